This design comes from an exercise in tuning for small area, a short achievable clock period and few clock cycles on the open sky130 flow, not from production work. In this exercise RTL edits were held to simulation tests only and were not proved equivalent to the original. Order is by start time. A run may have started before the one above it ended, and the first run may already hold edits. Not every run is shown, and edits may drop behaviour that the tests do not exercise.

### flow/design.v
package rgu_pkg;
  typedef enum logic [2:0] {
    OP_NOP  = 3'd0,
    OP_MUL  = 3'd1,
    OP_SUB  = 3'd2,
    OP_ADD  = 3'd3,
    OP_HALF = 3'd4,
    OP_SQRT = 3'd5,
    OP_PUSH = 3'd6,
    OP_RSVD = 3'd7
  } op_e;
  typedef enum logic [2:0] {
    ST_IDLE,
    ST_FETCH,
    ST_RUN,
    ST_SQRT_WAIT,
    ST_FIFO_STALL
  } state_e;
  function automatic int insnWidth(input int rfAddrW);
    insnWidth = 4 + 3 * rfAddrW;
  endfunction
  function automatic int stopPos(input int rfAddrW);
    stopPos = 3 + 3 * rfAddrW;
  endfunction
  function automatic int opLsb(input int rfAddrW);
    opLsb = 3 * rfAddrW;
  endfunction
  function automatic int dstLsb(input int rfAddrW);
    dstLsb = 2 * rfAddrW;
  endfunction
  function automatic int srcALsb(input int rfAddrW);
    srcALsb = rfAddrW;
  endfunction
  function automatic int maxInt(input int a, input int b);
    maxInt = (a > b) ? a : b;
  endfunction
endpackage
module rgu_isqrt
#(
  parameter int DATA_W = 32,
  parameter int L0     = 4,
  parameter int IPC    = 3
) (
  input  logic                iClock,
  input  logic                iReset_n,
  input  logic                iLoad,
  input  logic [DATA_W-1:0]   iRadicand,
  output logic                oIter,
  output logic                oReady,
  output logic [DATA_W/2-1:0] oRoot
);
  localparam int HALF_W = DATA_W / 2;
  localparam int NCYC   = (HALF_W - L0) / IPC;    
  localparam int CNT_W  = $clog2(NCYC + 1);
  logic [DATA_W-1:0] radReg, ldRad, itRad;
  logic [HALF_W+1:0] remReg, ldRem, itRem;
  logic [HALF_W-1:0] rootReg, ldRoot, itRoot;
  logic [CNT_W-1:0]  cnt;
  logic              iter, ready;
  always_comb begin
    logic [HALF_W+1:0] sh, tr;
    ldRad  = iRadicand;
    ldRem  = '0;
    ldRoot = '0;
    for (int i = 0; i < L0; i++) begin
      sh    = {ldRem[HALF_W-1:0], ldRad[DATA_W-1 -: 2]};
      tr    = {ldRoot, 2'b01};
      ldRad = {ldRad[DATA_W-3:0], 2'b00};
      if (sh >= tr) begin
        ldRem  = sh - tr;
        ldRoot = {ldRoot[HALF_W-2:0], 1'b1};
      end else begin
        ldRem  = sh;
        ldRoot = {ldRoot[HALF_W-2:0], 1'b0};
      end
    end
  end
  always_comb begin
    logic [HALF_W+1:0] sh, tr;
    itRad  = radReg;
    itRem  = remReg;
    itRoot = rootReg;
    for (int i = 0; i < IPC; i++) begin
      sh    = {itRem[HALF_W-1:0], itRad[DATA_W-1 -: 2]};
      tr    = {itRoot, 2'b01};
      itRad = {itRad[DATA_W-3:0], 2'b00};
      if (sh >= tr) begin
        itRem  = sh - tr;
        itRoot = {itRoot[HALF_W-2:0], 1'b1};
      end else begin
        itRem  = sh;
        itRoot = {itRoot[HALF_W-2:0], 1'b0};
      end
    end
  end
  always_ff @(posedge iClock or negedge iReset_n) begin
    if (!iReset_n) begin
      iter  <= 1'b0;
      ready <= 1'b0;
      cnt   <= '0;
    end else if (iLoad) begin
      iter  <= 1'b1;
      ready <= 1'b0;
      cnt   <= CNT_W'(NCYC - 1);
    end else if (iter) begin
      cnt <= cnt - 1'b1;
      if (cnt == '0) begin
        iter  <= 1'b0;
        ready <= 1'b1;
      end
    end
  end
  always_ff @(posedge iClock) begin
    if (iLoad) begin
      radReg  <= ldRad;
      remReg  <= ldRem;
      rootReg <= ldRoot;
    end else if (iter) begin
      radReg  <= itRad;
      remReg  <= itRem;
      rootReg <= itRoot;
    end
  end
  assign oIter  = iter;
  assign oReady = ready;
  assign oRoot  = rootReg;
endmodule
module ray_gen_sequencer
#(
  parameter  int DATA_W    = 32,
  parameter  int SCALE     = 16,
  parameter  int RF_ADDR_W = 5,
  parameter  int IP_W      = 6,
  parameter  int INSN_W    = rgu_pkg::insnWidth(RF_ADDR_W),
  localparam int HOST_AW   = rgu_pkg::maxInt(IP_W, RF_ADDR_W),
  localparam int HOST_DW   = rgu_pkg::maxInt(DATA_W, INSN_W)
) (
  input  logic               iClock,
  input  logic               iReset_n,
  input  logic               iStart,
  output logic               oBusy,
  output logic               oDone,
  input  logic               iFifoFull,
  output logic               oFifoPush,
  output logic [DATA_W-1:0]  oFifoData,
  input  logic               iHostSelect,
  input  logic               iHostWrite,
  input  logic               iHostInsn,
  input  logic [HOST_AW-1:0] iHostAddr,
  input  logic [HOST_DW-1:0] iHostData,
  output logic [HOST_DW-1:0] oHostData
);
  localparam int HALF_W   = DATA_W / 2;
  localparam int STOP_POS = rgu_pkg::stopPos(RF_ADDR_W);
  localparam int OP_LSB   = rgu_pkg::opLsb(RF_ADDR_W);
  localparam int DST_LSB  = rgu_pkg::dstLsb(RF_ADDR_W);
  localparam int SRCA_LSB = rgu_pkg::srcALsb(RF_ADDR_W);
  localparam int RA       = RF_ADDR_W;
  logic [INSN_W-1:0] imem [2**IP_W];
  logic [DATA_W-1:0] rf   [2**RF_ADDR_W];
  logic            busy;
  logic [IP_W-1:0] ip;                      
  logic            hostWe, startNow;
  assign hostWe   = !busy && iHostSelect && iHostWrite;
  assign startNow = !busy && iStart;
  logic              vR;
  logic [INSN_W-1:0] insnR;
  logic [2:0]        opR;
  logic [RA-1:0]     dstR, saR, sbR;
  logic              lastR, usesAR, usesBR, wrR, mulR, sqrtR, pushR;
  assign opR   = insnR[OP_LSB +: 3];
  assign dstR  = insnR[DST_LSB +: RA];
  assign saR   = insnR[SRCA_LSB +: RA];
  assign sbR   = insnR[0 +: RA];
  assign lastR = insnR[STOP_POS] || (ip == '0);
  assign mulR  = (opR == rgu_pkg::OP_MUL);
  assign sqrtR = (opR == rgu_pkg::OP_SQRT);
  assign pushR = (opR == rgu_pkg::OP_PUSH);
  assign wrR   = (opR == rgu_pkg::OP_MUL) || (opR == rgu_pkg::OP_SUB) ||
                 (opR == rgu_pkg::OP_ADD) || (opR == rgu_pkg::OP_HALF);
  assign usesBR = (opR == rgu_pkg::OP_MUL) || (opR == rgu_pkg::OP_SUB) ||
                  (opR == rgu_pkg::OP_ADD);
  assign usesAR = wrR || sqrtR || pushR;
  logic              v1, mul1, sqrt1, push1, alu1, sub1, half1;
  logic [RA-1:0]     dst1;
  logic [DATA_W-1:0] opA1, opB1, aluRes1;
  logic signed [DATA_W+HALF_W:0] pLo1;
  logic              v2;
  logic [RA-1:0]     dst2;
  logic [DATA_W-1:0] a2, c2, res2;
  logic [HALF_W-1:0] bh2;
  logic              sqLoad, sqIter, sqReady, uPend, hPend, sqWr, xfer;
  logic [RA-1:0]     uDst, hDst;
  logic [HALF_W-1:0] sqRoot, hRoot;
  rgu_isqrt #(.DATA_W(DATA_W)) uIsqrt (
    .iClock    (iClock),
    .iReset_n  (iReset_n),
    .iLoad     (sqLoad),
    .iRadicand (opA1),
    .oIter     (sqIter),
    .oReady    (sqReady),
    .oRoot     (sqRoot)
  );
  logic stall1, stallR, issue, hzA1, hzSq, hzUnit, hzHold;
  logic cancelU, cancelH, cancelLd;
  logic readA1, readB1, readAU, readBU;
  assign readA1 = usesAR && (saR == dst1);
  assign readB1 = usesBR && (sbR == dst1);
  assign readAU = usesAR && (saR == uDst);
  assign readBU = usesBR && (sbR == uDst);
  assign stall1 = v1 && push1 && iFifoFull;
  assign hzA1   = v1 && (mul1 || sqrt1) && (readA1 || readB1);
  assign hzSq   = uPend && sqIter && (readAU || readBU);
  assign hzUnit = sqrtR && ((v1 && sqrt1) || (uPend && !xfer));
  assign hzHold = uPend && sqReady && hPend && v2;
  assign stallR = stall1 || hzA1 || hzSq || hzUnit || hzHold;
  assign issue  = vR && !stallR;
  assign cancelU  = issue && (wrR || sqrtR) && (dstR == uDst);
  assign cancelH  = issue && (wrR || sqrtR) && (dstR == hDst);
  assign cancelLd = issue && (wrR || sqrtR) && (dstR == dst1);
  assign sqLoad = v1 && sqrt1;
  assign sqWr   = hPend && !v2;
  assign xfer   = uPend && sqReady && (!hPend || sqWr);
  logic [RA-1:0]     rfAddrA;
  logic [IP_W-1:0]   imAddr;
  logic [DATA_W-1:0] rfA, rfB, opA, opB;
  logic [INSN_W-1:0] imRd;
  assign rfAddrA = busy ? saR : iHostAddr[RA-1:0];
  assign imAddr  = busy ? ip  : iHostAddr[IP_W-1:0];
  assign rfA     = rf[rfAddrA];
  assign rfB     = rf[sbR];
  assign imRd    = imem[imAddr];
  always_comb begin
    oHostData = '0;
    if (iHostInsn) oHostData[INSN_W-1:0] = imRd;
    else           oHostData[DATA_W-1:0] = rfA;
  end
  logic f1A, f1B, f2A, f2B, fsA, fsB;
  assign f1A = v1 && alu1 && (saR == dst1);
  assign f1B = v1 && alu1 && (sbR == dst1);
  assign f2A = v2 && (saR == dst2);
  assign f2B = v2 && (sbR == dst2);
  logic fuA, fuB;
  assign fsA = hPend && (saR == hDst);
  assign fsB = hPend && (sbR == hDst);
  assign fuA = uPend && sqReady && (saR == uDst);
  assign fuB = uPend && sqReady && (sbR == uDst);
  always_comb begin
    opA = rfA;
    opB = rfB;
    if (fsA) opA = {{(DATA_W-HALF_W){1'b0}}, hRoot};
    if (fsB) opB = {{(DATA_W-HALF_W){1'b0}}, hRoot};
    if (fuA) opA = {{(DATA_W-HALF_W){1'b0}}, sqRoot};
    if (fuB) opB = {{(DATA_W-HALF_W){1'b0}}, sqRoot};
    if (f1A) opA = aluRes1;
    if (f1B) opB = aluRes1;
    if (f2A && !f1A) opA = res2;
    if (f2B && !f1B) opB = res2;
  end
  always_comb begin
    if (half1)     aluRes1 = {opA1[DATA_W-1], opA1[DATA_W-1:1]};
    else if (sub1) aluRes1 = opA1 - opB1;
    else           aluRes1 = opA1 + opB1;
  end
  assign pLo1 = $signed(opA1) * $signed({1'b0, opB1[HALF_W-1:0]});
  assign res2 = DATA_W'($signed(a2) * $signed(bh2)) + c2;
  logic vRn, v1n, v2n, uPendN, hPendN, doneNext;
  assign vRn     = startNow || (vR && !(issue && lastR));
  assign v1n     = issue || stall1;
  assign v2n     = v1 && !stall1 && (alu1 || mul1);
  assign uPendN  = sqLoad ? !cancelLd : (uPend && !cancelU && !xfer);
  assign hPendN  = xfer ? !cancelU : (hPend && !cancelH && !sqWr);
  assign doneNext = busy && !(vRn || v1n || v2n || uPendN || hPendN);
  always_ff @(posedge iClock or negedge iReset_n) begin
    if (!iReset_n) begin
      busy   <= 1'b0;
      oDone  <= 1'b0;
      ip     <= '0;
      vR     <= 1'b0;
      v1     <= 1'b0;
      v2     <= 1'b0;
      uPend  <= 1'b0;
      hPend  <= 1'b0;
    end else begin
      busy   <= startNow || (busy && !doneNext);
      oDone  <= doneNext;
      vR     <= vRn;
      v1     <= v1n;
      v2     <= v2n;
      uPend  <= uPendN;
      hPend  <= hPendN;
      if (startNow)                ip <= IP_W'(1);
      else if (issue && !lastR)    ip <= ip + 1'b1;
    end
  end
  always_ff @(posedge iClock) begin
    if (startNow)
      insnR <= (hostWe && iHostInsn && (iHostAddr[IP_W-1:0] == '0))
               ? iHostData[INSN_W-1:0] : imem[0];
    else if (issue && !lastR)
      insnR <= imRd;
    if (!stall1) begin
      opA1  <= opA;
      opB1  <= opB;
      dst1  <= dstR;
      mul1  <= mulR;
      sqrt1 <= sqrtR;
      push1 <= pushR;
      alu1  <= (opR == rgu_pkg::OP_SUB) || (opR == rgu_pkg::OP_ADD) ||
               (opR == rgu_pkg::OP_HALF);
      sub1  <= (opR == rgu_pkg::OP_SUB);
      half1 <= (opR == rgu_pkg::OP_HALF);
    end
    dst2 <= dst1;
    a2   <= mul1 ? opA1 : '0;
    bh2  <= opB1[DATA_W-1 -: HALF_W];
    c2   <= mul1 ? DATA_W'(pLo1 >>> SCALE) : aluRes1;
    if (sqLoad) uDst <= dst1;
    if (xfer) begin
      hDst  <= uDst;
      hRoot <= sqRoot;
    end
  end
  logic              rfWe;
  logic [RA-1:0]     rfWaddr;
  logic [DATA_W-1:0] rfWdata;
  always_comb begin
    if (!busy) begin
      rfWe    = hostWe && !iHostInsn;
      rfWaddr = iHostAddr[RA-1:0];
      rfWdata = iHostData[DATA_W-1:0];
    end else begin
      rfWe    = v2 || sqWr;
      rfWaddr = v2 ? dst2 : hDst;
      rfWdata = v2 ? res2 : {{(DATA_W-HALF_W){1'b0}}, hRoot};
    end
  end
  always_ff @(posedge iClock) begin
    if (hostWe && iHostInsn) imem[iHostAddr[IP_W-1:0]] <= iHostData[INSN_W-1:0];
    if (rfWe) rf[rfWaddr] <= rfWdata;
  end
  assign oBusy     = busy;
  assign oFifoPush = v1 && push1 && !iFifoFull;
  assign oFifoData = opA1;
endmodule
### flow/run.sh
#!/bin/bash
# synth_recipe.tcl (not shown) runs the flow's synth.tcl, then flattens the netlist and writes it again
# the make line also repeats each setting of config.mk as NAME=value (left out here)
make -C /OpenROAD-flow-scripts/flow DESIGN_CONFIG=/design/flow/config.mk WORK_HOME=/design/flow/orfs CLKGATE_MAP_FILE= SYNTH_SCRIPT=/design/flow/synth_recipe.tcl finish
### flow/config.mk
export PLATFORM = sky130hd
export DESIGN_NAME = ray_gen_sequencer
export DESIGN_NICKNAME = ray_gen_sequencer
export VERILOG_FILES = /design/flow/design.v
export SDC_FILE = /design/flow/constraint.sdc
export NUM_CORES = 4
export LEC_CHECK = 0
export CAP_MARGIN = 20
export CORE_MARGIN = 2
export CORE_UTILIZATION = 30
export SLEW_MARGIN = 20
### flow/constraint.sdc
create_clock -name core_clock -period 12.0 [get_ports {iClock}]
set_input_delay 2.4000 -clock core_clock [delete_from_list [all_inputs] [get_ports {iClock}]]
set_output_delay 2.4000 -clock core_clock [all_outputs]
set_load 0.01 [all_outputs]
==> impl_metrics.csv, run 1 <==
group,metric,value,unit
sta,fin_crit,10320,ps
worst_hold_path,min_from,"uIsqrt.radReg[20]$_DFFE_PP_",
sta,setup_viol,0,
floorplanning,floorplan.initialDensity,30.1,%
cts,worstSkewPairLatency,940,ps
worst_setup_path,crit_chain,"clkdlybuf4s50_1, nor2b_1, a21oi_4, buf_4, buf_4, mux4_2, and2_1, a211oi_1, a311oi_1, a211oi_1, a21oi_1, inv_1, mux2i_1, clkdlybuf4s50_1",
worst_hold_path,hold_depth,2,
global_route,grt_pass1_wl,622000,um
flow_run,cap_violations,0,
cts,cts_setup_buffers,0,
cts,cts_root_buf,"clkbuf_16",
logic_synthesis,syn_area,143000,sq um
floorplanning,die_width,693,um
drt,firstDrtPassIters,6,
drt,drt.antenna.violating_nets,0,
layout,nFillCells,45400,
sta,slew_headroom,24.8,%
cts,cts.clk_slew.worst_paths,60,ps
place,place_congestion,0.876,
place,port_buffers,111,
drt,dr_total_vias,86900,
drt,wl_per_cell,25.9,um
drt,vias_per_cell,5.27,
cts,cts_hold_buf,0,
drt,drt_wl_total,428000,um
floorplanning,die_y,693,um
layout,regArea,74800,sq um
cts,cts_buffers,235,
cts,clock_path_buffers,4,
layout,finalNonFillerCells,16500,
worst_setup_path,reg2reg_from,"uIsqrt.rootReg[7]$_SDFFCE_PP0P_",
layout,multi_input_area,62600,sq um
worst_hold_path,holdPathEnd,"uIsqrt.radReg[26]$_DFFE_PP_",
logic_synthesis,yosys_warnings,2,
sta,finClkSkew,97.7,ps
sta,final-hold-violation-count,0,
worst_setup_path,arrival,7920,ps
place,dp_hpwl,275000,um
drt,drcViolationCount,0,
worst_setup_path,path_class,"primary input to output pin",
logic_synthesis,synth.avg_cell_area,14.3,sq um
sta,slew_violations,0,
worst_setup_path,cp_max_fo,23,
floorplanning,coreArea,474000,sq um
sta,grt_setup_unrepaired,"false",
worst_setup_path,end_kind,"output pin",
logic_synthesis,yosysTopAreaCellShare,50.9,%
worst_setup_path,cp_slowest_cell,"clkdlybuf4s50_1",
cts,cts_sinks,2524,
worst_setup_path,reg2reg_to,"uIsqrt.remReg[10]$_DFFE_PP_",
logic_synthesis,synth_edf_count,2416,
layout,layout-drive-gt1-share,17.5,%
layout,num-nets-final,11200,
run_status,status,"complete, no violations",
worst_setup_path,reg2reg_slack,2640,ps
global_route,grt_max_degree,114,
sta,max_freq,96.9,MHz
worst_setup_path,critPathBufInv,5,
cts,tritoncts,"done",
global_route,antenna_found_initial,15,
logic_synthesis,ys_ff_latch,2524,
worst_setup_path,crit_required,9600,ps
drt,drt_iter0_drc,9170,
worst_setup_path,setup.worst_path.start_class,"primary input",
logic_synthesis,synth_area_leaders,"edfxtp_1, mux4_2, fa_1, nand2_1, ha_1",
floorplanning,pin_count,112,
logic_synthesis,synth_cell_type_count,84,
worst_hold_path,hp-class,"flop to flop",
worst_setup_path,critPathMaxStageDelay,690,ps
global_route,grt_overflow,0,
logic_synthesis,synth_top_flop_cell,"edfxtp_1",
worst_setup_path,critical_path.top_delay_family,"buffers and inverters",
worst_setup_path,r2r_cells,32,
cts,htreeDepth,4,
sta,setup_tns,0,ps
floorplanning,dieArea,481000,sq um
floorplanning,rows,253,
logic_synthesis,yosys.area.top_type,"edfxtp_1",
sta,worstMarginPinSlew,1130,ps
layout,area_growth,12.3,%
layout,fin_util,33.8,%
place,dp_cells,16100,
sta,fin_crit_sh,86.0,%
cts,cts_resized,0,
logic_synthesis,syn_inst,9999,
sta,hold_ws,448,ps
logic_synthesis,yosysSeqAreaShare,52.5,%
logic_synthesis,synth_async_sr_flop_share,0.713,%
global_route,grt_usage,17.5,%
global_route,grt_pass1_vias,88300,
[cells in the final DEF, fill, tap and decap left out, types with 164 or more instances in the layout]
master / netlist / routed
a21oi_1: 254 / 230
nand2_1: 1275 / 1275
and2_1: 413 / 413
xnor2_1: 164 / 164
o21ai_0: 198 / 195
ha_1: 314 / 314
clkbuf_16: 0 / 240
inv_1: 967 / 967
edfxtp_1: 2416 / 2416
buf_4: 1 / 291
mux4_2: 880 / 880
fa_1: 817 / 817
nor2_1: 354 / 257
[worst min-delay path: stages, from the launching register on]
cell and delay, ps:
edfxtp_1 320, nand2_1 40, nand2_1 50
[cells in the mapped netlist, types with 12 or more instances]
cell type     n
nand3b_1     13
nand2_1    1275
o21ai_0     198
buf_1        99
xor2_1       95
nand4_1      16
o22ai_1      23
edfxtp_1   2416
nor2_1      354
dfxtp_1      90
a21oi_1     254
mux2_2       42
ha_1        314
a31oi_1      89
buf_2        45
and3_1       53
o311ai_0     12
clkbuf_1    466
or3_1        15
a311oi_1     72
o21bai_1     23
dfrtp_1      18
nor2b_1      50
mux4_2      880
and2_1      413
o21a_1       26
fa_1        817
inv_1       967
nor3_1       51
a21o_1       61
nor4_1       17
o211ai_1     34
xnor2_1     164
o221ai_1     13
nand2b_1     36
mux2i_1      99
a211oi_1    120
o31ai_1      18
nand3_1     118
[routing by layer]
metal  wire length (um)  part of all wire (%)  track usage (%)
met1             165000                    39             22.3
met2             207000                    48             29.3
met3              32700                   7.6             2.68
met4              22400                   5.2             7.96
met5                 26                0.0061                0
[kinds of logic after synthesis]
family / count (synthesis) / synth area share, %
multiplexers: 1021 / 14.9
AO/OA/AOI/OAI: 1024 / 4.66
buffers and inverters: 1582 / 4.22
other: 1 / 0.00263
flip-flops: 2524 / 52.5
XOR/XNOR: 260 / 1.60
AND/OR/NAND/NOR: 2456 / 7.86
adder cells (fa/ha/maj): 1131 / 14.2
[final cells by class]
cell class	instances	share of cell area, %
Antenna cell	6	0.00938
Tap cell	6247	4.88
Clock inverter	160	0.926
Sequential cell	2524	46.7
Timing Repair Buffer	421	2.23
Clock buffer	269	3.83
Inverter	969	2.27
Multi-Input combinational cell	5894	39.1
[registers in the layout, indices dropped and copies added (netlist names), 3 cells and up, named ones only]
name / count
imem: 1216
uIsqrt.radReg: 24
dst1: 5
dst2: 5
uIsqrt.rootReg: 16
opB1: 32
hDst: 5
uDst: 5
uIsqrt.cnt: 3
hRoot: 16
c2: 32
rf: 1024
bh2: 16
ip: 6
a2: 32
opA1: 32
uIsqrt.remReg: 16
insnR: 19
[stage by stage]
| stage | area, sq um | setup slack [ps] |
|---|---|---|
| after floorplan | 143000 | 3970 |
| after global placement | 152000 | 1740 |
| after detailed placement | 152000 | 1750 |
| after CTS | 160000 | 1740 |
| after global routing | 160000 | 1570 |
| final | 160000 | 1680 |
[how the worst max path moves through the flow]
stage / startpoint / slack [ps] / depth (start not counted) / endpoint
after CTS: iHostAddr[1] / 1740 / 14 / oHostData[16]
after detailed placement: iHostAddr[1] / 1750 / 14 / oHostData[16]
after global placement: iHostAddr[1] / 1740 / 14 / oHostData[16]
after global routing: iHostAddr[1] / 1570 / 14 / oHostData[16]
after floorplan: uIsqrt.rootReg[9]$_SDFFCE_PP0P_ / 3970 / 31 / uIsqrt.remReg[14]$_DFFE_PP_
final: iHostAddr[1] / 1680 / 14 / oHostData[16]
Testbench counts, summed over its fixed seeds: cycles 13,896.
Power of run 1 is left out: the tool's default activity adds up to more than one toggle a clock period on the data nets, which glitch-free logic cannot reach.
==> inputs of run 2 (changes only) <==
--- a/flow/design.v
+++ b/flow/design.v
@@ -46,6 +46,7 @@
   input  logic                iLoad,
   input  logic [DATA_W-1:0]   iRadicand,
   output logic                oIter,
+  output logic                oLast,
   output logic                oReady,
   output logic [DATA_W/2-1:0] oRoot
 );
@@ -122,6 +123,7 @@
     end
   end
   assign oIter  = iter;
+  assign oLast  = iter && (cnt == '0);
   assign oReady = ready;
   assign oRoot  = rootReg;
 endmodule
@@ -189,7 +191,7 @@
   logic [RA-1:0]     dst2;
   logic [DATA_W-1:0] a2, c2, res2;
   logic [HALF_W-1:0] bh2;
-  logic              sqLoad, sqIter, sqReady, uPend, hPend, sqWr, xfer;
+  logic              sqLoad, sqIter, sqLast, sqReady, uPend, hPend, sqWr, xfer;
   logic [RA-1:0]     uDst, hDst;
   logic [HALF_W-1:0] sqRoot, hRoot;
   rgu_isqrt #(.DATA_W(DATA_W)) uIsqrt (
@@ -198,6 +200,7 @@
     .iLoad     (sqLoad),
     .iRadicand (opA1),
     .oIter     (sqIter),
+    .oLast     (sqLast),
     .oReady    (sqReady),
     .oRoot     (sqRoot)
   );
@@ -211,7 +214,7 @@
   assign stall1 = v1 && push1 && iFifoFull;
   assign hzA1   = v1 && (mul1 || sqrt1) && (readA1 || readB1);
   assign hzSq   = uPend && sqIter && (readAU || readBU);
-  assign hzUnit = sqrtR && ((v1 && sqrt1) || (uPend && !xfer));
+  assign hzUnit = sqrtR && ((v1 && sqrt1) || (uPend && !xfer && !(sqLast && !hPend)));
   assign hzHold = uPend && sqReady && hPend && v2;
   assign stallR = stall1 || hzA1 || hzSq || hzUnit || hzHold;
   assign issue  = vR && !stallR;
@@ -227,9 +230,17 @@
   logic [INSN_W-1:0] imRd;
   assign rfAddrA = busy ? saR : iHostAddr[RA-1:0];
   assign imAddr  = busy ? ip  : iHostAddr[IP_W-1:0];
-  assign rfA     = rf[rfAddrA];
-  assign rfB     = rf[sbR];
-  assign imRd    = imem[imAddr];
+  always_comb begin
+    rfA  = '0;
+    rfB  = '0;
+    imRd = '0;
+    for (int i = 0; i < 2**RF_ADDR_W; i++) begin
+      rfA = rfA | (rf[i] & {DATA_W{rfAddrA == RA'(i)}});
+      rfB = rfB | (rf[i] & {DATA_W{sbR == RA'(i)}});
+    end
+    for (int i = 0; i < 2**IP_W; i++)
+      imRd = imRd | (imem[i] & {INSN_W{imAddr == IP_W'(i)}});
+  end
   always_comb begin
     oHostData = '0;
     if (iHostInsn) oHostData[INSN_W-1:0] = imRd;
--- a/flow/config.mk
+++ b/flow/config.mk
@@ -8,4 +8,5 @@
 export CAP_MARGIN = 20
 export CORE_MARGIN = 2
 export CORE_UTILIZATION = 30
+export SETUP_SLACK_MARGIN = 4.5
 export SLEW_MARGIN = 20
==> run 2 against run 1 <==
- still clean
- first-iteration DRC count up 150%
- wire length up 40%
- design area is 1.0% higher
==> impl_metrics.csv, run 2 <==
group,metric,value,unit
logic_synthesis,synth_area_leaders,"edfxtp_1, fa_1, a22oi_1, ha_1, a22o_1",
cts,cts.clk_slew.worst_paths,70,ps
sta,setup_viol,0,
cts,clock_path_buffers,4,
logic_synthesis,yosysSeqAreaShare,55.6,%
logic_synthesis,synth_async_sr_flop_share,0.715,%
cts,htreeDepth,4,
worst_hold_path,hold_depth,0,
sta,fin_crit,7980,ps
drt,firstDrtPassIters,15,
layout,area_growth,20.3,%
drt,drt.antenna.violating_nets,0,
logic_synthesis,yosys_warnings,2,
layout,largest_reg_flops,1216,
global_route,grt_pass1_wl,807000,um
worst_hold_path,hp-class,"flop to flop",
logic_synthesis,synth_cell_type_count,93,
worst_setup_path,critPathMaxStageDelay,640,ps
logic_synthesis,synth.most_common_cell,"edfxtp_1",
sta,worstMarginPinSlew,1310,ps
layout,layout-drive-gt1-share,17.5,%
sta,grt_setup_unrepaired,"true",
cts,cts_hold_buf,0,
sta,final-hold-violation-count,0,
sta,max_freq,125,MHz
worst_setup_path,arrival,5580,ps
floorplanning,rows,245,
place,port_buffers,111,
logic_synthesis,syn_area,134000,sq um
worst_setup_path,cp_max_fo,8,
drt,dr_total_vias,106000,
logic_synthesis,ys_ff_latch,2519,
cts,tritoncts,"done",
floorplanning,pin_count,112,
floorplanning,die_width,673,um
logic_synthesis,yosysTopAreaCellShare,54.0,%
cts,cts_buffers,249,
cts,cts_root_buf,"clkbuf_16",
drt,wl_per_cell,34.8,um
place,dp_hpwl,360000,um
cts,cts_sinks,2519,
worst_setup_path,r2r_cells,23,
sta,fin_crit_sh,66.5,%
floorplanning,floorplan.initialDensity,30.2,%
logic_synthesis,synth_commonest_cells,"edfxtp_1, nand2_1, inv_1, fa_1, a22oi_1",
worst_setup_path,crit_required,9600,ps
flow_run,cap_violations,0,
worst_setup_path,cp_slowest_cell,"or4_4",
global_route,grt_pass1_vias,99500,
worst_setup_path,path_class,"primary input to output pin",
worst_setup_path,end_kind,"output pin",
global_route,antenna_found_initial,42,
drt,drcViolationCount,0,
sta,slew_violations,0,
run_status,status,"complete, no violations",
place,place_congestion,0.967,
cts,worstSkewPairLatency,1020,ps
worst_setup_path,setup.worst_path.start_class,"primary input",
logic_synthesis,syn_inst,10500,
drt,vias_per_cell,6.18,
worst_setup_path,crit_chain,"buf_12, nor3b_4, a31oi_4, buf_6, buf_12, nor3_2, clkbuf_16, buf_4, a221oi_2, nand4_1, or4_4, mux2_4, buf_6",
sta,slew_headroom,12.2,%
sta,setup_tns,0,ps
global_route,grt_max_degree,79,
layout,layout_common_cells,"edfxtp_1, nand2_1, inv_1, fa_1, a22oi_1",
drt,drt_iter0_drc,22500,
floorplanning,coreArea,446000,sq um
drt,drt_wl_total,599000,um
logic_synthesis,synth_edf_count,2416,
logic_synthesis,yosys.area.top_type,"edfxtp_1",
sta,finClkSkew,93.7,ps
global_route,grt_usage,25.3,%
layout,num-nets-final,12200,
global_route,grt_overflow,0,
logic_synthesis,synth_top_flop_cell,"edfxtp_1",
logic_synthesis,synth.avg_cell_area,12.9,sq um
layout,nFillCells,42500,
floorplanning,dieArea,453000,sq um
floorplanning,die_y,673,um
layout,mostFrequentLayoutCell,"edfxtp_1",
run 2: changes by cell type after synthesis, sizes merged, moves of 73 or more:
cell | before | now
mux4 | 880 | 0
a22oi | 3 | 805
a22o | 1 | 423
a221oi | 5 | 377
nand2 | 1275 | 954
nand4 | 16 | 233
a211oi | 120 | 27
nor3 | 52 | 144
buf | 147 | 72
nor2 | 354 | 427
run 2: final cells by class:
| cell class | count | area [sq um] | share of cell area [%] |
|---|---|---|---|
| flip-flops and latches | 2519 | 74800 | 46.2 |
| clock inverters | 168 | 1790 | 1.10 |
| well taps | 5928 | 7420 | 4.59 |
| diodes | 31 | 77.6 | 0.0480 |
| inverters | 955 | 3590 | 2.22 |
| multi-input cells | 6400 | 58400 | 36.1 |
| clock buffers | 290 | 6470 | 4.00 |
| repair buffers | 919 | 9290 | 5.74 |
run 2: critical path, delay by kind of cell:
| kind | cells | cell delay (ps) |
|---|---|---|
| compound gates | 2 | 710 |
| simple gates | 4 | 1220 |
| buf+inv | 6 | 890 |
| mux | 1 | 350 |
run 2: logic make-up (layout without fill, tap and decap cells):
group | after synthesis | in the layout | synth area share (%)
xor+xnor | 266 | 266 | 1.73
mux | 111 | 111 | 0.863
simple gates | 2498 | 2501 | 8.90
fa+ha+maj | 1131 | 1131 | 15.1
flops | 2519 | 2519 | 55.6
buf+inv | 1541 | 2332 | 4.33
other cells | 1 | 33 | 0.00279
compound gates | 2383 | 2389 | 13.5
run 2: final timing paths:
kind | start | slack, ps | endpoint
max | iHostAddr[0] | 4020 | oHostData[10]
min | opB1[21]$_DFFE_PN_ | 430 | bh2[5]$_DFF_P_
max reg2reg | bh2[5]$_DFF_P_ | 4590 | opA1[20]$_DFFE_PN_
min reg2reg | opB1[21]$_DFFE_PN_ | 430 | bh2[5]$_DFF_P_
max in group asynchronous | iReset_n | 9200 | busy$_DFF_PN0_
min in group asynchronous | iReset_n | 2030 | busy$_DFF_PN0_
run 2: what timing repair did:
item	4_1_cts	5_1_grt
cloned	20	10
setup buffers	276	75
setup endpoints to repair	641	314
resized for setup	826	229
pin swaps	155	95
run 2: routing by layer:
layer | track usage (%) | part of all wire, % | routed length, um
met3 | 10.4 | 16 | 96700
met5 | 0.872 | 0.20 | 1210
met2 | 36.6 | 41 | 244000
met1 | 31.8 | 35 | 208000
met4 | 14.3 | 8.2 | 48900
run 2: metrics by stage:
stage,hold WS (ps),setup slack (ps),cells,utilization [%],cell area (sq um)
final,435,4020,17200,36.3,162000
after global routing,447,4080,17200,36.3,162000
after CTS,430,4210,17100,35.8,160000
after detailed placement,406,1720,16300,32.7,146000
after global placement,401,1810,16300,32.6,145000
after floorplan,368,4540,10500,-,134000
Testbench counts for the RTL of run 2, summed over its fixed seeds: cycles 13,688.
Power of run 2 is left out for the same reason.
==> inputs of run 3 (changes only) <==
--- a/flow/design.v
+++ b/flow/design.v
@@ -53,7 +53,9 @@
   localparam int HALF_W = DATA_W / 2;
   localparam int NCYC   = (HALF_W - L0) / IPC;    
   localparam int CNT_W  = $clog2(NCYC + 1);
-  logic [DATA_W-1:0] radReg, ldRad, itRad;
+  localparam int RAD_W  = DATA_W - 2 * L0;         
+  logic [DATA_W-1:0] ldRad;
+  logic [RAD_W-1:0]  radReg, itRad;
   logic [HALF_W+1:0] remReg, ldRem, itRem;
   logic [HALF_W-1:0] rootReg, ldRoot, itRoot;
   logic [CNT_W-1:0]  cnt;
@@ -82,9 +84,9 @@
     itRem  = remReg;
     itRoot = rootReg;
     for (int i = 0; i < IPC; i++) begin
-      sh    = {itRem[HALF_W-1:0], itRad[DATA_W-1 -: 2]};
+      sh    = {itRem[HALF_W-1:0], itRad[RAD_W-1 -: 2]};
       tr    = {itRoot, 2'b01};
-      itRad = {itRad[DATA_W-3:0], 2'b00};
+      itRad = {itRad[RAD_W-3:0], 2'b00};
       if (sh >= tr) begin
         itRem  = sh - tr;
         itRoot = {itRoot[HALF_W-2:0], 1'b1};
@@ -112,15 +114,10 @@
     end
   end
   always_ff @(posedge iClock) begin
-    if (iLoad) begin
-      radReg  <= ldRad;
-      remReg  <= ldRem;
-      rootReg <= ldRoot;
-    end else if (iter) begin
-      radReg  <= itRad;
-      remReg  <= itRem;
-      rootReg <= itRoot;
-    end
+    radReg <= iLoad ? ldRad[DATA_W-1 -: RAD_W] : itRad;
+    remReg <= iLoad ? ldRem : itRem;
+    if (iLoad)     rootReg <= ldRoot;
+    else if (iter) rootReg <= itRoot;
   end
   assign oIter  = iter;
   assign oLast  = iter && (cnt == '0);
@@ -186,11 +183,11 @@
   logic              v1, mul1, sqrt1, push1, alu1, sub1, half1;
   logic [RA-1:0]     dst1;
   logic [DATA_W-1:0] opA1, opB1, aluRes1;
-  logic signed [DATA_W+HALF_W:0] pLo1;
+  logic [DATA_W+HALF_W-1:0] pLo1;
   logic              v2;
   logic [RA-1:0]     dst2;
   logic [DATA_W-1:0] a2, c2, res2;
-  logic [HALF_W-1:0] bh2;
+  logic [HALF_W:0]   bh2;
   logic              sqLoad, sqIter, sqLast, sqReady, uPend, hPend, sqWr, xfer;
   logic [RA-1:0]     uDst, hDst;
   logic [HALF_W-1:0] sqRoot, hRoot;
@@ -224,28 +221,30 @@
   assign sqLoad = v1 && sqrt1;
   assign sqWr   = hPend && !v2;
   assign xfer   = uPend && sqReady && (!hPend || sqWr);
-  logic [RA-1:0]     rfAddrA;
-  logic [IP_W-1:0]   imAddr;
   logic [DATA_W-1:0] rfA, rfB, opA, opB;
   logic [INSN_W-1:0] imRd;
-  assign rfAddrA = busy ? saR : iHostAddr[RA-1:0];
-  assign imAddr  = busy ? ip  : iHostAddr[IP_W-1:0];
+  logic [2**RF_ADDR_W-1:0] selA, selB;
+  logic [2**IP_W-1:0]      selI;
   always_comb begin
+    for (int i = 0; i < 2**RF_ADDR_W; i++) begin
+      selA[i] = busy ? (saR == RA'(i))
+                     : (!iHostInsn && (iHostAddr[RA-1:0] == RA'(i)));
+      selB[i] = (sbR == RA'(i));
+    end
+    for (int i = 0; i < 2**IP_W; i++)
+      selI[i] = busy ? (ip == IP_W'(i))
+                     : (iHostInsn && (iHostAddr[IP_W-1:0] == IP_W'(i)));
     rfA  = '0;
     rfB  = '0;
     imRd = '0;
     for (int i = 0; i < 2**RF_ADDR_W; i++) begin
-      rfA = rfA | (rf[i] & {DATA_W{rfAddrA == RA'(i)}});
-      rfB = rfB | (rf[i] & {DATA_W{sbR == RA'(i)}});
+      rfA = rfA | (rf[i] & {DATA_W{selA[i]}});
+      rfB = rfB | (rf[i] & {DATA_W{selB[i]}});
     end
     for (int i = 0; i < 2**IP_W; i++)
-      imRd = imRd | (imem[i] & {INSN_W{imAddr == IP_W'(i)}});
-  end
-  always_comb begin
-    oHostData = '0;
-    if (iHostInsn) oHostData[INSN_W-1:0] = imRd;
-    else           oHostData[DATA_W-1:0] = rfA;
+      imRd = imRd | (imem[i] & {INSN_W{selI[i]}});
   end
+  assign oHostData = HOST_DW'(rfA) | HOST_DW'(imRd);
   logic f1A, f1B, f2A, f2B, fsA, fsB;
   assign f1A = v1 && alu1 && (saR == dst1);
   assign f1B = v1 && alu1 && (sbR == dst1);
@@ -273,8 +272,35 @@
     else if (sub1) aluRes1 = opA1 - opB1;
     else           aluRes1 = opA1 + opB1;
   end
-  assign pLo1 = $signed(opA1) * $signed({1'b0, opB1[HALF_W-1:0]});
-  assign res2 = DATA_W'($signed(a2) * $signed(bh2)) + c2;
+  always_comb begin
+    logic [HALF_W:0]          bb;
+    logic [DATA_W:0]          m;
+    logic                     neg, one, two;
+    bb   = {opB1[HALF_W-1:0], 1'b0};
+    pLo1 = '0;
+    for (int i = 0; i < HALF_W/2; i++) begin
+      neg  = bb[2*i+2];
+      one  = bb[2*i+1] ^ bb[2*i];
+      two  = (bb[2*i+2] & ~bb[2*i+1] & ~bb[2*i]) | (~bb[2*i+2] & bb[2*i+1] & bb[2*i]);
+      m    = one ? {opA1[DATA_W-1], opA1} : (two ? {opA1, 1'b0} : '0);
+      m    = m ^ {(DATA_W+1){neg}};
+      pLo1 = pLo1 + ((DATA_W+HALF_W)'($signed(m)) << (2*i))
+                  + ((DATA_W+HALF_W)'(neg) << (2*i));
+    end
+  end
+  always_comb begin
+    logic [DATA_W-1:0] m;
+    logic              neg, one, two;
+    res2 = c2;
+    for (int i = 0; i < HALF_W/2; i++) begin
+      neg  = bh2[2*i+2];
+      one  = bh2[2*i+1] ^ bh2[2*i];
+      two  = (bh2[2*i+2] & ~bh2[2*i+1] & ~bh2[2*i]) | (~bh2[2*i+2] & bh2[2*i+1] & bh2[2*i]);
+      m    = one ? a2 : (two ? {a2[DATA_W-2:0], 1'b0} : '0);
+      m    = m ^ {DATA_W{neg}};
+      res2 = res2 + (m << (2*i)) + (DATA_W'(neg) << (2*i));
+    end
+  end
   logic vRn, v1n, v2n, uPendN, hPendN, doneNext;
   assign vRn     = startNow || (vR && !(issue && lastR));
   assign v1n     = issue || stall1;
@@ -312,20 +338,20 @@
       insnR <= imRd;
     if (!stall1) begin
       opA1  <= opA;
-      opB1  <= opB;
-      dst1  <= dstR;
       mul1  <= mulR;
       sqrt1 <= sqrtR;
       push1 <= pushR;
       alu1  <= (opR == rgu_pkg::OP_SUB) || (opR == rgu_pkg::OP_ADD) ||
                (opR == rgu_pkg::OP_HALF);
-      sub1  <= (opR == rgu_pkg::OP_SUB);
-      half1 <= (opR == rgu_pkg::OP_HALF);
     end
+    opB1  <= opB;
+    dst1  <= dstR;
+    sub1  <= (opR == rgu_pkg::OP_SUB);
+    half1 <= (opR == rgu_pkg::OP_HALF);
     dst2 <= dst1;
-    a2   <= mul1 ? opA1 : '0;
-    bh2  <= opB1[DATA_W-1 -: HALF_W];
-    c2   <= mul1 ? DATA_W'(pLo1 >>> SCALE) : aluRes1;
+    a2   <= opA1;
+    bh2  <= mul1 ? opB1[DATA_W-1 -: HALF_W+1] : '0;
+    c2   <= mul1 ? pLo1[SCALE +: DATA_W] : aluRes1;
     if (sqLoad) uDst <= dst1;
     if (xfer) begin
       hDst  <= uDst;
--- a/flow/config.mk
+++ b/flow/config.mk
@@ -7,6 +7,8 @@
 export LEC_CHECK = 0
 export CAP_MARGIN = 20
 export CORE_MARGIN = 2
-export CORE_UTILIZATION = 30
-export SETUP_SLACK_MARGIN = 4.5
+export CORE_UTILIZATION = 50
+export CTS_CLUSTER_DIAMETER = 60
+export CTS_CLUSTER_SIZE = 30
+export SETUP_SLACK_MARGIN = 4.6
 export SLEW_MARGIN = 20
==> run 3 against run 2 <==
- sequential cell count grew 1
- worst hold slack lost 95 ps
- wire length grew 7.3%
- area after synthesis shrank 0.39%
- die area shrank 40%
- largest cell class unchanged
- via count grew 8.9%
- core utilization grew 24 points
- critical path depth shrank 1
- design area shrank 1.5%
==> impl_metrics.csv, run 3 <==
group,metric,value,unit
run_status,status,"complete, no violations",
global_route,grt_usage,45.3,%
drt,dr_total_vias,116000,
global_route,grt_overflow,0,
drt,drcViolationCount,0,
logic_synthesis,synth.most_common_cell,"edfxtp_1",
worst_setup_path,r2r_cells,24,
floorplanning,pin_count,112,
layout,mostFrequentLayoutCell,"edfxtp_1",
worst_hold_path,hold_depth,2,
drt,drt.antenna.violating_nets,0,
drt,wl_per_cell,41.6,um
layout,nFillCells,20600,
logic_synthesis,yosys_warnings,2,
cts,htreeDepth,4,
sta,hold_ws,340,ps
sta,max_freq,129,MHz
sta,finClkSkew,163,ps
logic_synthesis,yosys.area.top_type,"edfxtp_1",
floorplanning,coreArea,266000,sq um
sta,fin_crit_sh,64.8,%
cts,worstSkewPairLatency,950,ps
cts,cts_root_buf,"clkbuf_16",
global_route,antenna_found_initial,45,
logic_synthesis,synth_cell_type_count,100,
layout,num-nets-final,12500,
place,place_congestion,0.995,
floorplanning,floorplan.initialDensity,50.4,%
worst_setup_path,critical_path.top_delay_family,"simple AND/OR/NAND/NOR gates",
logic_synthesis,yosysSeqAreaShare,55.2,%
sta,slew_headroom,8.35,%
worst_setup_path,critPathMaxStageDelay,700,ps
sta,fin_crit,7780,ps
logic_synthesis,synth_area_leaders,"edfxtp_1, fa_1, a22oi_1, a221oi_1, a22o_1",
floorplanning,die_width,521,um
worst_setup_path,crit_required,9600,ps
logic_synthesis,synth_top_flop_cell,"edfxtp_1",
cts,tritoncts,"done",
worst_setup_path,cp_max_fo,19,
drt,drt_iter0_drc,22800,
cts,cts_buffers,179,
layout,area_growth,18.9,%
worst_setup_path,cp.depth,12,
sta,setup_tns,0,ps
worst_setup_path,path_class,"primary input to output pin",
logic_synthesis,syn_area,134000,sq um
logic_synthesis,synth.avg_cell_area,11.9,sq um
global_route,grt_max_degree,111,
layout,layout_common_cells,"edfxtp_1, a22oi_1, nand2_1, nor2_1, buf_4",
logic_synthesis,ys_ff_latch,2520,
sta,final-hold-violation-count,0,
worst_setup_path,cp_common_cell,"buf_6",
floorplanning,rows,189,
sta,slew_violations,0,
sta,worstMarginPinSlew,1360,ps
worst_setup_path,critPathBufInv,4,
worst_setup_path,setup.worst_path.start_class,"primary input",
global_route,grt_pass1_wl,856000,um
drt,vias_per_cell,7.49,
place,dp_hpwl,361000,um
floorplanning,dieArea,272000,sq um
logic_synthesis,synth_async_sr_flop_share,0.714,%
logic_synthesis,syn_inst,11300,
worst_hold_path,hp-class,"flop to flop",
layout,layout-drive-gt1-share,18.2,%
place,port_buffers,111,
cts,cts_sinks,2520,
logic_synthesis,synth_commonest_cells,"edfxtp_1, a22oi_1, nand2_1, nor2_1, clkbuf_1",
flow_run,cap_violations,0,
floorplanning,die_y,521,um
sta,grt_setup_unrepaired,"true",
worst_setup_path,arrival,5380,ps
drt,firstDrtPassIters,10,
sta,setup_viol,0,
drt,drt_wl_total,643000,um
cts,clock_path_buffers,4,
cts,cts.clk_slew.worst_paths,100,ps
logic_synthesis,synth_edf_count,2337,
cts,cts_hold_buf,0,
global_route,grt_pass1_vias,106000,
worst_setup_path,cp_slowest_cell,"or4_4",
worst_setup_path,crit_chain,"buf_12, nor2_2, nand3_4, buf_6, o22ai_2, buf_6, a22o_1, a221oi_2, nand4_1, or4_4, or2_4, buf_6",
layout,largest_reg_flops,1216,
worst_setup_path,end_kind,"output pin",
logic_synthesis,yosysTopAreaCellShare,52.4,%
[run 3: cell types whose count changed after synthesis, sizes merged, moves of 167 or more]
| cell | change |
|---|---|
| and2 | -316 |
| clkbuf | +211 |
| fa | -430 |
| inv | -451 |
| mux2i | +167 |
| nor2 | +438 |
| o21ai | +344 |
| xnor2 | +224 |
[run 3: worst min-delay path, cell delays in order, from the launching register on]
cell	delay [ps]
dfxtp_1	300
nand2_1	50
nand2_1	50
[run 3: area by class of cell]
type	count	area [sq um]	share of cell area [%]
Tap cell	3533	4420	2.78
Timing Repair Buffer	1125	12500	7.87
Timing Repair inverter	1	7.51	0.00471
Sequential cell	2520	74000	46.5
Multi-Input combinational cell	7420	59900	37.6
Inverter	505	1930	1.21
Clock inverter	138	1870	1.17
Clock buffer	186	4550	2.86
Antenna cell	37	92.6	0.0581
[run 3: what timing repair did]
item,CTS,global route
cloned,27,11
setup endpoints to repair,651,469
setup buffers,432,117
gates resized for setup,843,277
pin swaps,190,124
[run 3: path summary, 6_finish.rpt]
path	startpoint	endpoint	slack, ps
worst max-delay path	iHostAddr[4]	oHostData[10]	4220
worst min-delay path	uIsqrt.radReg[9]$_DFF_P_	uIsqrt.radReg[15]$_DFF_P_	340
worst max register to register	opB1[4]$_DFF_P_	c2[24]$_DFF_P_	4730
worst min register to register	uIsqrt.radReg[9]$_DFF_P_	uIsqrt.radReg[15]$_DFF_P_	340
max in group asynchronous	iReset_n	v2$_DFF_PN0_	10010
min in group asynchronous	iReset_n	ip[4]$_DFFE_PN0P_	1470
[run 3: metal layers]
metal	track usage, %	routed length (um)
met5	1.02	1490
met4	30.5	59300
met3	19.7	110000
met2	63.6	259000
met1	56.4	213000
[run 3: stage by stage]
step / worst slack [ps] / instances / cell area [sq um] / utilization (%)
final: 4220 / 15500 / 159000 / 59.9
after global routing: 4330 / 15400 / 159000 / 59.9
after CTS: 4380 / 15300 / 156000 / 58.8
after detailed placement: 2070 / 14500 / 142000 / 53.3
after global placement: 2070 / 14500 / 141000 / 53.1
after floorplan: 4670 / 11300 / 134000 / -
[run 3: cells by family (layout without fill, tap and decap cells)]
kind of cell | after synthesis | after routing | share of synthesized area (%)
mux | 261 | 261 | 1.97
simple gates | 2564 | 2565 | 8.68
compound gates | 3260 | 3264 | 17.4
other cells | 1 | 39 | 0.00280
flops | 2520 | 2520 | 55.2
fa+ha+maj | 819 | 819 | 9.54
xor+xnor | 509 | 509 | 3.33
buf+inv | 1361 | 1955 | 3.85
Testbench counts for the RTL of run 3, summed over its fixed seeds: cycles 13,688.
Power of run 3 is left out for the same reason.
==> inputs of run 4 (changes only) <==
--- a/flow/design.v
+++ b/flow/design.v
@@ -222,29 +222,39 @@
   assign sqWr   = hPend && !v2;
   assign xfer   = uPend && sqReady && (!hPend || sqWr);
   logic [DATA_W-1:0] rfA, rfB, opA, opB;
-  logic [INSN_W-1:0] imRd;
+  logic [INSN_W-1:0] imE, imO, w0, w1;
   logic [2**RF_ADDR_W-1:0] selA, selB;
-  logic [2**IP_W-1:0]      selI;
+  logic [2**(IP_W-1)-1:0]  selE, selO;
+  logic [IP_W-1:0]         ipNext1;
   always_comb begin
     for (int i = 0; i < 2**RF_ADDR_W; i++) begin
       selA[i] = busy ? (saR == RA'(i))
                      : (!iHostInsn && (iHostAddr[RA-1:0] == RA'(i)));
       selB[i] = (sbR == RA'(i));
     end
-    for (int i = 0; i < 2**IP_W; i++)
-      selI[i] = busy ? (ip == IP_W'(i))
-                     : (iHostInsn && (iHostAddr[IP_W-1:0] == IP_W'(i)));
+    ipNext1 = ip + 1'b1;
+    for (int j = 0; j < 2**(IP_W-1); j++) begin
+      selE[j] = busy ? (ipNext1[IP_W-1:1] == (IP_W-1)'(j))
+                     : (iHostInsn && !iHostAddr[0] && (iHostAddr[IP_W-1:1] == (IP_W-1)'(j)));
+      selO[j] = busy ? (ip[IP_W-1:1] == (IP_W-1)'(j))
+                     : (iHostInsn && iHostAddr[0] && (iHostAddr[IP_W-1:1] == (IP_W-1)'(j)));
+    end
     rfA  = '0;
     rfB  = '0;
-    imRd = '0;
+    imE  = '0;
+    imO  = '0;
     for (int i = 0; i < 2**RF_ADDR_W; i++) begin
       rfA = rfA | (rf[i] & {DATA_W{selA[i]}});
       rfB = rfB | (rf[i] & {DATA_W{selB[i]}});
     end
-    for (int i = 0; i < 2**IP_W; i++)
-      imRd = imRd | (imem[i] & {INSN_W{selI[i]}});
+    for (int j = 0; j < 2**(IP_W-1); j++) begin
+      imE = imE | (imem[2*j]   & {INSN_W{selE[j]}});
+      imO = imO | (imem[2*j+1] & {INSN_W{selO[j]}});
+    end
   end
-  assign oHostData = HOST_DW'(rfA) | HOST_DW'(imRd);
+  assign oHostData = HOST_DW'(rfA) | HOST_DW'(imE) | HOST_DW'(imO);
+  assign w0 = ip[0] ? imO : imE;
+  assign w1 = ip[0] ? imE : imO;
   logic f1A, f1B, f2A, f2B, fsA, fsB;
   assign f1A = v1 && alu1 && (saR == dst1);
   assign f1B = v1 && alu1 && (sbR == dst1);
@@ -302,7 +312,11 @@
     end
   end
   logic vRn, v1n, v2n, uPendN, hPendN, doneNext;
-  assign vRn     = startNow || (vR && !(issue && lastR));
+  logic nop0, skip0, endAt0;
+  assign nop0   = (w0[OP_LSB +: 3] == rgu_pkg::OP_NOP) || (w0[OP_LSB +: 3] == rgu_pkg::OP_RSVD);
+  assign endAt0 = nop0 && (w0[STOP_POS] || (ip == '1));
+  assign skip0  = nop0 && !endAt0;
+  assign vRn     = startNow || (vR && !(issue && (lastR || endAt0)));
   assign v1n     = issue || stall1;
   assign v2n     = v1 && !stall1 && (alu1 || mul1);
   assign uPendN  = sqLoad ? !cancelLd : (uPend && !cancelU && !xfer);
@@ -327,7 +341,7 @@
       uPend  <= uPendN;
       hPend  <= hPendN;
       if (startNow)                ip <= IP_W'(1);
-      else if (issue && !lastR)    ip <= ip + 1'b1;
+      else if (issue && !lastR)    ip <= skip0 ? ip + 2'd2 : ip + 1'b1;
     end
   end
   always_ff @(posedge iClock) begin
@@ -335,7 +349,7 @@
       insnR <= (hostWe && iHostInsn && (iHostAddr[IP_W-1:0] == '0))
                ? iHostData[INSN_W-1:0] : imem[0];
     else if (issue && !lastR)
-      insnR <= imRd;
+      insnR <= skip0 ? w1 : w0;
     if (!stall1) begin
       opA1  <= opA;
       mul1  <= mulR;
--- a/flow/config.mk
+++ b/flow/config.mk
@@ -5,10 +5,11 @@
 export SDC_FILE = /design/flow/constraint.sdc
 export NUM_CORES = 4
 export LEC_CHECK = 0
+export ABC_AREA = 1
 export CAP_MARGIN = 20
 export CORE_MARGIN = 2
 export CORE_UTILIZATION = 50
 export CTS_CLUSTER_DIAMETER = 60
-export CTS_CLUSTER_SIZE = 30
-export SETUP_SLACK_MARGIN = 4.6
+export CTS_CLUSTER_SIZE = 25
+export SETUP_SLACK_MARGIN = 4.35
 export SLEW_MARGIN = 20
==> run 4 against run 3 <==
- still clean on timing, DRC and antenna
- sequential cell count unchanged
- wire length decreased by 9.6%
- fmax shrank 1.0%
- critical path type unchanged
- critical endpoint is now oHostData[16]
- highest routed layer unchanged
==> impl_metrics.csv, run 4 <==
group,metric,value,unit
sta,setup_viol,0,
layout,largest_reg_flops,1216,
worst_setup_path,critPathMaxStageDelay,510,ps
drt,wl_per_cell,33.8,um
cts,cts_root_buf,"clkbuf_16",
worst_setup_path,reg2reg_slack,4590,ps
worst_setup_path,setup.worst_path.start_class,"primary input",
worst_hold_path,hp-class,"flop to flop",
floorplanning,die_y,522,um
worst_setup_path,end_kind,"output pin",
global_route,grt_max_degree,79,
worst_setup_path,endpoint,"oHostData[16]",
logic_synthesis,synth.most_common_cell,"nand2_1",
worst_setup_path,cp_common_cell,"buf_6",
worst_hold_path,min_from,"uIsqrt.radReg[3]$_SDFF_PN0_",
logic_synthesis,yosysTopAreaCellShare,52.3,%
logic_synthesis,synth_cell_type_count,76,
floorplanning,floorplan.initialDensity,50.2,%
worst_setup_path,crit_chain,"buf_4, inv_2, nand2_1, nor3_2, buf_4, a22oi_2, buf_6, inv_1, buf_6, a21o_1, a221oi_2, nand4_1, buf_6, nor2_1, nand2_1, clkdlybuf4s15_2",
worst_setup_path,reg2reg_to,"c2[24]$_DFF_P_",
sta,finClkSkew,88.8,ps
place,dp_hpwl,376000,um
floorplanning,rows,190,
global_route,met3_usage,12.6,%
logic_synthesis,syn_inst,13000,
worst_setup_path,cp_slowest_cell,"a221oi_2",
logic_synthesis,synth_area_leaders,"edfxtp_1, nand2_1, fa_1, inv_1, xor2_1",
layout,num-nets-final,14200,
sta,grt_setup_unrepaired,"true",
cts,cts_hold_buf,0,
logic_synthesis,synth_edf_count,2337,
cts,tritoncts,"done",
floorplanning,pin_count,112,
worst_hold_path,hold_depth,2,
cts,clock_path_buffers,4,
global_route,grt_pass1_wl,797000,um
sta,slew_headroom,8.38,%
drt,drcViolationCount,0,
layout,nFillCells,22700,
layout,multi_input_area,55300,sq um
sta,max_freq,127,MHz
global_route,grt_overflow,0,
worst_setup_path,crit_start,"iHostAddr[2]",
logic_synthesis,yosys_warnings,2,
global_route,grt_pass1_vias,105000,
global_route,grtUsageMet1,53.1,%
global_route,grt_usage,41.5,%
logic_synthesis,synth_commonest_cells,"nand2_1, edfxtp_1, inv_1, o21ai_0, xor2_1",
logic_synthesis,yosys.area.top_type,"edfxtp_1",
floorplanning,coreArea,268000,sq um
sta,fin_crit_sh,65.5,%
layout,regArea,74000,sq um
sta,worstMarginPinSlew,1370,ps
drt,dr_total_vias,112000,
layout,area_growth,14.9,%
run_status,status,"complete, no violations",
logic_synthesis,synth_async_sr_flop_share,0.714,%
worst_setup_path,cp_max_fo,21,
floorplanning,die_width,522,um
worst_setup_path,path_class,"primary input to output pin",
sta,slew_violations,0,
drt,vias_per_cell,6.52,
cts,cts_buffers,185,
drt,drt.antenna.violating_nets,0,
logic_synthesis,synth.avg_cell_area,10.3,sq um
cts,htreeDepth,4,
logic_synthesis,syn_area,134000,sq um
global_route,grt.busiest_layer,"met2",
sta,setup_tns,0,ps
sta,final-hold-violation-count,0,
layout,mostFrequentLayoutCell,"nand2_1",
worst_setup_path,r2r_cells,25,
flow_run,cap_violations,0,
logic_synthesis,ys_ff_latch,2520,
layout,fin_util,57.7,%
drt,drt_wl_total,581000,um
place,port_buffers,111,
cts,cts_sinks,2520,
drt,firstDrtPassIters,9,
worst_setup_path,reg2reg_from,"opB1[7]$_DFF_P_",
drt,drt_iter0_drc,19000,
sta,fin_crit,7860,ps
layout,layout-drive-gt1-share,12.8,%
cts,cts.clk_slew.worst_paths,80,ps
global_route,grtUsageMet2,61.0,%
global_route,antenna_found_initial,55,
logic_synthesis,yosysSeqAreaShare,55.0,%
layout,layout_common_cells,"nand2_1, edfxtp_1, inv_1, o21ai_0, buf_4",
floorplanning,dieArea,273000,sq um
cts,worstSkewPairLatency,940,ps
logic_synthesis,synth_top_flop_cell,"edfxtp_1",
worst_setup_path,arrival,5460,ps
worst_setup_path,crit_required,9600,ps
place,place_congestion,1.04,
==> run 4: changes by cell type in the layout (fill, tap and decap cells not counted), moves of 240 or more <==
cell     previous run  this run
nor2_1            728       466
xor2_1            107       562
o22ai_1            30       398
inv_1             484      1483
a22o_1            395       142
a22oi_1           924        21
nand2_1           871      2957
nand3_1           108       348
xnor2_1           391        72
==> run 4: area by class of cell <==
class                           instances  area share [%]
Sequential cell                      2520            47.9
Multi-Input combinational cell       8303            35.8
Timing Repair Buffer                  870            5.12
Inverter                             1608            4.11
Clock buffer                          199            3.07
Tap cell                             3552            2.88
Clock inverter                        131            1.03
Antenna cell                           18          0.0292
Timing Repair inverter                  5          0.0235
==> run 4: kinds of logic after synthesis <==
kind of cell / after synthesis / share of synthesized area [%]
AND/OR/NAND/NOR: 4458 / 13.8
AO/OA/AOI/OAI: 2525 / 12.4
flip-flops: 2520 / 55.0
buffers and inverters: 2191 / 6.20
adder cells (fa/ha/maj): 671 / 8.41
XOR/XNOR: 638 / 4.17
multiplexers: 6 / 0.0447
other: 1 / 0.00279
==> run 4: worst min path at each step <==
stage,endpoint,slack (ps)
2_1_floorplan,dst2[1]$_DFF_P_,390
3_3_place_gp,uIsqrt.radReg[9]$_DFF_P_,410
3_5_place_dp,uIsqrt.radReg[19]$_DFF_P_,420
4_1_cts,uIsqrt.radReg[11]$_DFF_P_,430
5_1_grt,uIsqrt.radReg[11]$_DFF_P_,440
6_report,uIsqrt.radReg[9]$_DFF_P_,440
==> run 4: per-layer routing <==
metal | wire length, um | vias to the layer above
li1 | - | 46500
met1 | 208000 | 54900
met2 | 246000 | 8734
met3 | 78900 | 2030
met4 | 47600 | 48
met5 | 359 | -
==> run 4: critical path: cells and delay by family <==
kind            cells  cell delay [ps]
compound gates      3              950
buf+inv             8             1250
simple gates        5              770
==> run 4: timing repair <==
action,in CTS,in global routing
setup buffers,246,64
gates resized for setup,598,179
pin swaps,131,83
cloned,8,3
endpoints found under the setup margin,404,386
==> run 4: through the flow <==
stage / worst slack [ps] / std cells / hold slack (ps) / area, sq um
6_report: 4140 / 17200 / 436 / 154000
5_1_grt: 4080 / 17200 / 439 / 154000
4_1_cts: 4230 / 17100 / 426 / 153000
3_5_place_dp: 1270 / 16500 / 420 / 142000
3_3_place_gp: 1290 / 16500 / 413 / 142000
2_1_floorplan: 4350 / 13000 / 385 / 134000
Testbench counts for the RTL of run 4, summed over its fixed seeds: cycles 13,488.
Power of run 4 is left out for the same reason.
==> inputs of run 5 (changes only) <==
==> flow/design.v: back to that of run 3 <==
==> run 5 against run 4 <==
- critical endpoint is now oHostData[18]
- synthesized cell count fell by 2.6%
- critical path depth fell by 1
- still clean on timing, DRC and antenna
- highest routed layer unchanged
- sequential cell count did not move
- worst hold slack got worse by 7.6 ps
- die area fell by 1.4%
- clock skew rose by 34 ps
- design area rose by 0.67%
- area after synthesis fell by 1.4%
- non-clock buffer count rose by 154
- register-to-register slack got worse by 90 ps
- count of clock-buffer cells in the layout rose by 8
- cell count fell by 1.0%
==> impl_metrics.csv, run 5 <==
group,metric,value,unit
run_status,status,"complete, no violations",
place,place_congestion,1.03,
worst_setup_path,cp_common_cell,"buf_4",
cts,cts_buffers,188,
layout,area_growth,17.3,%
drt,drcViolationCount,0,
cts,worstSkewPairLatency,960,ps
logic_synthesis,yosysTopAreaCellShare,53.0,%
sta,slew_violations,0,
worst_setup_path,r2r_cells,27,
sta,max_freq,125,MHz
logic_synthesis,synth_commonest_cells,"nand2_1, edfxtp_1, inv_1, o21ai_0, xor2_1",
layout,mostFrequentLayoutCell,"nand2_1",
worst_hold_path,hold_depth,2,
drt,drt_iter0_drc,18000,
layout,layout-drive-gt1-share,15.1,%
logic_synthesis,yosysSeqAreaShare,55.8,%
global_route,grt_overflow,0,
sta,setup_viol,0,
drt,drt.antenna.violating_nets,0,
worst_setup_path,arrival,5600,ps
place,port_buffers,111,
place,place_area,140000,sq um
logic_synthesis,ys_ff_latch,2520,
logic_synthesis,synth_cell_type_count,75,
drt,firstDrtPassIters,7,
drt,vias_per_cell,6.46,
cts,cts_hold_buf,0,
place,dp_hpwl,379000,um
cts,tritoncts,"done",
logic_synthesis,synth.avg_cell_area,10.5,sq um
logic_synthesis,synth_async_sr_flop_share,0.714,%
sta,finClkSkew,123,ps
global_route,grt_max_degree,70,
logic_synthesis,synth_edf_count,2337,
worst_setup_path,critPathMaxStageDelay,760,ps
global_route,grt_pass1_wl,793000,um
layout,final_cell_area,155000,sq um
sta,grt_setup_unrepaired,"true",
floorplanning,coreArea,263000,sq um
cts,cts_sinks,2520,
floorplanning,die_width,519,um
layout,regArea,73900,sq um
worst_setup_path,crit_required,9600,ps
sta,setup_tns,0,ps
layout,layout_common_cells,"nand2_1, edfxtp_1, inv_1, buf_4, o21ai_0",
layout,largest_reg_flops,1216,
cts,cts_root_buf,"clkbuf_16",
floorplanning,rows,188,
logic_synthesis,synth_top_flop_cell,"edfxtp_1",
global_route,antenna_found_initial,37,
drt,drt_wl_total,574000,um
cts,htreeDepth,4,
sta,worstMarginPinSlew,1310,ps
worst_hold_path,holdPathEnd,"uIsqrt.radReg[17]$_DFF_P_",
floorplanning,floorplan.initialDensity,50.4,%
worst_setup_path,cp_slowest_cell,"o211ai_1",
cts,cts.clk_slew.worst_paths,50,ps
worst_hold_path,min_from,"uIsqrt.radReg[11]$_DFF_P_",
floorplanning,pin_count,112,
worst_setup_path,cp.depth,15,
worst_setup_path,crit_chain,"buf_12, clkinv_8, buf_4, nand2_1, nor2_2, clkinvlp_4, buf_4, o22ai_4, inv_1, buf_4, o211ai_1, nor4_2, buf_6, nand2_2, dlygate4sd2_1",
floorplanning,dieArea,269000,sq um
worst_hold_path,hp-class,"flop to flop",
worst_setup_path,reg2reg_slack,4500,ps
sta,fin_crit_sh,66.7,%
worst_setup_path,end_kind,"output pin",
worst_setup_path,cp_max_fo,5,
worst_setup_path,critPathBufInv,9,
sta,final-hold-violation-count,0,
layout,num-nets-final,14000,
logic_synthesis,yosys_warnings,2,
global_route,grt_pass1_vias,103000,
cts,clock_path_buffers,4,
worst_setup_path,reg2reg_from,"opB1[3]$_DFF_P_",
logic_synthesis,yosys.area.top_type,"edfxtp_1",
worst_setup_path,path_class,"primary input to output pin",
layout,multi_input_area,54700,sq um
logic_synthesis,synth_area_leaders,"edfxtp_1, nand2_1, fa_1, inv_1, xor2_1",
worst_setup_path,critical_path.top_delay_family,"buffers and inverters",
drt,wl_per_cell,33.7,um
sta,slew_headroom,11.6,%
drt,dr_total_vias,110000,
worst_setup_path,reg2reg_to,"c2[29]$_DFF_P_",
layout,nFillCells,22100,
sta,fin_crit,8000,ps
flow_run,cap_violations,0,
floorplanning,die_y,519,um
logic_synthesis,synth.most_common_cell,"nand2_1",
logic_synthesis,syn_area,132000,sq um
logic_synthesis,syn_inst,12700,
global_route,grt_usage,41.6,%
worst_setup_path,setup.worst_path.start_class,"primary input",
-- run 5: layout make-up --
| type | count | share of cell area, % |
|---|---|---|
| clock inverters | 142 | 1.18 |
| repair buffers | 1024 | 6.09 |
| flip-flops and latches | 2520 | 47.6 |
| well taps | 3515 | 2.83 |
| diodes | 22 | 0.0354 |
| inverters | 1492 | 3.84 |
| multi-input cells | 8099 | 35.2 |
| repair inverters | 7 | 0.0322 |
| clock buffers | 207 | 3.18 |
-- run 5: metal layers --
metal	part of all wire, %	vias to the layer above	track usage, %	wire [um]
li1	-	45800	-	-
met1	37	54000	55.8	214000
met2	42	8386	59.8	240000
met3	14	1707	13.7	82400
met4	6.4	28	22.0	37000
met5	0.063	-	0.480	361
-- run 5: repair_timing --
item                                    in CTS  in global routing
setup buffers                              322                 97
gates cloned                                11                  5
pin swaps                                  168                125
endpoints found under the setup margin     570                381
gates resized for setup                    865                238
-- run 5: cell families after synthesis --
group | after synthesis | share of synthesized area [%]
compound gates | 2457 | 12.0
simple gates | 4339 | 13.6
xor+xnor | 627 | 4.16
fa+ha+maj | 667 | 8.49
mux | 3 | 0.0227
other cells | 1 | 0.00283
buf+inv | 2055 | 5.90
flops | 2520 | 55.8
-- run 5: metrics by stage --
step	instances	hold slack (ps)	setup slack [ps]	utilization, %
floorplan	12700	373	4470	-
global placement	16200	408	953	53.4
detailed placement	16200	415	1130	53.4
CTS	16900	427	4140	58.3
global route	17000	441	4000	59.1
finish	17000	428	4000	59.1
-- run 5: how the worst max path moves through the flow --
stage                      start                   to  slack, ps
6_report               iHostInsn        oHostData[18]       4000
5_1_grt             iHostAddr[3]         oHostData[1]       4000
4_1_cts                iHostInsn         oHostData[8]       4140
3_5_place_dp        iHostAddr[3]         oHostData[4]       1130
3_3_place_gp        iHostAddr[3]         oHostData[8]        950
2_1_floorplan  bh2[4]$_SDFF_PN0_  rf[0][23]$_DFFE_PP_       4470
-- run 5: worst reg2reg max path, cell delays in order, from the launching register on --
cell and delay, ps:
dfxtp_2 340, buf_8 370, inv_2 220, ha_1 380, buf_12 310, nand3b_1 180, buf_6 350, nand2_1 200
xor2_2 390, fa_1 530, fa_1 540, fa_1 520, inv_1 60, fa_1 440, ha_1 450, nand2_1 150
nor2_1 170, inv_1 90, nor2_1 210, inv_1 100, nor4_2 300, nand4_1 220, o21ai_4 340, nand3_1 120
o211ai_1 150, or2_2 160, nand3_1 60, nand2_1 80
Testbench counts for the RTL of run 5, summed over its fixed seeds: cycles 13,688.
Power of run 5 is left out for the same reason.
==> inputs of run 6 (changes only) <==
==> flow/design.v: back to that of run 4 <==
--- a/flow/config.mk
+++ b/flow/config.mk
@@ -9,7 +9,8 @@
 export CAP_MARGIN = 20
 export CORE_MARGIN = 2
 export CORE_UTILIZATION = 50
-export CTS_CLUSTER_DIAMETER = 60
-export CTS_CLUSTER_SIZE = 25
-export SETUP_SLACK_MARGIN = 4.35
+export CTS_BUF_LIST = sky130_fd_sc_hd__clkbuf_8
+export CTS_CLUSTER_DIAMETER = 50
+export CTS_CLUSTER_SIZE = 20
+export SETUP_SLACK_MARGIN = 4.2
 export SLEW_MARGIN = 20
==> run 6 against run 5 <==
- count of clock-buffer cells in the layout rose by 79
- via count grew 1.9%
- fmax rose by 0.40%
- cell count is 2.1% higher
- synthesized cell count grew 2.7%
- sequential share of layout area rose by 0.44 points
- clock skew shrank 15 ps
- design area is 0.92% lower
==> impl_metrics.csv, run 6 <==
group,metric,value,unit
sta,fin_crit_sh,66.4,%
sta,worstMarginPinSlew,1360,ps
worst_setup_path,reg2reg_slack,4370,ps
drt,dr_total_vias,112000,
worst_setup_path,setup.worst_path.start_class,"primary input",
cts,cts_root_buf,"clkbuf_8",
cts,cts.clk_slew.worst_paths,80,ps
sta,setup_tns,0,ps
logic_synthesis,yosys_warnings,2,
worst_setup_path,end_kind,"flop",
worst_setup_path,path_class,"primary input to flop",
place,port_buffers,111,
worst_setup_path,endpoint,"insnR[12]$_DFFE_PP_",
worst_setup_path,critPathMaxStageDelay,360,ps
logic_synthesis,synth.avg_cell_area,10.3,sq um
worst_setup_path,cp_max_fo,8,
floorplanning,dieArea,273000,sq um
worst_hold_path,hp-class,"flop to flop",
global_route,grt_pass1_vias,106000,
worst_setup_path,cp.depth,51,
worst_setup_path,crit_required,12930,ps
global_route,grt_usage,41.8,%
sta,setup_viol,0,
floorplanning,pin_count,112,
floorplanning,coreArea,268000,sq um
layout,layout_common_cells,"nand2_1, edfxtp_1, inv_1, o21ai_0, buf_4",
floorplanning,floorplan.initialDensity,50.2,%
flow_run,cap_violations,0,
place,dp_hpwl,382000,um
run_status,status,"complete, no violations",
layout,area_growth,14.6,%
sta,slew_headroom,8.34,%
worst_setup_path,cp_common_cell,"buf_4",
sta,grt_setup_unrepaired,"true",
global_route,grt_pass1_wl,803000,um
global_route,antenna_found_initial,42,
worst_setup_path,reg2reg_from,"bh2[2]$_SDFF_PN0_",
sta,final-hold-violation-count,0,
sta,max_freq,125,MHz
drt,vias_per_cell,6.45,
global_route,grt.busiest_layer,"met2",
worst_setup_path,r2r_cells,31,
cts,tritoncts,"done",
cts,clock_path_buffers,4,
logic_synthesis,synth_edf_count,2337,
global_route,met3_usage,11.0,%
worst_setup_path,reg2reg_to,"rf[2][25]$_DFFE_PP_",
global_route,grt_max_degree,79,
sta,slew_violations,0,
logic_synthesis,synth_commonest_cells,"nand2_1, edfxtp_1, inv_1, o21ai_0, xor2_1",
cts,worstSkewPairLatency,1130,ps
cts,htreeDepth,5,
worst_setup_path,crit_start,"iHostAddr[1]",
logic_synthesis,synth_cell_type_count,76,
place,place_congestion,1.04,
worst_setup_path,critical_path.top_delay_family,"buffers and inverters",
layout,largest_reg_flops,1216,
worst_setup_path,arrival,8910,ps
logic_synthesis,syn_area,134000,sq um
logic_synthesis,synth_top_flop_cell,"edfxtp_1",
logic_synthesis,yosys.area.top_type,"edfxtp_1",
drt,wl_per_cell,33.5,um
sta,fin_crit,7970,ps
logic_synthesis,syn_inst,13000,
layout,final_cell_area,154000,sq um
logic_synthesis,ys_ff_latch,2520,
logic_synthesis,yosysTopAreaCellShare,52.3,%
drt,drt.antenna.violating_nets,0,
drt,firstDrtPassIters,11,
global_route,grt_overflow,0,
drt,drt_wl_total,583000,um
floorplanning,die_width,522,um
global_route,grtUsageMet2,61.9,%
worst_setup_path,critPathBufInv,36,
layout,mostFrequentLayoutCell,"nand2_1",
cts,cts_buffers,276,
logic_synthesis,synth.most_common_cell,"nand2_1",
drt,drcViolationCount,0,
drt,drt_iter0_drc,18000,
logic_synthesis,yosysSeqAreaShare,55.0,%
logic_synthesis,synth_async_sr_flop_share,0.714,%
logic_synthesis,synth_area_leaders,"edfxtp_1, nand2_1, fa_1, inv_1, xor2_1",
worst_setup_path,cp_slowest_cell,"o22ai_4",
layout,num-nets-final,14300,
layout,layout-drive-gt1-share,13.8,%
cts,cts_sinks,2520,
sta,finClkSkew,107,ps
floorplanning,rows,190,
floorplanning,die_y,522,um
global_route,grtUsageMet1,54.1,%
place,place_area,142000,sq um
[run 6: tightest hold or removal path, delay by kind of cell, from the launching register on]
kind	cells	cell delay (ps)
compound gates	1	50
flops	1	310
simple gates	1	40
[run 6: metal layers]
metal	routed length [um]	vias up
met2	250000	8627
li1	-	46700
met3	74900	1962
met4	46700	18
met5	118	-
met1	211000	54900
[run 6: repair_timing]
item | CTS | global route
endpoints found under the setup margin | 342 | 350
gates cloned | 7 | 6
pin swaps | 119 | 103
setup buffers | 244 | 55
hold buffers | 0 | 0
gates resized for setup | 535 | 202
[run 6: metrics by stage]
stage | hold slack [ps] | util [%] | setup slack, ps | instances
floorplan | 385 | - | 4310 | 13000
global placement | 414 | 53.0 | 174 | 16500
global route | 460 | 57.5 | 4020 | 17400
detailed placement | 416 | 53.1 | 1530 | 16500
CTS | 443 | 57.0 | 4080 | 17300
finish | 439 | 57.5 | 4030 | 17400
[run 6: cells by family (layout without fill, tap and decap cells)]
| family | count (synthesis) | after routing | synth area share [%] |
|---|---|---|---|
| AOI/OAI and AO/OA | 2525 | 2526 | 12.4 |
| and+or+nand+nor | 4458 | 4460 | 13.8 |
| muxes | 6 | 6 | 0.0447 |
| other | 1 | 29 | 0.00279 |
| adders and majority gates | 671 | 671 | 8.41 |
| xor gates and xnor gates | 638 | 638 | 4.17 |
| DFF | 2520 | 2520 | 55.0 |
| buffers and inverters | 2191 | 2981 | 6.20 |
[run 6: layout make-up]
cell class | count | area (sq um)
multi-input cells | 8303 | 55100
clock buffers | 286 | 3940
fillers | 23000 | 114000
inverters | 1608 | 6310
well taps | 3552 | 4440
repair buffers | 866 | 7810
flip-flops and latches | 2520 | 73900
clock inverters | 215 | 2250
diodes | 27 | 67.6
repair inverters | 6 | 38.8
[run 6: how the worst min path moves through the flow]
stage                                           start                        end  depth (start not counted)
after CTS                 uIsqrt.radReg[1]$_SDFF_PN0_   uIsqrt.radReg[7]$_DFF_P_                          2
final                     uIsqrt.radReg[1]$_SDFF_PN0_   uIsqrt.radReg[7]$_DFF_P_                          2
after detailed placement    uIsqrt.radReg[14]$_DFF_P_  uIsqrt.radReg[20]$_DFF_P_                          2
after global routing        uIsqrt.radReg[11]$_DFF_P_  uIsqrt.radReg[17]$_DFF_P_                          2
after floorplan                       dst1[1]$_DFF_P_            dst2[1]$_DFF_P_                          0
after global placement    uIsqrt.radReg[5]$_SDFF_PN0_  uIsqrt.radReg[11]$_DFF_P_                          2
Testbench counts for the RTL of run 6, summed over its fixed seeds: cycles 13,488.
Power of run 6 is left out for the same reason.
==> inputs of run 7 (changes only) <==
--- a/flow/design.v
+++ b/flow/design.v
@@ -35,51 +35,69 @@
     maxInt = (a > b) ? a : b;
   endfunction
 endpackage
+module rgu_isqrt_pre
+#(
+  parameter int DATA_W = 32,
+  parameter int L0     = 4,
+  localparam int HALF_W = DATA_W / 2,
+  localparam int RAD_W  = DATA_W - 2 * L0
+) (
+  input  logic [DATA_W-1:0]   iRadicand,
+  output logic [RAD_W-1:0]    oRad,
+  output logic [HALF_W+1:0]   oRem,
+  output logic [HALF_W-1:0]   oRoot
+);
+  logic [DATA_W-1:0] rad;
+  logic [HALF_W+1:0] rem, sh, tr;
+  logic [HALF_W-1:0] root;
+  always_comb begin
+    rad  = iRadicand;
+    rem  = '0;
+    root = '0;
+    for (int i = 0; i < L0; i++) begin
+      sh  = {rem[HALF_W-1:0], rad[DATA_W-1 -: 2]};
+      tr  = {root, 2'b01};
+      rad = {rad[DATA_W-3:0], 2'b00};
+      if (sh >= tr) begin
+        rem  = sh - tr;
+        root = {root[HALF_W-2:0], 1'b1};
+      end else begin
+        rem  = sh;
+        root = {root[HALF_W-2:0], 1'b0};
+      end
+    end
+  end
+  assign oRad  = rad[DATA_W-1 -: RAD_W];
+  assign oRem  = rem;
+  assign oRoot = root;
+endmodule
 module rgu_isqrt
 #(
   parameter int DATA_W = 32,
   parameter int L0     = 4,
-  parameter int IPC    = 3
+  parameter int IPC    = 3,
+  localparam int HALF_W = DATA_W / 2,
+  localparam int RAD_W  = DATA_W - 2 * L0
 ) (
   input  logic                iClock,
   input  logic                iReset_n,
   input  logic                iLoad,
-  input  logic [DATA_W-1:0]   iRadicand,
+  input  logic [RAD_W-1:0]    iRad,
+  input  logic [HALF_W+1:0]   iRem,
+  input  logic [HALF_W-1:0]   iRoot,
   output logic                oIter,
-  output logic                oLast,
   output logic                oReady,
-  output logic [DATA_W/2-1:0] oRoot
+  output logic [HALF_W-1:0]   oRoot
 );
-  localparam int HALF_W = DATA_W / 2;
   localparam int NCYC   = (HALF_W - L0) / IPC;    
   localparam int CNT_W  = $clog2(NCYC + 1);
-  localparam int RAD_W  = DATA_W - 2 * L0;         
-  logic [DATA_W-1:0] ldRad;
   logic [RAD_W-1:0]  radReg, itRad;
-  logic [HALF_W+1:0] remReg, ldRem, itRem;
-  logic [HALF_W-1:0] rootReg, ldRoot, itRoot;
+  logic [HALF_W+1:0] remReg, itRem;
+  logic [HALF_W-1:0] rootReg, itRoot;
   logic [CNT_W-1:0]  cnt;
   logic              iter, ready;
   always_comb begin
     logic [HALF_W+1:0] sh, tr;
-    ldRad  = iRadicand;
-    ldRem  = '0;
-    ldRoot = '0;
-    for (int i = 0; i < L0; i++) begin
-      sh    = {ldRem[HALF_W-1:0], ldRad[DATA_W-1 -: 2]};
-      tr    = {ldRoot, 2'b01};
-      ldRad = {ldRad[DATA_W-3:0], 2'b00};
-      if (sh >= tr) begin
-        ldRem  = sh - tr;
-        ldRoot = {ldRoot[HALF_W-2:0], 1'b1};
-      end else begin
-        ldRem  = sh;
-        ldRoot = {ldRoot[HALF_W-2:0], 1'b0};
-      end
-    end
-  end
-  always_comb begin
-    logic [HALF_W+1:0] sh, tr;
     itRad  = radReg;
     itRem  = remReg;
     itRoot = rootReg;
@@ -114,13 +132,12 @@
     end
   end
   always_ff @(posedge iClock) begin
-    radReg <= iLoad ? ldRad[DATA_W-1 -: RAD_W] : itRad;
-    remReg <= iLoad ? ldRem : itRem;
-    if (iLoad)     rootReg <= ldRoot;
+    radReg <= iLoad ? iRad : itRad;
+    remReg <= iLoad ? iRem : itRem;
+    if (iLoad)     rootReg <= iRoot;
     else if (iter) rootReg <= itRoot;
   end
   assign oIter  = iter;
-  assign oLast  = iter && (cnt == '0);
   assign oReady = ready;
   assign oRoot  = rootReg;
 endmodule
@@ -188,39 +205,62 @@
   logic [RA-1:0]     dst2;
   logic [DATA_W-1:0] a2, c2, res2;
   logic [HALF_W:0]   bh2;
-  logic              sqLoad, sqIter, sqLast, sqReady, uPend, hPend, sqWr, xfer;
-  logic [RA-1:0]     uDst, hDst;
+  localparam int SQ_L0  = 4;
+  localparam int SQ_RAD = DATA_W - 2 * SQ_L0;
+  logic              sqIter, sqReady, uPend, hPend, qV, sqWr, xfer;
+  logic              sqEx, unitAvail, ldQ, ldEx, toQ, sqLoad;
+  logic [RA-1:0]     uDst, hDst, qDst;
   logic [HALF_W-1:0] sqRoot, hRoot;
-  rgu_isqrt #(.DATA_W(DATA_W)) uIsqrt (
+  logic [SQ_RAD-1:0] preRad, qRad;
+  logic [HALF_W+1:0] preRem, qRem;
+  logic [HALF_W-1:0] preRoot, qRoot;
+  rgu_isqrt_pre #(.DATA_W(DATA_W), .L0(SQ_L0)) uIsqrtPre (
+    .iRadicand (opA1),
+    .oRad      (preRad),
+    .oRem      (preRem),
+    .oRoot     (preRoot)
+  );
+  rgu_isqrt #(.DATA_W(DATA_W), .L0(SQ_L0)) uIsqrt (
     .iClock    (iClock),
     .iReset_n  (iReset_n),
     .iLoad     (sqLoad),
-    .iRadicand (opA1),
+    .iRad      (ldQ ? qRad  : preRad),
+    .iRem      (ldQ ? qRem  : preRem),
+    .iRoot     (ldQ ? qRoot : preRoot),
     .oIter     (sqIter),
-    .oLast     (sqLast),
     .oReady    (sqReady),
     .oRoot     (sqRoot)
   );
-  logic stall1, stallR, issue, hzA1, hzSq, hzUnit, hzHold;
-  logic cancelU, cancelH, cancelLd;
-  logic readA1, readB1, readAU, readBU;
+  logic stall1, stallR, issue, hzA1, hzSq, hzQ, hzUnit, hzHold, qBusyN;
+  logic cancelU, cancelH, cancelQ, cancelLd;
+  logic readA1, readB1, readAU, readBU, readAQ, readBQ;
   assign readA1 = usesAR && (saR == dst1);
   assign readB1 = usesBR && (sbR == dst1);
   assign readAU = usesAR && (saR == uDst);
   assign readBU = usesBR && (sbR == uDst);
+  assign readAQ = usesAR && (saR == qDst);
+  assign readBQ = usesBR && (sbR == qDst);
+  assign sqEx      = v1 && sqrt1;
+  assign sqWr      = hPend && !v2;
+  assign xfer      = uPend && sqReady && (!hPend || sqWr);
+  assign unitAvail = !uPend || xfer;
+  assign ldQ       = qV && unitAvail;
+  assign ldEx      = sqEx && unitAvail && !qV;
+  assign toQ       = sqEx && !ldEx;
+  assign sqLoad    = ldQ || ldEx;
+  assign qBusyN    = (qV && !unitAvail) || toQ;
   assign stall1 = v1 && push1 && iFifoFull;
   assign hzA1   = v1 && (mul1 || sqrt1) && (readA1 || readB1);
   assign hzSq   = uPend && sqIter && (readAU || readBU);
-  assign hzUnit = sqrtR && ((v1 && sqrt1) || (uPend && !xfer && !(sqLast && !hPend)));
+  assign hzQ    = qV && (readAQ || readBQ);
+  assign hzUnit = sqrtR && qBusyN;
   assign hzHold = uPend && sqReady && hPend && v2;
-  assign stallR = stall1 || hzA1 || hzSq || hzUnit || hzHold;
+  assign stallR = stall1 || hzA1 || hzSq || hzQ || hzUnit || hzHold;
   assign issue  = vR && !stallR;
   assign cancelU  = issue && (wrR || sqrtR) && (dstR == uDst);
   assign cancelH  = issue && (wrR || sqrtR) && (dstR == hDst);
+  assign cancelQ  = issue && (wrR || sqrtR) && (dstR == qDst);
   assign cancelLd = issue && (wrR || sqrtR) && (dstR == dst1);
-  assign sqLoad = v1 && sqrt1;
-  assign sqWr   = hPend && !v2;
-  assign xfer   = uPend && sqReady && (!hPend || sqWr);
   logic [DATA_W-1:0] rfA, rfB, opA, opB;
   logic [INSN_W-1:0] imE, imO, w0, w1;
   logic [2**RF_ADDR_W-1:0] selA, selB;
@@ -311,7 +351,7 @@
       res2 = res2 + (m << (2*i)) + (DATA_W'(neg) << (2*i));
     end
   end
-  logic vRn, v1n, v2n, uPendN, hPendN, doneNext;
+  logic vRn, v1n, v2n, uPendN, hPendN, qVN, doneNext;
   logic nop0, skip0, endAt0;
   assign nop0   = (w0[OP_LSB +: 3] == rgu_pkg::OP_NOP) || (w0[OP_LSB +: 3] == rgu_pkg::OP_RSVD);
   assign endAt0 = nop0 && (w0[STOP_POS] || (ip == '1));
@@ -319,9 +359,12 @@
   assign vRn     = startNow || (vR && !(issue && (lastR || endAt0)));
   assign v1n     = issue || stall1;
   assign v2n     = v1 && !stall1 && (alu1 || mul1);
-  assign uPendN  = sqLoad ? !cancelLd : (uPend && !cancelU && !xfer);
+  assign uPendN  = ldQ  ? !cancelQ
+                 : ldEx ? !cancelLd
+                        : (uPend && !cancelU && !xfer);
   assign hPendN  = xfer ? !cancelU : (hPend && !cancelH && !sqWr);
-  assign doneNext = busy && !(vRn || v1n || v2n || uPendN || hPendN);
+  assign qVN     = toQ  ? !cancelLd : (qV && !ldQ && !cancelQ);
+  assign doneNext = busy && !(vRn || v1n || v2n || uPendN || hPendN || qVN);
   always_ff @(posedge iClock or negedge iReset_n) begin
     if (!iReset_n) begin
       busy   <= 1'b0;
@@ -332,6 +375,7 @@
       v2     <= 1'b0;
       uPend  <= 1'b0;
       hPend  <= 1'b0;
+      qV     <= 1'b0;
     end else begin
       busy   <= startNow || (busy && !doneNext);
       oDone  <= doneNext;
@@ -340,6 +384,7 @@
       v2     <= v2n;
       uPend  <= uPendN;
       hPend  <= hPendN;
+      qV     <= qVN;
       if (startNow)                ip <= IP_W'(1);
       else if (issue && !lastR)    ip <= skip0 ? ip + 2'd2 : ip + 1'b1;
     end
@@ -366,7 +411,13 @@
     a2   <= opA1;
     bh2  <= mul1 ? opB1[DATA_W-1 -: HALF_W+1] : '0;
     c2   <= mul1 ? pLo1[SCALE +: DATA_W] : aluRes1;
-    if (sqLoad) uDst <= dst1;
+    if (sqLoad) uDst <= ldQ ? qDst : dst1;
+    if (toQ) begin
+      qDst  <= dst1;
+      qRad  <= preRad;
+      qRem  <= preRem;
+      qRoot <= preRoot;
+    end
     if (xfer) begin
       hDst  <= uDst;
       hRoot <= sqRoot;
--- a/flow/config.mk
+++ b/flow/config.mk
@@ -9,8 +9,7 @@
 export CAP_MARGIN = 20
 export CORE_MARGIN = 2
 export CORE_UTILIZATION = 50
-export CTS_BUF_LIST = sky130_fd_sc_hd__clkbuf_8
-export CTS_CLUSTER_DIAMETER = 50
-export CTS_CLUSTER_SIZE = 20
-export SETUP_SLACK_MARGIN = 4.2
+export CTS_CLUSTER_DIAMETER = 60
+export CTS_CLUSTER_SIZE = 25
+export SETUP_SLACK_MARGIN = 4.35
 export SLEW_MARGIN = 20
==> run 7 against run 6 <==
- sequential cell count rose by 50
- core utilization rose by 1.6 points
- clock skew is 2.8 ps higher
- synthesized cell count grew 0.57%
- fmax down 0.42%
- first-iteration DRC count is 0.23% higher
- non-clock buffer count up 242
- global-route usage is 0.34 points lower
- design area up 3.8%
- worst setup slack got worse by 33 ps
- highest routed layer unchanged
==> impl_metrics.csv, run 7 <==
group,metric,value,unit
place,dp_hpwl,384000,um
logic_synthesis,yosysTopAreaCellShare,52.7,%
worst_setup_path,cp_slowest_cell,"nor2_4",
worst_setup_path,end_kind,"flop",
worst_setup_path,arrival,8680,ps
logic_synthesis,yosys.area.top_type,"edfxtp_1",
sta,worstMarginPinSlew,1270,ps
global_route,grt_overflow,0,
sta,fin_crit_sh,66.7,%
logic_synthesis,synth_comb_area_leader,"simple AND/OR/NAND/NOR gates",
sta,hold_ws,436,ps
cts,htreeDepth,4,
drt,drt.antenna.violating_nets,0,
sta,max_freq,125,MHz
floorplanning,die_y,525,um
worst_setup_path,cp.depth,49,
worst_setup_path,endpoint,"insnR[7]$_DFFE_PP_",
cts,tritoncts,"done",
floorplanning,floorplan.initialDensity,50.3,%
drt,firstDrtPassIters,6,
worst_setup_path,crit_required,12670,ps
logic_synthesis,synth_commonest_cells,"nand2_1, edfxtp_1, inv_1, o21ai_0, xor2_1",
drt,vias_per_cell,6.45,
drt,drcViolationCount,0,
place,place_congestion,0.988,
sta,finClkSkew,110,ps
worst_setup_path,cp_max_fo,8,
logic_synthesis,syn_area,136000,sq um
cts,worstSkewPairLatency,980,ps
layout,num-nets-final,14500,
worst_setup_path,r2r_cells,48,
sta,setup_viol,0,
drt,wl_per_cell,33.8,um
cts,cts_hold_buf,0,
cts,clock_path_buffers,4,
run_status,status,"complete, no violations",
global_route,grt_pass1_wl,810000,um
logic_synthesis,synth_compound_area_share,12.3,%
worst_setup_path,crit_start,"iHostAddr[4]",
sta,slew_violations,0,
worst_setup_path,reg2reg_to,"insnR[7]$_DFFE_PP_",
layout,layout_common_cells,"nand2_1, edfxtp_1, inv_1, buf_4, o21ai_0",
cts,cts.clk_slew.worst_paths,80,ps
floorplanning,coreArea,271000,sq um
logic_synthesis,synth_area_leaders,"edfxtp_1, nand2_1, fa_1, inv_1, xor2_1",
worst_setup_path,cp_common_cell,"buf_4",
floorplanning,die_width,525,um
layout,largest_reg_flops,1216,
global_route,antenna_found_initial,25,
layout,mostFrequentLayoutCell,"nand2_1",
cts,cts_buffers,196,
drt,drt_iter0_drc,18000,
drt,dr_total_vias,113000,
worst_hold_path,hp-class,"flop to flop",
floorplanning,rows,191,
sta,grt_setup_unrepaired,"true",
logic_synthesis,synthSimpleGateAreaFrac,13.7,%
logic_synthesis,muxShareOfSynthArea,0.0147,%
worst_setup_path,critPathMaxStageDelay,260,ps
sta,fin_crit,8000,ps
floorplanning,dieArea,276000,sq um
sta,slew_headroom,15.0,%
worst_setup_path,setup.worst_path.start_class,"primary input",
logic_synthesis,synth_async_sr_flop_share,0.739,%
worst_setup_path,reg2reg_slack,4280,ps
logic_synthesis,synth_edf_count,2386,
global_route,grt_max_degree,67,
cts,cts_sinks,2570,
floorplanning,pin_count,112,
logic_synthesis,synth_cell_type_count,75,
global_route,grt_usage,41.4,%
logic_synthesis,synth.avg_cell_area,10.4,sq um
sta,setup_tns,0,ps
logic_synthesis,syn_inst,13100,
logic_synthesis,yosysSeqAreaShare,55.5,%
logic_synthesis,synth.most_common_cell,"nand2_1",
flow_run,cap_violations,0,
worst_setup_path,critPathBufInv,35,
global_route,grt_pass1_vias,107000,
sta,final-hold-violation-count,0,
worst_setup_path,critical_path.top_delay_family,"buffers and inverters",
worst_setup_path,reg2reg_from,"busy$_DFF_PN0_",
layout,layout-drive-gt1-share,15.3,%
logic_synthesis,synth_xor_area_share,4.14,%
logic_synthesis,synth_top_flop_cell,"edfxtp_1",
layout,area_growth,17.5,%
logic_synthesis,synthAdderAreaFrac,8.31,%
logic_synthesis,yosys_warnings,3,
place,port_buffers,111,
logic_synthesis,ys_ff_latch,2570,
drt,drt_wl_total,594000,um
worst_setup_path,path_class,"primary input to flop",
cts,cts_root_buf,"clkbuf_16",
run 7: kinds of logic (layout without fill, tap and decap cells):
logic type | count (synthesis) | after routing
XOR/XNOR | 641 | 641
flip-flops | 2570 | 2570
other | 1 | 22
AO/OA/AOI/OAI | 2551 | 2552
AND/OR/NAND/NOR | 4463 | 4464
buffers and inverters | 2185 | 3066
multiplexers | 2 | 2
adder cells (fa/ha/maj) | 671 | 671
run 7: through the flow:
stage	std cells	worst slack (ps)	instance area, sq um	utilization [%]
floorplan	13100	4460	136000	-
global placement	16600	1390	144000	53.1
detailed placement	16600	1450	144000	53.1
global route	17500	3980	160000	59.1
finish	17600	4000	160000	59.1
CTS	17400	4190	157000	57.9
run 7: repair_timing:
item                       CTS  global route
setup buffers              389           133
gates resized for setup    655           439
setup endpoints to repair  476           709
gates cloned                12            24
pin swaps                  150           140
run 7: layout make-up:
| cell class | instances | area (sq um) |
|---|---|---|
| fill | 22500 | 111000 |
| sequential | 2570 | 75400 |
| multi-input combinational | 8332 | 55800 |
| timing repair buffer | 1108 | 10500 |
| inverter | 1591 | 6410 |
| clock buffer | 209 | 5040 |
| tap | 3570 | 4470 |
| clock inverter | 150 | 2030 |
| antenna | 20 | 50.0 |
| timing repair inverter | 8 | 43.8 |
run 7: metal layers:
layer  global-route usage [%]  vias up  share of wire, %
li1                         -    47300                 -
met5                        0        -             0.041
met4                     26.6       24               7.8
met2                     62.7     8152                44
met3                     10.0     1835                12
met1                     53.4    55900                36
run 7: worst min-delay path by stage:
stage | to | from | slack [ps] | cells after the start
floorplan | dst1[4]$_DFF_P_ | insnR[14]$_DFFE_PP_ | 350 | 0
global placement | dst2[0]$_DFF_P_ | dst1[0]$_DFF_P_ | 410 | 0
detailed placement | dst2[0]$_DFF_P_ | dst1[0]$_DFF_P_ | 420 | 0
CTS | dst2[0]$_DFF_P_ | dst1[0]$_DFF_P_ | 430 | 0
global route | dst2[0]$_DFF_P_ | dst1[0]$_DFF_P_ | 450 | 0
finish | dst2[0]$_DFF_P_ | dst1[0]$_DFF_P_ | 440 | 0
run 7: worst reg2reg max path: cells and delay by family, from the launching register on:
kind                   cells  cell delay [ps]
buffers and inverters     35             4610
AND/OR/NAND/NOR           11             1880
AO/OA/AOI/OAI              2              550
flip-flops                 1              410
Testbench counts for the RTL of run 7, summed over its fixed seeds: cycles 13,320.
Power of run 7 is left out for the same reason.
==> inputs of run 8 (changes only) <==
--- a/flow/config.mk
+++ b/flow/config.mk
@@ -9,7 +9,5 @@
 export CAP_MARGIN = 20
 export CORE_MARGIN = 2
 export CORE_UTILIZATION = 50
-export CTS_CLUSTER_DIAMETER = 60
-export CTS_CLUSTER_SIZE = 25
-export SETUP_SLACK_MARGIN = 4.35
+export SETUP_SLACK_MARGIN = 4.45
 export SLEW_MARGIN = 20
==> run 8 against run 7 <==
- register-to-register slack improved by 190 ps
- worst setup slack improved by 37 ps
- area after synthesis did not move
- largest cell class unchanged
==> impl_metrics.csv, run 8 <==
group,metric,value,unit
layout,mostFrequentLayoutCell,"nand2_1",
layout,final_cell_area,162000,sq um
floorplanning,pin_count,112,
logic_synthesis,synth.most_common_cell,"nand2_1",
logic_synthesis,yosysSeqAreaShare,55.5,%
global_route,grt_pass1_vias,108000,
layout,num-nets-final,14600,
floorplanning,die_width,525,um
cts,cts_buffers,287,
worst_setup_path,cp_slowest_cell,"or3_4",
drt,drt_wl_total,599000,um
cts,htreeDepth,5,
global_route,grt_overflow,0,
worst_setup_path,reg2reg_slack,4470,ps
worst_setup_path,end_kind,"output pin",
logic_synthesis,synth_commonest_cells,"nand2_1, edfxtp_1, inv_1, o21ai_0, xor2_1",
logic_synthesis,yosysTopAreaCellShare,52.7,%
floorplanning,die_y,525,um
sta,grt_setup_unrepaired,"true",
worst_hold_path,holdPathEnd,"dst2[0]$_DFF_P_",
layout,nFillCells,22300,
logic_synthesis,yosys_warnings,3,
floorplanning,rows,191,
cts,worstSkewPairLatency,950,ps
floorplanning,coreArea,271000,sq um
cts,clock_path_buffers,4,
place,place_congestion,0.988,
place,port_buffers,111,
drt,drt_iter0_drc,17800,
worst_hold_path,hp-class,"flop to flop",
global_route,grt_pass1_wl,816000,um
place,place_area,144000,sq um
sta,fin_crit_sh,66.4,%
worst_setup_path,crit_chain,"buf_12, nand4_1, buf_12, buf_6, nor2_1, a21oi_2, bufinv_8, nand2_1, nand3_1, a221oi_2, nand4_1, or3_4, or3_4, buf_6",
cts,cts_sinks,2570,
drt,firstDrtPassIters,7,
sta,setup_tns,0,ps
global_route,grt_max_degree,67,
floorplanning,floorplan.initialDensity,50.3,%
flow_run,cap_violations,0,
sta,max_freq,126,MHz
layout,largest_reg_flops,1216,
cts,cts_hold_buf,0,
logic_synthesis,synth_cell_type_count,75,
worst_setup_path,cp_max_fo,7,
sta,finClkSkew,87.5,ps
cts,cts_root_buf,"clkbuf_16",
worst_setup_path,crit_start,"iHostAddr[4]",
cts,tritoncts,"done",
sta,final-hold-violation-count,0,
logic_synthesis,synth_area_leaders,"edfxtp_1, nand2_1, fa_1, inv_1, xor2_1",
place,dp_hpwl,384000,um
worst_hold_path,hold_depth,0,
layout,area_growth,19.4,%
layout,layout_common_cells,"nand2_1, edfxtp_1, inv_1, buf_4, o21ai_0",
global_route,grt_usage,41.7,%
layout,layout-drive-gt1-share,15.7,%
logic_synthesis,ys_ff_latch,2570,
logic_synthesis,syn_inst,13100,
sta,setup_viol,0,
logic_synthesis,synth.avg_cell_area,10.4,sq um
run_status,status,"complete, no violations",
cts,cts.clk_slew.worst_paths,60,ps
logic_synthesis,synth_async_sr_flop_share,0.739,%
worst_setup_path,r2r_cells,47,
worst_setup_path,reg2reg_to,"insnR[7]$_DFFE_PP_",
worst_setup_path,critPathMaxStageDelay,630,ps
logic_synthesis,synth_top_flop_cell,"edfxtp_1",
worst_hold_path,min_from,"dst1[0]$_DFF_P_",
drt,drcViolationCount,0,
global_route,antenna_found_initial,29,
worst_setup_path,setup.worst_path.start_class,"primary input",
sta,worstMarginPinSlew,1230,ps
sta,slew_violations,0,
worst_setup_path,reg2reg_from,"busy$_DFF_PN0_",
logic_synthesis,yosys.area.top_type,"edfxtp_1",
drt,drt.antenna.violating_nets,0,
drt,vias_per_cell,6.47,
drt,wl_per_cell,33.8,um
worst_setup_path,crit_required,9600,ps
drt,dr_total_vias,115000,
logic_synthesis,synth_edf_count,2386,
floorplanning,dieArea,276000,sq um
sta,slew_headroom,17.5,%
logic_synthesis,syn_area,136000,sq um
sta,fin_crit,7970,ps
worst_setup_path,path_class,"primary input to output pin",
worst_setup_path,arrival,5570,ps
run 8: routing by layer:
metal / global-route usage (%) / wire, um / vias to the layer above
met2: 62.9 / 260000 / 8583
met5: 0 / 167 / -
li1: - / - / 47600
met1: 53.5 / 215000 / 56500
met3: 10.2 / 73600 / 2017
met4: 27.5 / 49200 / 26
run 8: area by class of cell:
| class | count | area [sq um] | share of cell area, % |
|---|---|---|---|
| tap | 3570 | 4470 | 2.75 |
| sequential | 2570 | 75400 | 46.5 |
| antenna | 14 | 35.0 | 0.0216 |
| multi-input combinational | 8332 | 56000 | 34.5 |
| timing repair inverter | 8 | 48.8 | 0.0301 |
| inverter | 1591 | 6440 | 3.97 |
| clock inverter | 144 | 1570 | 0.964 |
| timing repair buffer | 1115 | 10700 | 6.58 |
| clock buffer | 362 | 7720 | 4.75 |
run 8: worst max-delay path by stage:
stage                               end
floorplan           rf[0][21]$_DFFE_PP_
global placement           oHostData[9]
detailed placement        oHostData[12]
CTS                       oHostData[12]
global route              oHostData[12]
finish                    oHostData[12]
run 8: through the flow:
stage	instances	worst slack [ps]	hold slack, ps	util (%)
after floorplan	13100	4460	346	-
after global placement	16600	1390	412	53.1
after detailed placement	16600	1450	415	53.1
after CTS	17500	4090	424	58.8
after global routing	17700	3980	443	60.0
final	17700	4030	426	60.0
run 8: repair_timing:
action	4_1_cts	5_1_grt
setup buffers	372	162
cloned	13	18
endpoints found under the setup margin	546	707
resized for setup	753	429
pin swaps	156	150
run 8: logic make-up (layout without fill, tap and decap cells):
family	count (synthesis)	count (layout)	share of synthesized area, %
fa+ha+maj	671	671	8.31
simple gates	4463	4464	13.7
compound gates	2551	2552	12.3
buf+inv	2185	3220	6.09
xor+xnor	641	641	4.14
mux	2	2	0.0147
other cells	1	16	0.00276
flops	2570	2570	55.5
run 8: critical path: cells and delay by family:
family	cells	cell delay [ps]
AO/OA/AOI/OAI	2	350
buffers and inverters	5	780
AND/OR/NAND/NOR	7	2020
Power of run 8 is left out for the same reason.

[what the ideal ports hide]
How much do the figures lean on ideal ports? The routed layouts below were timed once more, with nothing changed but the port constraints.
Step 1, drivers: a clkbuf_16 drives iClock and a buf_2 each remaining input, both assumed.
Step 2 adds t to the input delays and takes it off the output delays; t is the mean of the earliest and latest rising clock arrival at the registers after step 1. Input paths then give back, and output paths get back, about the clock's delay inside the block.
Slacks: ideal / step 1 / step 2; pairs: ideal / step 1.
run | t, ns | setup slack, ns | hold WS [ns]
run 1 | 1.006 | 1.679 / 1.580 / 1.580 | 0.448 / 0.448 / 0.448
run 2 | 1.062 | 4.020 / 3.791 / 3.791 | 0.435 / 0.435 / 0.435
run 3 | 0.968 | 4.224 / 3.900 / 3.900 | 0.340 / 0.340 / 0.340
run 4 | 1.004 | 4.142 / 3.887 / 3.887 | 0.436 / 0.436 / 0.436
run 5 | 0.994 | 3.997 / 3.910 / 3.910 | 0.428 / 0.428 / 0.428
run 6 | 1.179 | 4.029 / 3.848 / 2.711 | 0.439 / 0.439 / 0.439
run 7 | 1.030 | 3.995 / 3.940 / 2.910 | 0.436 / 0.436 / 0.436
run 8 | 1.020 | 4.032 / 3.910 / 3.249 | 0.426 / 0.426 / 0.426
After both steps setup and hold are still met in every run listed. For run 6, which loses most, drivers alone change the setup slack by -0.181 ns; drivers and shift together by -1.318 ns.
